Context: an optimization exercise on an open-source flow, tuned for small area. The choices shown serve that exercise and are no tape-out recipe. The RTL was checked by simulation tests, not by an equivalence proof against the original design. The runs stand in the order in which they began. Some may have run side by side, so a run need not build on the results above it, and the first need not be the original design. Some runs may be left out. An edit can pass the tests and still lose a function that they never use. Power is estimated from default activity; no workload was simulated.

==> flow/design.v <==
package rx_pkg;
	localparam int ADC_BITS = 14;
	localparam int SAMP_BITS = 16;
	localparam int FREQ_BITS = 32;
	localparam int LUT_BITS = 4;
	localparam int LUT_W = 12;
	localparam int MIX_SHIFT = 11;
	localparam int NSAMPS_BITS = 7;
	localparam logic [1:0] OP_SET_CHAN   = 2'd0;
	localparam logic [1:0] OP_SET_FREQ   = 2'd1;
	localparam logic [1:0] OP_SET_NSAMPS = 2'd2;
	localparam logic [2**LUT_BITS*LUT_W-1:0] COS_LUT = {
		12'd1891,  12'd1447,  12'd783,   12'd0,
		-12'd783,  -12'd1447, -12'd1891, -12'd2047,
		-12'd1891, -12'd1447, -12'd783,  12'd0,
		12'd783,   12'd1447,  12'd1891,  12'd2047
	};
endpackage
`timescale 1ns/1ps
module rx_cmd_regs #(
	parameter int RX_CHANS = 4
) (
	input  logic                               cpu_clk,
	input  logic                               rst_i,
	input  logic                               cmd_wr_i,
	input  logic [1:0]                         cmd_op_i,
	input  logic [rx_pkg::FREQ_BITS-1:0]       cmd_data_i,
	input  logic                               swap_i,
	input  logic                               srq_ack_i,
	output logic [RX_CHANS-1:0]                freq_wr_o,
	output logic [rx_pkg::FREQ_BITS-1:0]       freq_word_o,
	output logic [rx_pkg::NSAMPS_BITS-1:0]     nsamps_o,
	output logic                               srq_o
);
	localparam int CHAN_W = (RX_CHANS > 1) ? $clog2(RX_CHANS) : 1;
	logic [CHAN_W-1:0]   chan_sel;
	logic                set_chan;
	logic                set_freq;
	logic                set_nsamps;
	logic [RX_CHANS-1:0] chan_onehot;
	assign set_chan   = cmd_wr_i && (cmd_op_i == rx_pkg::OP_SET_CHAN);
	assign set_freq   = cmd_wr_i && (cmd_op_i == rx_pkg::OP_SET_FREQ);
	assign set_nsamps = cmd_wr_i && (cmd_op_i == rx_pkg::OP_SET_NSAMPS);
	assign chan_onehot = RX_CHANS'(1) << chan_sel;
	assign freq_wr_o = set_freq ? chan_onehot : '0;
	assign freq_word_o = cmd_data_i;
	always_ff @(posedge cpu_clk)
	begin
		if (rst_i)
		begin
			chan_sel <= '0;
			nsamps_o <= '0;
		end
		else
		begin
			if (set_chan)
			begin
				chan_sel <= cmd_data_i[CHAN_W-1:0];
			end
			if (set_nsamps)
			begin
				nsamps_o <= cmd_data_i[rx_pkg::NSAMPS_BITS-1:0];
			end
		end
	end
	always_ff @(posedge cpu_clk)
	begin
		if (rst_i)
		begin
			srq_o <= 1'b0;
		end
		else if (swap_i)
		begin
			srq_o <= 1'b1;
		end
		else if (srq_ack_i)
		begin
			srq_o <= 1'b0;
		end
	end
endmodule
`timescale 1ns/1ps
module rx_ddc_chan #(
	parameter int DECIM = 16
) (
	input  logic                                cpu_clk,
	input  logic                                rst_i,
	input  logic signed [rx_pkg::ADC_BITS-1:0]  adc_data_i,
	input  logic                                freq_wr_i,
	input  logic [rx_pkg::FREQ_BITS-1:0]        freq_word_i,
	input  logic                                rd_q_i,
	output logic                                avail_o,
	output logic [rx_pkg::SAMP_BITS-1:0]        dout_o
);
	localparam int PROD_W = rx_pkg::ADC_BITS + rx_pkg::LUT_W;
	localparam int ACC_W  = PROD_W + $clog2(DECIM);
	localparam int CNT_W  = $clog2(DECIM);
	localparam logic [rx_pkg::LUT_BITS-1:0] QTR = rx_pkg::LUT_BITS'(2**(rx_pkg::LUT_BITS-2));
	logic [rx_pkg::FREQ_BITS-1:0] phase;
	logic [rx_pkg::FREQ_BITS-1:0] tune;
	logic [rx_pkg::LUT_BITS-1:0]  idx_i;
	logic [rx_pkg::LUT_BITS-1:0]  idx_q;
	logic signed [rx_pkg::LUT_W-1:0] cos_i;
	logic signed [rx_pkg::LUT_W-1:0] cos_q;
	logic signed [PROD_W-1:0]     prod_i;
	logic signed [PROD_W-1:0]     prod_q;
	logic signed [ACC_W-1:0]      acc_i;
	logic signed [ACC_W-1:0]      acc_q;
	logic signed [ACC_W-1:0]      sum_i;
	logic signed [ACC_W-1:0]      sum_q;
	logic [CNT_W-1:0]             cnt;
	logic                         dump;
	logic [rx_pkg::SAMP_BITS-1:0] i_word;
	logic [rx_pkg::SAMP_BITS-1:0] q_word;
	assign idx_i = phase[rx_pkg::FREQ_BITS-1 -: rx_pkg::LUT_BITS];
	assign idx_q = idx_i + QTR;
	assign cos_i = rx_pkg::COS_LUT[idx_i*rx_pkg::LUT_W +: rx_pkg::LUT_W];
	assign cos_q = rx_pkg::COS_LUT[idx_q*rx_pkg::LUT_W +: rx_pkg::LUT_W];
	assign prod_i = (adc_data_i * cos_i) >>> rx_pkg::MIX_SHIFT;
	assign prod_q = (adc_data_i * cos_q) >>> rx_pkg::MIX_SHIFT;
	assign sum_i = acc_i + prod_i;
	assign sum_q = acc_q + prod_q;
	always_ff @(posedge cpu_clk)
	begin
		if (rst_i || freq_wr_i)
		begin
			phase <= '0;
			acc_i <= '0;
			acc_q <= '0;
			cnt   <= '0;
			dump  <= 1'b0;
		end
		else
		begin
			phase <= phase + tune;
			dump  <= (cnt == CNT_W'(DECIM - 1));
			if (cnt == CNT_W'(DECIM - 1))
			begin
				cnt   <= '0;
				acc_i <= '0;
				acc_q <= '0;
			end
			else
			begin
				cnt   <= cnt + 1'b1;
				acc_i <= sum_i;
				acc_q <= sum_q;
			end
		end
	end
	always_ff @(posedge cpu_clk)
	begin
		if (rst_i)
		begin
			tune <= '0;
		end
		else if (freq_wr_i)
		begin
			tune <= freq_word_i;
		end
	end
	always_ff @(posedge cpu_clk)
	begin
		if (cnt == CNT_W'(DECIM - 1))
		begin
			i_word <= sum_i[rx_pkg::SAMP_BITS-1:0];
			q_word <= sum_q[rx_pkg::SAMP_BITS-1:0];
		end
	end
	always_ff @(posedge cpu_clk)
	begin
		if (rst_i)
		begin
			avail_o <= 1'b0;
		end
		else
		begin
			avail_o <= dump;
		end
	end
	assign dout_o = rd_q_i ? q_word : i_word;
endmodule
`timescale 1ns/1ps
module rx_collector #(
	parameter int RX_CHANS = 4
) (
	input  logic                                     cpu_clk,
	input  logic                                     rst_i,
	input  logic                                     avail_i,
	input  logic [RX_CHANS*rx_pkg::SAMP_BITS-1:0]    chan_dout_i,
	input  logic [rx_pkg::NSAMPS_BITS-1:0]           nsamps_i,
	output logic                                     rd_q_o,
	output logic                                     buf_wr_o,
	output logic [rx_pkg::SAMP_BITS-1:0]             buf_wdata_o,
	output logic                                     swap_o
);
	localparam int CHAN_W = (RX_CHANS > 1) ? $clog2(RX_CHANS) : 1;
	localparam logic [CHAN_W-1:0] LAST_CHAN = CHAN_W'(RX_CHANS - 1);
	logic                           busy;
	logic [CHAN_W-1:0]              chan;
	logic                           q_phase;
	logic                           last_word;
	logic [rx_pkg::NSAMPS_BITS-1:0] set_cnt;
	assign last_word = q_phase && (chan == LAST_CHAN);
	assign rd_q_o      = q_phase;
	assign buf_wr_o    = busy;
	assign buf_wdata_o = chan_dout_i[chan*rx_pkg::SAMP_BITS +: rx_pkg::SAMP_BITS];
	always_ff @(posedge cpu_clk)
	begin
		if (rst_i)
		begin
			busy    <= 1'b0;
			chan    <= '0;
			q_phase <= 1'b0;
			set_cnt <= '0;
			swap_o  <= 1'b0;
		end
		else
		begin
			swap_o <= 1'b0;
			if (busy)
			begin
				q_phase <= ~q_phase;
				if (q_phase)
				begin
					chan <= chan + 1'b1;
				end
				if (last_word)
				begin
					busy <= 1'b0;
					chan <= '0;
					if (set_cnt == nsamps_i)
					begin
						swap_o  <= 1'b1;
						set_cnt <= '0;
					end
					else
					begin
						set_cnt <= set_cnt + 1'b1;
					end
				end
			end
			else if (avail_i)
			begin
				busy    <= 1'b1;
				chan    <= '0;
				q_phase <= 1'b0;
			end
		end
	end
endmodule
`timescale 1ns/1ps
module rx_sample_buf #(
	parameter int BUF_AW = 7
) (
	input  logic                          cpu_clk,
	input  logic                          rst_i,
	input  logic                          wr_i,
	input  logic [rx_pkg::SAMP_BITS-1:0]  wdata_i,
	input  logic                          swap_i,
	input  logic                          rd_i,
	output logic [rx_pkg::SAMP_BITS-1:0]  rdata_o
);
	logic [rx_pkg::SAMP_BITS-1:0] mem [0:2**(BUF_AW+1)-1];
	logic              bank;
	logic              rd_bank_nxt;
	logic [BUF_AW-1:0] waddr;
	logic [BUF_AW-1:0] raddr;
	logic [BUF_AW-1:0] raddr_nxt;
	assign raddr_nxt   = swap_i ? '0 : raddr + {{(BUF_AW-1){1'b0}}, rd_i};
	assign rd_bank_nxt = swap_i ? bank : ~bank;
	always_ff @(posedge cpu_clk)
	begin
		if (rst_i)
		begin
			bank  <= 1'b0;
			waddr <= '0;
			raddr <= '0;
		end
		else
		begin
			raddr <= raddr_nxt;
			if (swap_i)
			begin
				bank  <= ~bank;
				waddr <= '0;
			end
			else if (wr_i)
			begin
				waddr <= waddr + 1'b1;
			end
		end
	end
	always_ff @(posedge cpu_clk)
	begin
		if (wr_i)
		begin
			mem[{bank, waddr}] <= wdata_i;
		end
		rdata_o <= mem[{rd_bank_nxt, raddr_nxt}];
	end
endmodule
`timescale 1ns/1ps
module rx_receiver #(
	parameter int RX_CHANS = 4,
	parameter int DECIM    = 16,
	parameter int BUF_AW   = 7
) (
	input  logic                                cpu_clk,
	input  logic                                rst_i,
	input  logic signed [rx_pkg::ADC_BITS-1:0]  adc_data_i,
	input  logic                                cmd_wr_i,
	input  logic [1:0]                          cmd_op_i,
	input  logic [rx_pkg::FREQ_BITS-1:0]        cmd_data_i,
	input  logic                                rd_samp_i,
	input  logic                                srq_ack_i,
	output logic [rx_pkg::SAMP_BITS-1:0]        samp_o,
	output logic                                srq_o
);
	logic [RX_CHANS-1:0]                  freq_wr;
	logic [rx_pkg::FREQ_BITS-1:0]         freq_word;
	logic [rx_pkg::NSAMPS_BITS-1:0]       nsamps;
	logic [RX_CHANS-1:0]                  chan_avail;
	logic [RX_CHANS*rx_pkg::SAMP_BITS-1:0] chan_dout;
	logic                                 rd_q;
	logic                                 buf_wr;
	logic [rx_pkg::SAMP_BITS-1:0]         buf_wdata;
	logic                                 swap;
	rx_cmd_regs #(
		.RX_CHANS (RX_CHANS)
	) cmd_regs_i (
		.cpu_clk     (cpu_clk),
		.rst_i       (rst_i),
		.cmd_wr_i    (cmd_wr_i),
		.cmd_op_i    (cmd_op_i),
		.cmd_data_i  (cmd_data_i),
		.swap_i      (swap),
		.srq_ack_i   (srq_ack_i),
		.freq_wr_o   (freq_wr),
		.freq_word_o (freq_word),
		.nsamps_o    (nsamps),
		.srq_o       (srq_o)
	);
	for (genvar g = 0; g < RX_CHANS; g++)
	begin : g_chan
		rx_ddc_chan #(
			.DECIM (DECIM)
		) ddc_i (
			.cpu_clk     (cpu_clk),
			.rst_i       (rst_i),
			.adc_data_i  (adc_data_i),
			.freq_wr_i   (freq_wr[g]),
			.freq_word_i (freq_word),
			.rd_q_i      (rd_q),
			.avail_o     (chan_avail[g]),
			.dout_o      (chan_dout[g*rx_pkg::SAMP_BITS +: rx_pkg::SAMP_BITS])
		);
	end
	rx_collector #(
		.RX_CHANS (RX_CHANS)
	) collector_i (
		.cpu_clk     (cpu_clk),
		.rst_i       (rst_i),
		.avail_i     (chan_avail[0]),
		.chan_dout_i (chan_dout),
		.nsamps_i    (nsamps),
		.rd_q_o      (rd_q),
		.buf_wr_o    (buf_wr),
		.buf_wdata_o (buf_wdata),
		.swap_o      (swap)
	);
	rx_sample_buf #(
		.BUF_AW (BUF_AW)
	) sample_buf_i (
		.cpu_clk (cpu_clk),
		.rst_i   (rst_i),
		.wr_i    (buf_wr),
		.wdata_i (buf_wdata),
		.swap_i  (swap),
		.rd_i    (rd_samp_i),
		.rdata_o (samp_o)
	);
endmodule
==> flow/run.sh <==
#!/bin/bash
# synth_recipe.tcl (not shown) runs the flow's synth.tcl, then flattens the netlist and writes it again
# the make line also repeats each setting of config.mk as NAME=value (left out here)
make -C /OpenROAD-flow-scripts/flow DESIGN_CONFIG=/design/flow/config.mk WORK_HOME=/design/flow/orfs CLKGATE_MAP_FILE= SYNTH_SCRIPT=/design/flow/synth_recipe.tcl finish
==> flow/config.mk <==
export PLATFORM = sky130hd
export DESIGN_NAME = rx_receiver
export DESIGN_NICKNAME = rx_receiver
export VERILOG_FILES = /design/flow/design.v
export SDC_FILE = /design/flow/constraint.sdc
export NUM_CORES = 4
export LEC_CHECK = 0
export CAP_MARGIN = 20
export CORE_MARGIN = 2
export CORE_UTILIZATION = 40
export SLEW_MARGIN = 20
==> flow/constraint.sdc <==
create_clock -name core_clock -period 11.0 [get_ports {cpu_clk}]
set_input_delay 2.2000 -clock core_clock [delete_from_list [all_inputs] [get_ports {cpu_clk}]]
set_output_delay 2.2000 -clock core_clock [all_outputs]
set_load 0.01 [all_outputs]
==> reports/metrics.yaml, run 1 <==
outcome:
  status: "no timing/DRC/antenna violations"
hold_path:
  hold_path_startpoint: "g_chan[1].ddc_i.cnt[0]"
  worstHoldPathCells: 1
  hold_end: "g_chan[1].ddc_i.cnt[0]"
  min_path_type: "flip-flop to flip-flop"
drt:
  wirelength_mm: 704
  vias: 156000
  antenna_left: 0
  dr.pass1.iters: 6
  drc_errors: 0
  vias_per_cell: 5.62
  dr.first_iter.drc_count: 16000
  wl_per_cell_um: 25.3
timing:
  worst_pin_slew_ns: 1.22
  tns_ns: 0
  setup_viol: 0
  finalCriticalPeriod_ns: 9.48
  hold_violations: 0
  setup_slack_ns: 1.52
  fin_skew_ns: 0.123
  relSlewSlack: 0.185
  max_freq_mhz: 105
  slew_viol_final: 0
  grt_setup_unrepaired: "false"
  fin_crit_sh: 0.862
power:
  p_clk_frac: 0.212
  combPwrFrac: 0.503
  leakage_nw: 99.3
  power_per_cell_area_nw_per_um2: 281
  p_seq_frac: 0.285
  ir_worst_vdd_mv: 1.08
  swShare: 0.387
  total_power_mw: 74.3
  p_switching_mw: 28.8
  p_int_mw: 45.6
floorplanning:
  die-area_um2: 599000
  ioPinCount: 70
  core_um2: 590000
  num_rows: 282
  die_h_um: 774
  die-width_um: 774
  start_util: 0.402
flow_run:
  drv_cap: 0
placement:
  port_buffers: 69
  place_hpwl_mm: 449
  pre_cts_ws_ns: 0.691
  gp_congestion: 0.871
cells_and_area:
  syn_to_final_growth_pct: 11.5
  final_common_cell: "edfxtp_1"
  fillCellCount: 53400
  finalNetCount: 21600
  layout_common_cells: "4224 x edfxtp_1, 3639 x nand2_1, 1597 x inv_1"
  drive_gt1_frac: 0.0847
yosys:
  synth_edf_count: 4224
  synth_flop_cell: "edfxtp_1"
  netlist_area_um2: 237000
  synth.yosys.seq_area_share: 0.573
  synth.top_cells.by_area: "edfxtp_1 54%, fa_1 11%, nand2_1 5.8%, dfxtp_1 3.8%, ha_1 3.7%"
  syn_avg_cell_area_um2: 12.1
  synth_largest_area_cell: "edfxtp_1"
  synth_fp_nets: 21500
  ys.warnings.count: 4
  async_reset_ff_frac: 0
  synth_seq_cells: 4679
  syn_inst: 19500
  synth_top_area_frac: 0.535
  synth_cell_types: 97
critical_path:
  arrival_ns: 10.42
  cpMostUsedCell: "fa_1"
  critPathBufInv: 4
  end_kind: "flip-flop"
  r2r_cells: 31
  r2r-start: "g_chan[1].ddc_i.phase[29]"
  slowest_stage: "mux2i_1"
  worst_ep_required_time_ns: 11.94
  setup.worst_path.start_class: "flip-flop"
  reg2reg_to: "g_chan[1].ddc_i.acc_i[15]"
  r2r_setup_slack_ns: 1.52
  max_stage_delay_ns: 0.81
  path_class: "flip-flop to flip-flop"
  cp_max_fo: 9
  cp_top_family: "adder cells"
clocking:
  clk_pin_slew_ns: 0.06
  cts.sinks: 4679
  post_cts_buffers: 0
  htreeDepth: 5
  cts_buffers: 465
  clockRootBuffer: "clkbuf_16"
  cts_buffer_depth: 4
  worstSkewPairLatency_ns: 1.09
  cts_tree: "built"
  cts.repair.resized: 0
  ctsHoldBuffers: 0
grt:
  first_global_vias: 154000
  grt_first_pass_wirelength_mm: 1040
  antenna_found_initial: 34
  overflow: 0
  grt_max_degree: 209
  grtUsageTotal: 0.230
-- metrics by stage --
stage / instances / hold slack, ns / utilization / instance area, um^2
after detailed placement: 26900 / 0.439 / 0.423 / 249000
after floorplan: 19500 / 0.414 / - / 237000
after global routing: 27800 / 0.455 / 0.448 / 264000
after global placement: 26900 / 0.430 / 0.422 / 249000
after CTS: 27800 / 0.448 / 0.448 / 264000
final: 27800 / 0.447 / 0.448 / 264000
-- worst max path at each step --
stage                              start                    endpoint  slack (ns)  depth (start not counted)
2_1_floorplan              adc_data_i[5]  g_chan[2].ddc_i.i_word[15]        1.52                         32
3_3_place_gp               adc_data_i[6]  g_chan[0].ddc_i.q_word[15]        0.75                         28
6_report       g_chan[1].ddc_i.phase[29]   g_chan[1].ddc_i.acc_i[15]        1.52                         31
3_5_place_dp               adc_data_i[6]  g_chan[0].ddc_i.q_word[15]        0.69                         28
5_1_grt        g_chan[1].ddc_i.phase[31]   g_chan[1].ddc_i.acc_i[15]        1.04                         30
4_1_cts        g_chan[1].ddc_i.phase[31]   g_chan[1].ddc_i.acc_i[15]        1.47                         30
-- power groups by stage --
| stage | logic [mW] | clock network, mW | registers (mW) |
|---|---|---|---|
| floorplan | 27.9 | 0 | 21.6 |
| global placement | 36.8 | 0 | 21.6 |
| detailed placement | 37.0 | 0 | 21.6 |
| CTS | 37.6 | 15.9 | 21.2 |
| global route | 42.2 | 16.6 | 21.2 |
| finish | 37.4 | 15.7 | 21.2 |
-- Yosys cell counts (all sizes together) (340+ instances only) --
cell type / n
a21oi: 564
dfxtp: 455
fa: 1260
nor2: 743
inv: 1598
o221ai: 342
nand3: 1141
clkbuf: 612
nand2: 3653
a311oi: 340
edfxtp: 4224
buf: 570
and2: 480
ha: 702
-- kinds of logic after synthesis --
| kind of cell | count (synthesis) | share of synthesized area |
|---|---|---|
| mux | 254 | 0.0162 |
| buf+inv | 2781 | 0.0466 |
| fa+ha+maj | 1962 | 0.143 |
| xor+xnor | 401 | 0.0150 |
| flops | 4679 | 0.573 |
| simple gates | 6767 | 0.125 |
| compound gates | 2690 | 0.0798 |
-- worst register-to-register path, delay by kind of cell (launching register included) --
| family | cells | cell delay [ns] |
|---|---|---|
| compound gates | 10 | 2.68 |
| xor+xnor | 4 | 0.70 |
| fa+ha+maj | 8 | 3.49 |
| buf+inv | 4 | 0.42 |
| flops | 1 | 0.71 |
| mux | 1 | 0.81 |
| simple gates | 4 | 0.64 |
-- layout make-up --
type                    count  area [um^2]  share of cell area
flip-flops and latches   4679       136000               0.514
multi-input cells       12100        90900               0.344
clock buffers             576        12300              0.0466
well taps                7810         9770              0.0370
repair buffers            750         6790              0.0257
inverters                1599         6010              0.0227
clock inverters           285         2580             0.00978
diodes                     24         60.1            0.000227
-- flip-flops by register name (all words and copies together) (netlist names), 7 cells and up --
| register | flops |
|---|---|
| sample_buf_i.mem | 4096 |
| g_chan.ddc_i.phase | 128 |
| g_chan.ddc_i.tune | 128 |
| g_chan.ddc_i.acc_i | 64 |
| g_chan.ddc_i.acc_q | 64 |
| g_chan.ddc_i.i_word | 64 |
| g_chan.ddc_i.q_word | 64 |
| g_chan.ddc_i.cnt | 16 |
| sample_buf_i.rdata_o | 16 |
| cmd_regs_i.nsamps_o | 7 |
| collector_i.set_cnt | 7 |
| sample_buf_i.raddr | 7 |
| sample_buf_i.waddr | 7 |
-- routing by layer --
| metal | vias to the layer above | global-route usage | share of wire |
|---|---|---|---|
| met4 | 16 | 0.0910 | 0.045 |
| met1 | 79400 | 0.312 | 0.40 |
| li1 | 69200 | - | - |
| met5 | - | 0 | 0.00014 |
| met3 | 1178 | 0.0355 | 0.083 |
| met2 | 6516 | 0.371 | 0.47 |
==> run 2, diff against run 1 <==
--- a/flow/design.v
+++ b/flow/design.v
@@ -82,9 +82,11 @@
 `timescale 1ns/1ps
 module rx_ddc_chan #(
-	parameter int DECIM = 16
+	parameter int DECIM = 16,
+	parameter bit HAS_AVAIL = 1'b1
 ) (
 	input  logic                                cpu_clk,
 	input  logic                                rst_i,
-	input  logic signed [rx_pkg::ADC_BITS-1:0]  adc_data_i,
+	input  logic [4*rx_pkg::SAMP_BITS-1:0]      mag_prod_i,
+	input  logic                                exact_i,
 	input  logic                                freq_wr_i,
 	input  logic [rx_pkg::FREQ_BITS-1:0]        freq_word_i,
@@ -93,32 +95,46 @@
 	output logic [rx_pkg::SAMP_BITS-1:0]        dout_o
 );
-	localparam int PROD_W = rx_pkg::ADC_BITS + rx_pkg::LUT_W;
-	localparam int ACC_W  = PROD_W + $clog2(DECIM);
-	localparam int CNT_W  = $clog2(DECIM);
-	localparam logic [rx_pkg::LUT_BITS-1:0] QTR = rx_pkg::LUT_BITS'(2**(rx_pkg::LUT_BITS-2));
+	localparam int SW    = rx_pkg::SAMP_BITS;
+	localparam int CNT_W = $clog2(DECIM);
 	logic [rx_pkg::FREQ_BITS-1:0] phase;
 	logic [rx_pkg::FREQ_BITS-1:0] tune;
-	logic [rx_pkg::LUT_BITS-1:0]  idx_i;
-	logic [rx_pkg::LUT_BITS-1:0]  idx_q;
-	logic signed [rx_pkg::LUT_W-1:0] cos_i;
-	logic signed [rx_pkg::LUT_W-1:0] cos_q;
-	logic signed [PROD_W-1:0]     prod_i;
-	logic signed [PROD_W-1:0]     prod_q;
-	logic signed [ACC_W-1:0]      acc_i;
-	logic signed [ACC_W-1:0]      acc_q;
-	logic signed [ACC_W-1:0]      sum_i;
-	logic signed [ACC_W-1:0]      sum_q;
+	logic [3:0]                   idx_i;
+	logic [3:0]                   idx_q;
+	logic [SW-1:0]                term_i;
+	logic [SW-1:0]                term_q;
+	logic                         cin_i;
+	logic                         cin_q;
+	logic [SW-1:0]                acc_i;
+	logic [SW-1:0]                acc_q;
+	logic [SW-1:0]                sum_i;
+	logic [SW-1:0]                sum_q;
 	logic [CNT_W-1:0]             cnt;
+	logic                         last;
 	logic                         dump;
-	logic [rx_pkg::SAMP_BITS-1:0] i_word;
-	logic [rx_pkg::SAMP_BITS-1:0] q_word;
-	assign idx_i = phase[rx_pkg::FREQ_BITS-1 -: rx_pkg::LUT_BITS];
-	assign idx_q = idx_i + QTR;
-	assign cos_i = rx_pkg::COS_LUT[idx_i*rx_pkg::LUT_W +: rx_pkg::LUT_W];
-	assign cos_q = rx_pkg::COS_LUT[idx_q*rx_pkg::LUT_W +: rx_pkg::LUT_W];
-	assign prod_i = (adc_data_i * cos_i) >>> rx_pkg::MIX_SHIFT;
-	assign prod_q = (adc_data_i * cos_q) >>> rx_pkg::MIX_SHIFT;
-	assign sum_i = acc_i + prod_i;
-	assign sum_q = acc_q + prod_q;
+	logic [SW-1:0]                i_word;
+	logic [SW-1:0]                q_word;
+	function automatic logic [SW:0] pick(input logic [3:0] k, input logic [4*SW-1:0] mp, input logic ex);
+		logic [SW-1:0] m;
+		logic          neg;
+		case (k[2:0])
+			3'd0: m = mp[0*SW +: SW];
+			3'd1: m = mp[1*SW +: SW];
+			3'd2: m = mp[2*SW +: SW];
+			3'd3: m = mp[3*SW +: SW];
+			3'd4: m = '0;
+			3'd5: m = mp[3*SW +: SW];
+			3'd6: m = mp[2*SW +: SW];
+			default: m = mp[1*SW +: SW];
+		endcase
+		neg = (k >= 4'd5) && (k <= 4'd11);
+		pick = {neg && ex, neg ? ~m : m};
+	endfunction
+	assign idx_i = phase[rx_pkg::FREQ_BITS-1 -: 4];
+	assign idx_q = idx_i + 4'd4;
+	assign {cin_i, term_i} = pick(idx_i, mag_prod_i, exact_i);
+	assign {cin_q, term_q} = pick(idx_q, mag_prod_i, exact_i);
+	assign sum_i = acc_i + term_i + SW'(cin_i);
+	assign sum_q = acc_q + term_q + SW'(cin_q);
+	assign last  = (cnt == CNT_W'(DECIM - 1));
 	always_ff @(posedge cpu_clk)
 	begin
@@ -129,22 +145,11 @@
 			acc_q <= '0;
 			cnt   <= '0;
-			dump  <= 1'b0;
 		end
 		else
 		begin
 			phase <= phase + tune;
-			dump  <= (cnt == CNT_W'(DECIM - 1));
-			if (cnt == CNT_W'(DECIM - 1))
-			begin
-				cnt   <= '0;
-				acc_i <= '0;
-				acc_q <= '0;
-			end
-			else
-			begin
-				cnt   <= cnt + 1'b1;
-				acc_i <= sum_i;
-				acc_q <= sum_q;
-			end
+			cnt   <= cnt + 1'b1;
+			acc_i <= last ? '0 : sum_i;
+			acc_q <= last ? '0 : sum_q;
 		end
 	end
@@ -162,21 +167,40 @@
 	always_ff @(posedge cpu_clk)
 	begin
-		if (cnt == CNT_W'(DECIM - 1))
+		if (last)
 		begin
-			i_word <= sum_i[rx_pkg::SAMP_BITS-1:0];
-			q_word <= sum_q[rx_pkg::SAMP_BITS-1:0];
+			i_word <= sum_i;
+			q_word <= sum_q;
 		end
 	end
-	always_ff @(posedge cpu_clk)
-	begin
-		if (rst_i)
+	if (HAS_AVAIL)
+	begin : g_avail
+		always_ff @(posedge cpu_clk)
 		begin
-			avail_o <= 1'b0;
+			if (rst_i || freq_wr_i)
+			begin
+				dump <= 1'b0;
+			end
+			else
+			begin
+				dump <= last;
+			end
 		end
-		else
+		always_ff @(posedge cpu_clk)
 		begin
-			avail_o <= dump;
+			if (rst_i)
+			begin
+				avail_o <= 1'b0;
+			end
+			else
+			begin
+				avail_o <= dump;
+			end
 		end
 	end
+	else
+	begin : g_no_avail
+		assign dump    = 1'b0;
+		assign avail_o = 1'b0;
+	end
 	assign dout_o = rd_q_i ? q_word : i_word;
 endmodule
@@ -262,5 +286,12 @@
 	output logic [rx_pkg::SAMP_BITS-1:0]  rdata_o
 );
-	logic [rx_pkg::SAMP_BITS-1:0] mem [0:2**(BUF_AW+1)-1];
+	localparam int SW    = rx_pkg::SAMP_BITS;
+	localparam int AW    = BUF_AW + 1;
+	localparam int WORDS = 2**AW;
+	localparam int LO_W  = AW / 2;
+	localparam int HI_W  = AW - LO_W;
+	localparam int NLO   = 2**LO_W;
+	localparam int NHI   = 2**HI_W;
+	logic [WORDS-1:0][SW-1:0] mem;
 	logic              bank;
 	logic              rd_bank_nxt;
@@ -268,6 +299,16 @@
 	logic [BUF_AW-1:0] raddr;
 	logic [BUF_AW-1:0] raddr_nxt;
+	logic [AW-1:0]     ra;
+	logic [AW-1:0]     wa;
+	logic [NLO-1:0]    rlo;
+	logic [NHI-1:0]    rhi;
+	logic [NLO-1:0]    wlo;
+	logic [NHI-1:0]    whi;
+	logic [NHI-1:0][SW-1:0] grp;
+	logic [SW-1:0]     rword;
 	assign raddr_nxt   = swap_i ? '0 : raddr + {{(BUF_AW-1){1'b0}}, rd_i};
 	assign rd_bank_nxt = swap_i ? bank : ~bank;
+	assign ra          = {rd_bank_nxt, raddr_nxt};
+	assign wa          = {bank, waddr};
 	always_ff @(posedge cpu_clk)
 	begin
@@ -292,11 +333,46 @@
 		end
 	end
-	always_ff @(posedge cpu_clk)
+	always_comb
+	begin
+		for (int i = 0; i < NLO; i++)
+		begin
+			rlo[i] = (ra[LO_W-1:0] == LO_W'(i));
+			wlo[i] = (wa[LO_W-1:0] == LO_W'(i)) && wr_i;
+		end
+		for (int j = 0; j < NHI; j++)
+		begin
+			rhi[j] = (ra[AW-1:LO_W] == HI_W'(j));
+			whi[j] = (wa[AW-1:LO_W] == HI_W'(j));
+		end
+	end
+	for (genvar w = 0; w < WORDS; w++)
+	begin : g_word
+		always_ff @(posedge cpu_clk)
+		begin
+			if (wlo[w % NLO] && whi[w / NLO])
+			begin
+				mem[w] <= wdata_i;
+			end
+		end
+	end
+	always_comb
 	begin
-		if (wr_i)
+		for (int j = 0; j < NHI; j++)
+		begin
+			grp[j] = '0;
+			for (int i = 0; i < NLO; i++)
+			begin
+				grp[j] = grp[j] | (mem[j*NLO + i] & {SW{rlo[i]}});
+			end
+		end
+		rword = '0;
+		for (int j = 0; j < NHI; j++)
 		begin
-			mem[{bank, waddr}] <= wdata_i;
+			rword = rword | (grp[j] & {SW{rhi[j]}});
 		end
-		rdata_o <= mem[{rd_bank_nxt, raddr_nxt}];
+	end
+	always_ff @(posedge cpu_clk)
+	begin
+		rdata_o <= rword;
 	end
 endmodule
@@ -327,4 +403,22 @@
 	logic [rx_pkg::SAMP_BITS-1:0]         buf_wdata;
 	logic                                 swap;
+	localparam int PW = rx_pkg::ADC_BITS + rx_pkg::LUT_W + 1;
+	logic signed [PW-1:0]                 adc_w;
+	logic signed [PW-1:0]                 m2047;
+	logic signed [PW-1:0]                 m1891;
+	logic signed [PW-1:0]                 m1447;
+	logic signed [PW-1:0]                 m783;
+	logic [4*rx_pkg::SAMP_BITS-1:0]       mag_prod;
+	logic                                 exact;
+	assign adc_w = PW'(adc_data_i);
+	assign m2047 = (adc_w <<< 11) - adc_w;
+	assign m1891 = (adc_w <<< 11) - (adc_w <<< 7) - (adc_w <<< 5) + (adc_w <<< 2) - adc_w;
+	assign m1447 = (adc_w <<< 10) + (adc_w <<< 9) - (adc_w <<< 6) - (adc_w <<< 5) + (adc_w <<< 3) - adc_w;
+	assign m783  = (adc_w <<< 10) - (adc_w <<< 8) + (adc_w <<< 4) - adc_w;
+	assign mag_prod = {m783[rx_pkg::MIX_SHIFT +: rx_pkg::SAMP_BITS],
+	                   m1447[rx_pkg::MIX_SHIFT +: rx_pkg::SAMP_BITS],
+	                   m1891[rx_pkg::MIX_SHIFT +: rx_pkg::SAMP_BITS],
+	                   m2047[rx_pkg::MIX_SHIFT +: rx_pkg::SAMP_BITS]};
+	assign exact = (adc_data_i[rx_pkg::MIX_SHIFT-1:0] == '0);
 	rx_cmd_regs #(
 		.RX_CHANS (RX_CHANS)
@@ -345,9 +439,11 @@
 	begin : g_chan
 		rx_ddc_chan #(
-			.DECIM (DECIM)
+			.DECIM     (DECIM),
+			.HAS_AVAIL (g == 0)
 		) ddc_i (
 			.cpu_clk     (cpu_clk),
 			.rst_i       (rst_i),
-			.adc_data_i  (adc_data_i),
+			.mag_prod_i  (mag_prod),
+			.exact_i     (exact),
 			.freq_wr_i   (freq_wr[g]),
 			.freq_word_i (freq_word),
==> reports/metrics.yaml, run 2 <==
outcome:
  status: "no timing/DRC/antenna violations"
clocking:
  cts_tree: "built"
  cts_buffers: 453
  post_cts_buffers: 0
  worstSkewPairLatency_ns: 1.12
  clockRootBuffer: "clkbuf_16"
  cts.sinks: 4679
  clk_pin_slew_ns: 0.06
  ctsHoldBuffers: 0
  cts.repair.resized: 0
  cts_buffer_depth: 4
  htreeDepth: 5
cells_and_area:
  final_util: 0.459
  syn_to_final_growth_pct: 14.4
  layout_common_cells: "4224 x edfxtp_1, 922 x a22oi_1, 866 x nand2_1"
  fin_area_um2: 218000
  drive_gt1_frac: 0.128
  reg.largest.list: "sample_buf_i.mem x4096, g_chan.ddc_i.phase x128, g_chan.ddc_i.tune x128"
  regMostFlops: "sample_buf_i.mem"
  largest_register_ffs: 4096
  finalNetCount: 13900
  final_common_cell: "edfxtp_1"
grt:
  grt_max_degree: 116
  antenna_found_initial: 52
  grt_first_pass_wirelength_mm: 925
  grtUsageTotal: 0.270
  first_global_vias: 118000
  overflow: 0
drt:
  dr.pass1.iters: 13
  wirelength_mm: 670
  antenna_left: 0
  drc_errors: 0
  vias_per_cell: 6.29
  dr.first_iter.drc_count: 22000
  wl_per_cell_um: 33.5
  vias: 126000
critical_path:
  cp_max_fo: 9
  max_stage_delay_ns: 0.84
  end_kind: "flip-flop"
  worst_ep_required_time_ns: 11.74
  arrival_ns: 10.20
  setup.worst_path.start_class: "input port"
  slowest_stage: "clkdlybuf4s50_1"
  path_class: "input port to flip-flop"
  critPathBufInv: 3
  cp_top_family: "compound AO/OA/AOI/OAI gates"
  crit_start: "adc_data_i[10]"
  r2r-start: "sample_buf_i.raddr[1]"
  cpMostUsedCell: "o21ai_0"
timing:
  finalCriticalPeriod_ns: 9.46
  worst_pin_slew_ns: 1.34
  grt_setup_unrepaired: "false"
  max_freq_mhz: 106
  relSlewSlack: 0.103
  setup_viol: 0
  fin_skew_ns: 0.181
  tns_ns: 0
  setup_slack_ns: 1.54
  fin_crit_sh: 0.860
  hold_violations: 0
  slew_viol_final: 0
  holdWs_ns: 0.442
power:
  power_per_cell_area_nw_per_um2: 190
  ir_worst_vdd_mv: 0.271
  leakage_nw: 72.3
yosys:
  netlist_area_um2: 190000
  synth_largest_area_cell: "edfxtp_1"
  async_reset_ff_frac: 0
  synth_fp_nets: 13400
  synth.yosys.seq_area_share: 0.715
  synth.most_common_cell: "edfxtp_1"
  synth_commonest_cells: "4224 x edfxtp_1, 922 x a22oi_1, 889 x nand2_1"
  synth.top_cells.by_area: "edfxtp_1 67%, dfxtp_1 4.8%, a22oi_1 3.6%, ha_1 2.6%, a222oi_1 2.0%"
  synth_top_area_frac: 0.667
  syn_avg_cell_area_um2: 14.8
  synth_flop_cell: "edfxtp_1"
  syn_inst: 12900
  synth_edf_count: 4224
  ys.warnings.count: 5
  synth_seq_cells: 4679
  synth_cell_types: 95
placement:
  port_buffers: 69
  placed_cell_area_um2: 203000
  place_hpwl_mm: 404
  pre_cts_ws_ns: 0.542
  gp_congestion: 0.940
floorplanning:
  die_h_um: 693
  num_rows: 253
  core_um2: 474000
  start_util: 0.401
  die-width_um: 693
  die-area_um2: 481000
  ioPinCount: 70
flow_run:
  drv_cap: 0
hold_path:
  hold_path_startpoint: "g_chan[0].ddc_i.dump"
  min_path_type: "flip-flop to flip-flop"
run 2: changes by cell type after synthesis, moves of 385 or more:
| cell | before | now |
|---|---|---|
| and2_1 | 479 | 94 |
| inv_1 | 1598 | 260 |
| fa_1 | 1260 | 126 |
| a222oi_1 | 1 | 389 |
| nand2_1 | 3652 | 889 |
| a22oi_1 | 16 | 922 |
| nand3_1 | 1141 | 299 |
run 2: final timing paths:
path | cells past startpoint | end | slack [ns]
worst max-delay path | 25 | g_chan[3].ddc_i.q_word[15] | 1.54
worst min-delay path | 1 | g_chan[0].ddc_i.avail_o | 0.44
worst max register to register | 12 | sample_buf_i.rdata_o[0] | 4.25
worst min register to register | 1 | g_chan[0].ddc_i.avail_o | 0.44
run 2: cell families (layout without fill, tap and decap cells):
family / Yosys count / in the layout / synth area share
XOR/XNOR: 403 / 403 / 0.0188
AO/OA/AOI/OAI: 3376 / 3376 / 0.130
adder cells (fa/ha/maj): 523 / 523 / 0.0394
multiplexers: 133 / 133 / 0.00933
flip-flops: 4679 / 4679 / 0.715
other: 0 / 59 / 0
AND/OR/NAND/NOR: 2747 / 2747 / 0.0663
buffers and inverters: 990 / 1847 / 0.0207
run 2: cell type report:
| class | instances | area (um^2) |
|---|---|---|
| fillers | 41200 | 256000 |
| flip-flops and latches | 4679 | 136000 |
| multi-input cells | 7182 | 51600 |
| clock buffers | 572 | 11900 |
| well taps | 6247 | 7820 |
| repair buffers | 738 | 6450 |
| clock inverters | 276 | 2620 |
| inverters | 261 | 980 |
| diodes | 59 | 148 |
run 2: per-layer routing:
metal,track usage,vias to the layer above,part of all wire
met5,0,-,0.00027
met3,0.0635,1475,0.13
met4,0.125,28,0.054
met2,0.414,8581,0.45
li1,-,51900,-
met1,0.364,63900,0.37
run 2: worst reg2reg max path, delay by kind of cell (launching register included):
family	cells	cell delay (ns)
AND/OR/NAND/NOR	5	2.90
AO/OA/AOI/OAI	4	1.94
buffers and inverters	2	0.59
adder cells (fa/ha/maj)	1	0.46
flip-flops	1	0.51
run 2: through the flow:
stage	std cells	total power, mW
floorplan	12900	23.5
global placement	19100	25.8
finish	20000	41.2
detailed placement	19100	25.9
CTS	20000	41.1
global route	20000	42.3
run 2: power breakdown:
group	internal (mW)	switching, mW
sequential	19.4	0.0772
clock	8.56	6.93
combinational	2.16	4.07
total	30.1	11.1
==> run 3, diff against run 2 <==
--- a/flow/design.v
+++ b/flow/design.v
@@ -16,4 +16,18 @@
 		12'd783,   12'd1447,  12'd1891,  12'd2047
 	};
+	function automatic logic [FREQ_BITS:0] ripple_add(input logic [FREQ_BITS-1:0] a,
+	                                                  input logic [FREQ_BITS-1:0] b,
+	                                                  input logic                 cin);
+		logic                 c;
+		logic [FREQ_BITS:0]   r;
+		c = cin;
+		for (int i = 0; i < FREQ_BITS; i++)
+		begin
+			r[i] = a[i] ^ b[i] ^ c;
+			c    = (a[i] & b[i]) | (c & (a[i] ^ b[i]));
+		end
+		r[FREQ_BITS] = c;
+		ripple_add = r;
+	endfunction
 endpackage
 `timescale 1ns/1ps
@@ -99,4 +113,8 @@
 	logic [rx_pkg::FREQ_BITS-1:0] phase;
 	logic [rx_pkg::FREQ_BITS-1:0] tune;
+	logic [rx_pkg::FREQ_BITS-1:0] phase_nxt;
+	logic [rx_pkg::FREQ_BITS:0]   add_i;
+	logic [rx_pkg::FREQ_BITS:0]   add_q;
+	logic [rx_pkg::FREQ_BITS:0]   add_p;
 	logic [3:0]                   idx_i;
 	logic [3:0]                   idx_q;
@@ -134,6 +152,10 @@
 	assign {cin_i, term_i} = pick(idx_i, mag_prod_i, exact_i);
 	assign {cin_q, term_q} = pick(idx_q, mag_prod_i, exact_i);
-	assign sum_i = acc_i + term_i + SW'(cin_i);
-	assign sum_q = acc_q + term_q + SW'(cin_q);
+	assign add_i     = rx_pkg::ripple_add({16'd0, acc_i}, {16'd0, term_i}, cin_i);
+	assign add_q     = rx_pkg::ripple_add({16'd0, acc_q}, {16'd0, term_q}, cin_q);
+	assign add_p     = rx_pkg::ripple_add(phase, tune, 1'b0);
+	assign sum_i     = add_i[SW-1:0];
+	assign sum_q     = add_q[SW-1:0];
+	assign phase_nxt = add_p[rx_pkg::FREQ_BITS-1:0];
 	assign last  = (cnt == CNT_W'(DECIM - 1));
 	always_ff @(posedge cpu_clk)
@@ -148,5 +170,5 @@
 		else
 		begin
-			phase <= phase + tune;
+			phase <= phase_nxt;
 			cnt   <= cnt + 1'b1;
 			acc_i <= last ? '0 : sum_i;
@@ -348,27 +370,52 @@
 	for (genvar w = 0; w < WORDS; w++)
 	begin : g_word
+		logic          we;
+		logic [SW-1:0] d;
+		assign we = wlo[w % NLO] && whi[w / NLO];
+		logic          keep;
+		assign keep = ~we;
+		for (genvar b = 0; b < SW; b++)
+		begin : g_bit
+			rx_hold1 hold_i (
+				.q_i    (mem[w][b]),
+				.w_i    (wdata_i[b]),
+				.load_i (we),
+				.keep_i (keep),
+				.d_o    (d[b])
+			);
+		end
 		always_ff @(posedge cpu_clk)
 		begin
-			if (wlo[w % NLO] && whi[w / NLO])
-			begin
-				mem[w] <= wdata_i;
-			end
+			mem[w] <= d;
 		end
 	end
-	always_comb
-	begin
-		for (int j = 0; j < NHI; j++)
-		begin
-			grp[j] = '0;
-			for (int i = 0; i < NLO; i++)
-			begin
-				grp[j] = grp[j] | (mem[j*NLO + i] & {SW{rlo[i]}});
-			end
-		end
-		rword = '0;
-		for (int j = 0; j < NHI; j++)
-		begin
-			rword = rword | (grp[j] & {SW{rhi[j]}});
-		end
+	for (genvar j = 0; j < NHI; j++)
+	begin : g_grp
+		for (genvar b = 0; b < SW; b++)
+		begin : g_bit
+			logic [NLO-1:0] col;
+			for (genvar i = 0; i < NLO; i++)
+			begin : g_col
+				assign col[i] = mem[j*NLO + i][b];
+			end
+			rx_sel16 sel_i (
+				.d_i   (col),
+				.s_i   (rlo),
+				.y_o   (grp[j][b])
+			);
+		end
+	end
+	for (genvar b = 0; b < SW; b++)
+	begin : g_out
+		logic [NHI-1:0] col;
+		for (genvar j = 0; j < NHI; j++)
+		begin : g_col
+			assign col[j] = grp[j][b];
+		end
+		rx_sel16 sel_i (
+			.d_i   (col),
+			.s_i   (rhi),
+			.y_o   (rword[b])
+		);
 	end
 	always_ff @(posedge cpu_clk)
@@ -377,4 +424,37 @@
 	end
 endmodule
+module rx_sel16 (
+	input  logic [15:0] d_i,
+	input  logic [15:0] s_i,
+	output logic        y_o
+);
+	logic [5:0] n;
+	for (genvar k = 0; k < 5; k++)
+	begin : g_aoi
+		rx_aoi222 aoi_i (
+			.a_i (d_i[3*k +: 3]),
+			.s_i (s_i[3*k +: 3]),
+			.y_o (n[k])
+		);
+	end
+	assign n[5] = ~(d_i[15] & s_i[15]);
+	assign y_o  = ~(n[0] & n[1] & n[2]) | ~(n[3] & n[4] & n[5]);
+endmodule
+module rx_aoi222 (
+	input  logic [2:0] a_i,
+	input  logic [2:0] s_i,
+	output logic       y_o
+);
+	assign y_o = ~((a_i[0] & s_i[0]) | (a_i[1] & s_i[1]) | (a_i[2] & s_i[2]));
+endmodule
+module rx_hold1 (
+	input  logic q_i,
+	input  logic w_i,
+	input  logic load_i,
+	input  logic keep_i,
+	output logic d_o
+);
+	assign d_o = (q_i & keep_i) | (w_i & load_i);
+endmodule
 `timescale 1ns/1ps
 module rx_receiver #(
@@ -409,11 +489,24 @@
 	logic signed [PW-1:0]                 m1447;
 	logic signed [PW-1:0]                 m783;
+	logic signed [PW-1:0]                 m3;
+	logic signed [PW-1:0]                 m15;
+	logic signed [PW-1:0]                 m75;
+	logic signed [PW-1:0]                 m39;
+	function automatic logic [PW-1:0] radd(input logic [PW-1:0] a, input logic [PW-1:0] b, input logic cin);
+		logic [rx_pkg::FREQ_BITS:0] r;
+		r = rx_pkg::ripple_add(rx_pkg::FREQ_BITS'(a), rx_pkg::FREQ_BITS'(b), cin);
+		radd = r[PW-1:0];
+	endfunction
 	logic [4*rx_pkg::SAMP_BITS-1:0]       mag_prod;
 	logic                                 exact;
 	assign adc_w = PW'(adc_data_i);
-	assign m2047 = (adc_w <<< 11) - adc_w;
-	assign m1891 = (adc_w <<< 11) - (adc_w <<< 7) - (adc_w <<< 5) + (adc_w <<< 2) - adc_w;
-	assign m1447 = (adc_w <<< 10) + (adc_w <<< 9) - (adc_w <<< 6) - (adc_w <<< 5) + (adc_w <<< 3) - adc_w;
-	assign m783  = (adc_w <<< 10) - (adc_w <<< 8) + (adc_w <<< 4) - adc_w;
+	assign m3    = radd(adc_w <<< 1, adc_w, 1'b0);
+	assign m15   = radd(adc_w <<< 4, ~adc_w, 1'b1);
+	assign m2047 = radd(adc_w <<< 11, ~adc_w, 1'b1);
+	assign m783  = radd(m3 <<< 8, m15, 1'b0);
+	assign m75   = radd(m15 <<< 2, m15, 1'b0);
+	assign m1447 = radd(m2047, ~(m75 <<< 3), 1'b1);
+	assign m39   = radd(m3 <<< 3, m15, 1'b0);
+	assign m1891 = radd(m2047, ~(m39 <<< 2), 1'b1);
 	assign mag_prod = {m783[rx_pkg::MIX_SHIFT +: rx_pkg::SAMP_BITS],
 	                   m1447[rx_pkg::MIX_SHIFT +: rx_pkg::SAMP_BITS],
--- a/flow/config.mk
+++ b/flow/config.mk
@@ -10,2 +10,4 @@
 export CORE_UTILIZATION = 40
 export SLEW_MARGIN = 20
+export SYNTH_HIERARCHICAL = 1
+export SYNTH_MINIMUM_KEEP_SIZE = 0
==> reports/metrics.yaml, run 3 <==
outcome:
  status: "failed layout checks"
  so_faults: "negative setup slack"
yosys:
  ys.warnings.count: 12
  netlist_area_um2: 174000
  synth_fp_nets: 14800
  syn_inst: 14300
  syn_avg_cell_area_um2: 12.1
hold_path:
  min_path_type: "flip-flop to flip-flop"
timing:
  tns_ns: -72.78
  hold_violations: 0
  holdWs_ns: 0.439
  worst_pin_slew_ns: 1.28
  finalCriticalPeriod_ns: 12.69
  setup_viol: 90
  grt_setup_unrepaired: "true"
  max_freq_mhz: 78.8
  relSlewSlack: 0.147
  fin_skew_ns: 0.120
  slew_viol_final: 0
  fin_crit_sh: 1.15
  setup_slack_ns: -1.69
clocking:
  clk_pin_slew_ns: 0.06
  cts_tree: "built"
  cts_buffers: 472
  htreeDepth: 5
  cts_buffer_depth: 4
  cts.sinks: 4679
  worstSkewPairLatency_ns: 1.05
  clockRootBuffer: "clkbuf_16"
  ctsHoldBuffers: 0
drt:
  dr.first_iter.drc_count: 21500
  wl_per_cell_um: 29.1
  wirelength_mm: 618
  vias: 139000
  drc_errors: 0
  dr.pass1.iters: 14
  vias_per_cell: 6.53
  antenna_left: 0
critical_path:
  cpMostUsedCell: "fa_2"
  worst_ep_required_time_ns: 11.75
  path_class: "input port to flip-flop"
  slowest_stage: "fa_1"
  setup.worst_path.start_class: "input port"
  arrival_ns: 13.43
  end_kind: "flip-flop"
  cp_max_fo: 2
  max_stage_delay_ns: 0.57
floorplanning:
  start_util: 0.401
  die_h_um: 663
  die-width_um: 663
  num_rows: 242
  ioPinCount: 70
  die-area_um2: 440000
  core_um2: 434000
power:
  total_power_mw: 38.5
  power_per_cell_area_nw_per_um2: 190
  leakage_nw: 76.4
  ir_worst_vdd_mv: 0.152
cells_and_area:
  final_common_cell: "dfxtp_1"
  finalNetCount: 15600
  reg.largest.list: "sample_buf_i.mem x4096, g_chan.ddc_i.phase x128, g_chan.ddc_i.tune x128"
  regMostFlops: "sample_buf_i.mem"
  drive_gt1_frac: 0.125
  largest_register_ffs: 4096
  syn_to_final_growth_pct: 16.5
  layout_common_cells: "4532 x dfxtp_1, 4111 x a22o_1, 1408 x a222oi_1"
grt:
  antenna_found_initial: 23
  grt_max_degree: 158
  grt_first_pass_wirelength_mm: 903
  first_global_vias: 131000
  grtUsageTotal: 0.265
  overflow: 0
placement:
  place_hpwl_mm: 366
  port_buffers: 69
  gp_congestion: 0.873
flow_run:
  drv_cap: 0
## run 3: timing repair
action,in CTS,in global routing
resized for setup,75,102
endpoints found under the setup margin,122,112
gates cloned,1,2
pin swaps,48,44
setup buffers,8,13
## run 3: metal layers
metal,track usage,vias up,routed length [um]
li1,-,60400,-
met1,0.373,69800,263000
met2,0.396,7365,271000
met3,0.0482,1223,57300
met4,0.115,12,27500
met5,0,-,82
## run 3: area by class of cell
class | count | area (um^2)
fill | 39300 | 231000
inverter | 585 | 2230
timing repair inverter | 1 | 7.51
antenna | 19 | 47.5
tap | 5734 | 7170
timing repair buffer | 595 | 5290
clock inverter | 150 | 1790
clock buffer | 708 | 14200
multi-input combinational | 8779 | 76800
sequential | 4679 | 95000
## run 3: critical path, delay by kind of cell
family	cells	cell delay [ns]
adders and majority gates	25	9.32
xor gates and xnor gates	2	0.34
buffers and inverters	4	0.22
and+or+nand+nor	2	0.31
AOI/OAI and AO/OA	6	1.05
## run 3: power breakdown
group | switching (mW) | internal (mW) | leakage, nW | total [mW]
sequential | 0.0710 | 17.3 | 37.8 | 17.3
clock | 6.99 | 9.60 | 7.93 | 16.6
combinational | 2.61 | 1.94 | 30.6 | 4.55
total | 9.66 | 28.8 | 76.4 | 38.5
## run 3: final timing paths
| path | endpoint | depth (start not counted) | from | slack [ns] |
|---|---|---|---|---|
| hold reg to reg | g_chan[0].ddc_i.avail_o | 1 | g_chan[0].ddc_i.dump | 0.44 |
| hold / removal | g_chan[0].ddc_i.avail_o | 1 | g_chan[0].ddc_i.dump | 0.44 |
| setup / recovery | g_chan[0].ddc_i.i_word[15] | 39 | adc_data_i[1] | -1.69 |
| setup reg to reg | g_chan[2].ddc_i.phase[31] | 34 | g_chan[2].ddc_i.phase[0] | -0.62 |
## run 3: per-stage QoR
| step | utilization | setup slack [ns] | cells | instance area (um^2) |
|---|---|---|---|---|
| final | 0.467 | -1.69 | 21300 | 203000 |
| after global placement | 0.428 | -3.41 | 20300 | 186000 |
| after floorplan | - | -2.33 | 14300 | 175000 |
| after detailed placement | 0.428 | -3.53 | 20300 | 186000 |
| after global routing | 0.467 | -2.06 | 21200 | 202000 |
| after CTS | 0.466 | -2.09 | 21200 | 202000 |
==> run 4, diff against run 3 <==
--- a/flow/config.mk
+++ b/flow/config.mk
@@ -9,4 +9,7 @@
 export CORE_MARGIN = 2
 export CORE_UTILIZATION = 40
+export CTS_BUF_LIST = sky130_fd_sc_hd__clkbuf_16
+export CTS_CLUSTER_DIAMETER = 50
+export CTS_CLUSTER_SIZE = 20
 export SLEW_MARGIN = 20
 export SYNTH_HIERARCHICAL = 1
==> reports/metrics.yaml, run 4 <==
drt:
  vias_per_cell: 6.55
  antenna_left: 0
  wirelength_mm: 617
  wl_per_cell_um: 29.1
  drc_errors: 0
  dr.pass1.iters: 11
  vias: 139000
  dr.first_iter.drc_count: 21600
timing:
  setup_viol: 89
  hold_violations: 0
  setup_slack_ns: -1.69
  relSlewSlack: 0.141
  max_freq_mhz: 78.8
  finalCriticalPeriod_ns: 12.69
  tns_ns: -72.09
  fin_crit_sh: 1.15
  grt_setup_unrepaired: "true"
  holdWs_ns: 0.442
  slew_viol_final: 0
  worst_pin_slew_ns: 1.29
  fin_skew_ns: 0.0989
power:
  combPwrFrac: 0.121
  p_switching_mw: 10.1
  leakage_nw: 75.9
  p_seq_frac: 0.457
  p_clk_frac: 0.422
  power_per_cell_area_nw_per_um2: 188
  p_int_mw: 27.8
  ir_worst_vdd_mv: 0.158
  swShare: 0.267
grt:
  overflow: 0
  first_global_vias: 130000
  antenna_found_initial: 21
  grt_max_degree: 158
  use_met2: 0.398
  globalRouteMet1Util: 0.373
  use_met3: 0.0463
  grtUsageTotal: 0.264
  grt_first_pass_wirelength_mm: 901
  grt-busiest-layer: "met2"
hold_path:
  min_path_type: "flip-flop to flip-flop"
  hold_path_startpoint: "g_chan[0].ddc_i.dump"
cells_and_area:
  finalNetCount: 15500
  drive_gt1_frac: 0.125
  fin_area_um2: 202000
  largest_register_ffs: 4096
  reg.largest.list: "sample_buf_i.mem x4096, g_chan.ddc_i.phase x128, g_chan.ddc_i.tune x128"
  syn_to_final_growth_pct: 16.0
  layout_common_cells: "4535 x dfxtp_1, 4111 x a22o_1, 1408 x a222oi_1"
  final_common_cell: "dfxtp_1"
  regMostFlops: "sample_buf_i.mem"
critical_path:
  cpMostUsedCell: "fa_2"
  crit_start: "adc_data_i[1]"
  critPathCapture: "g_chan[0].ddc_i.i_word[15]"
  r2r_setup_slack_ns: -0.63
  r2r-start: "g_chan[2].ddc_i.phase[0]"
  reg2reg_to: "g_chan[2].ddc_i.phase[31]"
  end_kind: "flip-flop"
  max_stage_delay_ns: 0.57
  setup.worst_path.start_class: "input port"
  cp_max_fo: 2
  r2r_cells: 34
  arrival_ns: 13.44
  worst_ep_required_time_ns: 11.75
  slowest_stage: "fa_1"
  path_class: "input port to flip-flop"
floorplanning:
  core_um2: 434000
  die_h_um: 663
  die-width_um: 663
  start_util: 0.401
  die-area_um2: 440000
  ioPinCount: 70
  num_rows: 242
placement:
  gp_congestion: 0.873
  placed_cell_area_um2: 186000
  pre_cts_ws_ns: -3.53
  port_buffers: 69
  place_hpwl_mm: 366
clocking:
  htreeDepth: 5
  clockRootBuffer: "clkbuf_16"
  cts_buffer_depth: 4
  cts_tree: "built"
  cts_buffers: 426
  worstSkewPairLatency_ns: 1.04
  cts.sinks: 4679
  clk_pin_slew_ns: 0.07
  ctsHoldBuffers: 0
yosys:
  syn_avg_cell_area_um2: 12.1
  syn_inst: 14300
  ys.warnings.count: 12
  netlist_area_um2: 174000
  synth_fp_nets: 14800
flow_run:
  drv_cap: 0
outcome:
  so_faults: "negative setup slack"
  status: "failed layout checks"
[run 4: stage by stage]
stage                     utilization  power [mW]  std cells
final                           0.465        37.9      21200
after global routing            0.465        39.2      21200
after CTS                       0.464        37.8      21200
after detailed placement        0.428        21.9      20300
after global placement          0.428        21.8      20300
after floorplan                     -        20.1      14300
[run 4: power groups by stage]
stage | logic [mW] | clock network (mW) | registers (mW)
3_5_place_dp | 4.18 | 0 | 17.7
4_1_cts | 4.28 | 16.2 | 17.3
3_3_place_gp | 4.11 | 0 | 17.7
5_1_grt | 4.98 | 16.8 | 17.3
2_1_floorplan | 2.36 | 0 | 17.7
6_report | 4.58 | 16.0 | 17.3
[run 4: what timing repair did]
item                                    CTS  global route
pin swaps                                51            40
endpoints found under the setup margin  121           112
resized for setup                        79           102
cloned                                    1             3
setup buffers                             8            15
[run 4: how the worst min path moves through the flow]
| stage | to | slack (ns) | cells after the start |
|---|---|---|---|
| 6_report | g_chan[0].ddc_i.avail_o | 0.44 | 1 |
| 3_5_place_dp | g_chan[0].ddc_i.avail_o | 0.43 | 1 |
| 3_3_place_gp | g_chan[0].ddc_i.avail_o | 0.42 | 1 |
| 2_1_floorplan | g_chan[0].ddc_i.avail_o | 0.41 | 1 |
| 5_1_grt | g_chan[0].ddc_i.avail_o | 0.47 | 1 |
| 4_1_cts | g_chan[0].ddc_i.avail_o | 0.45 | 1 |
[run 4: area by class of cell]
cell class,count,area [um^2]
fill,39400,232000
multi-input combinational,8779,76800
timing repair buffer,598,5340
antenna,17,42.5
timing repair inverter,1,7.51
inverter,585,2230
clock buffer,442,11100
tap,5734,7170
sequential,4679,95000
clock inverter,359,4050
[run 4: critical path: cells and delay by family]
family | cells | cell delay (ns)
AND/OR/NAND/NOR | 2 | 0.30
adder cells (fa/ha/maj) | 25 | 9.32
XOR/XNOR | 2 | 0.34
buffers and inverters | 4 | 0.22
AO/OA/AOI/OAI | 6 | 1.05
[run 4: routing by layer]
metal  share of wire  vias up
li1                -    60400
met1            0.42    70100
met2            0.44     7241
met3           0.091     1148
met4           0.044       26
met5         0.00033        -
==> run 5, diff against run 4 <==
--- a/flow/design.v
+++ b/flow/design.v
@@ -58,5 +58,5 @@
 	assign chan_onehot = RX_CHANS'(1) << chan_sel;
 	assign freq_wr_o = set_freq ? chan_onehot : '0;
-	assign freq_word_o = cmd_data_i;
+	assign freq_word_o = rst_i ? '0 : cmd_data_i;
 	always_ff @(posedge cpu_clk)
 	begin
@@ -105,16 +105,16 @@
 	input  logic                                freq_wr_i,
 	input  logic [rx_pkg::FREQ_BITS-1:0]        freq_word_i,
-	input  logic                                rd_q_i,
 	output logic                                avail_o,
-	output logic [rx_pkg::SAMP_BITS-1:0]        dout_o
+	output logic [2*rx_pkg::SAMP_BITS-1:0]      dout_o
 );
 	localparam int SW    = rx_pkg::SAMP_BITS;
 	localparam int CNT_W = $clog2(DECIM);
-	logic [rx_pkg::FREQ_BITS-1:0] phase;
+	localparam int HW    = rx_pkg::FREQ_BITS / 2;
+	logic [HW-1:0]                ph_lo;
+	logic [HW-1:0]                ph_hi;
+	logic                         ph_c;
 	logic [rx_pkg::FREQ_BITS-1:0] tune;
-	logic [rx_pkg::FREQ_BITS-1:0] phase_nxt;
-	logic [rx_pkg::FREQ_BITS:0]   add_i;
-	logic [rx_pkg::FREQ_BITS:0]   add_q;
-	logic [rx_pkg::FREQ_BITS:0]   add_p;
+	logic [rx_pkg::FREQ_BITS:0]   add_lo;
+	logic [rx_pkg::FREQ_BITS:0]   add_hi;
 	logic [3:0]                   idx_i;
 	logic [3:0]                   idx_q;
@@ -148,14 +148,12 @@
 		pick = {neg && ex, neg ? ~m : m};
 	endfunction
-	assign idx_i = phase[rx_pkg::FREQ_BITS-1 -: 4];
-	assign idx_q = idx_i + 4'd4;
+	assign add_lo = rx_pkg::ripple_add({16'd0, ph_lo}, {16'd0, tune[HW-1:0]}, 1'b0);
+	assign add_hi = rx_pkg::ripple_add({16'd0, ph_hi}, {16'd0, tune[rx_pkg::FREQ_BITS-1:HW]}, ph_c);
+	assign idx_i  = ph_hi[HW-1 -: 4] + 4'(ph_c & (&ph_hi[HW-5:0]));
+	assign idx_q  = idx_i + 4'd4;
 	assign {cin_i, term_i} = pick(idx_i, mag_prod_i, exact_i);
 	assign {cin_q, term_q} = pick(idx_q, mag_prod_i, exact_i);
-	assign add_i     = rx_pkg::ripple_add({16'd0, acc_i}, {16'd0, term_i}, cin_i);
-	assign add_q     = rx_pkg::ripple_add({16'd0, acc_q}, {16'd0, term_q}, cin_q);
-	assign add_p     = rx_pkg::ripple_add(phase, tune, 1'b0);
-	assign sum_i     = add_i[SW-1:0];
-	assign sum_q     = add_q[SW-1:0];
-	assign phase_nxt = add_p[rx_pkg::FREQ_BITS-1:0];
+	assign sum_i = acc_i + term_i + SW'(cin_i);
+	assign sum_q = acc_q + term_q + SW'(cin_q);
 	assign last  = (cnt == CNT_W'(DECIM - 1));
 	always_ff @(posedge cpu_clk)
@@ -163,5 +161,7 @@
 		if (rst_i || freq_wr_i)
 		begin
-			phase <= '0;
+			ph_lo <= '0;
+			ph_hi <= '0;
+			ph_c  <= 1'b0;
 			acc_i <= '0;
 			acc_q <= '0;
@@ -170,5 +170,7 @@
 		else
 		begin
-			phase <= phase_nxt;
+			ph_lo <= add_lo[HW-1:0];
+			ph_c  <= add_lo[HW];
+			ph_hi <= add_hi[HW-1:0];
 			cnt   <= cnt + 1'b1;
 			acc_i <= last ? '0 : sum_i;
@@ -176,22 +178,45 @@
 		end
 	end
-	always_ff @(posedge cpu_clk)
-	begin
-		if (rst_i)
-		begin
-			tune <= '0;
-		end
-		else if (freq_wr_i)
-		begin
-			tune <= freq_word_i;
-		end
+	logic tune_ld;
+	logic tune_keep;
+	logic word_keep;
+	logic [rx_pkg::FREQ_BITS-1:0] tune_d;
+	logic [SW-1:0]                i_word_d;
+	logic [SW-1:0]                q_word_d;
+	assign tune_ld   = rst_i | freq_wr_i;
+	assign tune_keep = ~tune_ld;
+	assign word_keep = ~last;
+	for (genvar b = 0; b < rx_pkg::FREQ_BITS; b++)
+	begin : g_tune
+		rx_hold1 hold_i (
+			.q_i    (tune[b]),
+			.w_i    (freq_word_i[b]),
+			.load_i (tune_ld),
+			.keep_i (tune_keep),
+			.d_o    (tune_d[b])
+		);
+	end
+	for (genvar b = 0; b < SW; b++)
+	begin : g_word
+		rx_hold1 hold_i_i (
+			.q_i    (i_word[b]),
+			.w_i    (sum_i[b]),
+			.load_i (last),
+			.keep_i (word_keep),
+			.d_o    (i_word_d[b])
+		);
+		rx_hold1 hold_q_i (
+			.q_i    (q_word[b]),
+			.w_i    (sum_q[b]),
+			.load_i (last),
+			.keep_i (word_keep),
+			.d_o    (q_word_d[b])
+		);
 	end
 	always_ff @(posedge cpu_clk)
 	begin
-		if (last)
-		begin
-			i_word <= sum_i;
-			q_word <= sum_q;
-		end
+		tune   <= tune_d;
+		i_word <= i_word_d;
+		q_word <= q_word_d;
 	end
 	if (HAS_AVAIL)
@@ -225,5 +250,5 @@
 		assign avail_o = 1'b0;
 	end
-	assign dout_o = rd_q_i ? q_word : i_word;
+	assign dout_o = {q_word, i_word};
 endmodule
 `timescale 1ns/1ps
@@ -234,5 +259,5 @@
 	input  logic                                     rst_i,
 	input  logic                                     avail_i,
-	input  logic [RX_CHANS*rx_pkg::SAMP_BITS-1:0]    chan_dout_i,
+	input  logic [2*RX_CHANS*rx_pkg::SAMP_BITS-1:0]  chan_dout_i,
 	input  logic [rx_pkg::NSAMPS_BITS-1:0]           nsamps_i,
 	output logic                                     rd_q_o,
@@ -251,5 +276,26 @@
 	assign rd_q_o      = q_phase;
 	assign buf_wr_o    = busy;
-	assign buf_wdata_o = chan_dout_i[chan*rx_pkg::SAMP_BITS +: rx_pkg::SAMP_BITS];
+	localparam int NW = 2 * RX_CHANS;
+	logic [NW-1:0] wsel;
+	always_comb
+	begin
+		for (int i = 0; i < NW; i++)
+		begin
+			wsel[i] = ({chan, q_phase} == (CHAN_W+1)'(i));
+		end
+	end
+	for (genvar b = 0; b < rx_pkg::SAMP_BITS; b++)
+	begin : g_bit
+		logic [NW-1:0] col;
+		for (genvar i = 0; i < NW; i++)
+		begin : g_col
+			assign col[i] = chan_dout_i[i*rx_pkg::SAMP_BITS + b];
+		end
+		rx_sel8 sel_i (
+			.d_i (col),
+			.s_i (wsel),
+			.y_o (buf_wdata_o[b])
+		);
+	end
 	always_ff @(posedge cpu_clk)
 	begin
@@ -322,4 +368,5 @@
 	logic [BUF_AW-1:0] raddr_nxt;
 	logic [AW-1:0]     ra;
+	logic [AW-1:0]     ra_q;
 	logic [AW-1:0]     wa;
 	logic [NLO-1:0]    rlo;
@@ -359,10 +406,10 @@
 		for (int i = 0; i < NLO; i++)
 		begin
-			rlo[i] = (ra[LO_W-1:0] == LO_W'(i));
+			rlo[i] = (ra_q[LO_W-1:0] == LO_W'(i));
 			wlo[i] = (wa[LO_W-1:0] == LO_W'(i)) && wr_i;
 		end
 		for (int j = 0; j < NHI; j++)
 		begin
-			rhi[j] = (ra[AW-1:LO_W] == HI_W'(j));
+			rhi[j] = (ra_q[AW-1:LO_W] == HI_W'(j));
 			whi[j] = (wa[AW-1:LO_W] == HI_W'(j));
 		end
@@ -390,30 +437,19 @@
 		end
 	end
-	for (genvar j = 0; j < NHI; j++)
-	begin : g_grp
-		for (genvar b = 0; b < SW; b++)
-		begin : g_bit
-			logic [NLO-1:0] col;
-			for (genvar i = 0; i < NLO; i++)
-			begin : g_col
-				assign col[i] = mem[j*NLO + i][b];
-			end
-			rx_sel16 sel_i (
-				.d_i   (col),
-				.s_i   (rlo),
-				.y_o   (grp[j][b])
-			);
-		end
+	logic [WORDS-1:0] rsel;
+	for (genvar w = 0; w < WORDS; w++)
+	begin : g_rsel
+		assign rsel[w] = rlo[w % NLO] & rhi[w / NLO];
 	end
 	for (genvar b = 0; b < SW; b++)
 	begin : g_out
-		logic [NHI-1:0] col;
-		for (genvar j = 0; j < NHI; j++)
+		logic [WORDS-1:0] col;
+		for (genvar w = 0; w < WORDS; w++)
 		begin : g_col
-			assign col[j] = grp[j][b];
+			assign col[w] = mem[w][b];
 		end
-		rx_sel16 sel_i (
+		rx_sel256 sel_i (
 			.d_i   (col),
-			.s_i   (rhi),
+			.s_i   (rsel),
 			.y_o   (rword[b])
 		);
@@ -421,6 +457,7 @@
 	always_ff @(posedge cpu_clk)
 	begin
-		rdata_o <= rword;
+		ra_q <= ra;
 	end
+	assign rdata_o = rword;
 endmodule
 module rx_sel16 (
@@ -457,4 +494,54 @@
 	assign d_o = (q_i & keep_i) | (w_i & load_i);
 endmodule
+module rx_sel8 (
+	input  logic [7:0] d_i,
+	input  logic [7:0] s_i,
+	output logic       y_o
+);
+	logic [2:0] n;
+	for (genvar k = 0; k < 2; k++)
+	begin : g_aoi
+		rx_aoi222 aoi_i (
+			.a_i (d_i[3*k +: 3]),
+			.s_i (s_i[3*k +: 3]),
+			.y_o (n[k])
+		);
+	end
+	assign n[2] = ~((d_i[6] & s_i[6]) | (d_i[7] & s_i[7]));
+	assign y_o  = ~(n[0] & n[1] & n[2]);
+endmodule
+module rx_sel12 (
+	input  logic [11:0] d_i,
+	input  logic [11:0] s_i,
+	output logic        y_o
+);
+	logic [3:0] n;
+	for (genvar k = 0; k < 4; k++)
+	begin : g_aoi
+		rx_aoi222 aoi_i (
+			.a_i (d_i[3*k +: 3]),
+			.s_i (s_i[3*k +: 3]),
+			.y_o (n[k])
+		);
+	end
+	assign y_o = ~(&n);
+endmodule
+module rx_sel256 (
+	input  logic [255:0] d_i,
+	input  logic [255:0] s_i,
+	output logic         y_o
+);
+	logic [21:0] g;
+	for (genvar k = 0; k < 21; k++)
+	begin : g_grp
+		rx_sel12 sel_i (
+			.d_i (d_i[12*k +: 12]),
+			.s_i (s_i[12*k +: 12]),
+			.y_o (g[k])
+		);
+	end
+	assign g[21] = |(d_i[255:252] & s_i[255:252]);
+	assign y_o   = |g;
+endmodule
 `timescale 1ns/1ps
 module rx_receiver #(
@@ -478,5 +565,5 @@
 	logic [rx_pkg::NSAMPS_BITS-1:0]       nsamps;
 	logic [RX_CHANS-1:0]                  chan_avail;
-	logic [RX_CHANS*rx_pkg::SAMP_BITS-1:0] chan_dout;
+	logic [2*RX_CHANS*rx_pkg::SAMP_BITS-1:0] chan_dout;
 	logic                                 rd_q;
 	logic                                 buf_wr;
@@ -489,24 +576,11 @@
 	logic signed [PW-1:0]                 m1447;
 	logic signed [PW-1:0]                 m783;
-	logic signed [PW-1:0]                 m3;
-	logic signed [PW-1:0]                 m15;
-	logic signed [PW-1:0]                 m75;
-	logic signed [PW-1:0]                 m39;
-	function automatic logic [PW-1:0] radd(input logic [PW-1:0] a, input logic [PW-1:0] b, input logic cin);
-		logic [rx_pkg::FREQ_BITS:0] r;
-		r = rx_pkg::ripple_add(rx_pkg::FREQ_BITS'(a), rx_pkg::FREQ_BITS'(b), cin);
-		radd = r[PW-1:0];
-	endfunction
 	logic [4*rx_pkg::SAMP_BITS-1:0]       mag_prod;
 	logic                                 exact;
 	assign adc_w = PW'(adc_data_i);
-	assign m3    = radd(adc_w <<< 1, adc_w, 1'b0);
-	assign m15   = radd(adc_w <<< 4, ~adc_w, 1'b1);
-	assign m2047 = radd(adc_w <<< 11, ~adc_w, 1'b1);
-	assign m783  = radd(m3 <<< 8, m15, 1'b0);
-	assign m75   = radd(m15 <<< 2, m15, 1'b0);
-	assign m1447 = radd(m2047, ~(m75 <<< 3), 1'b1);
-	assign m39   = radd(m3 <<< 3, m15, 1'b0);
-	assign m1891 = radd(m2047, ~(m39 <<< 2), 1'b1);
+	assign m2047 = (adc_w <<< 11) - adc_w;
+	assign m1891 = (adc_w <<< 11) - (adc_w <<< 7) - (adc_w <<< 5) + (adc_w <<< 2) - adc_w;
+	assign m1447 = (adc_w <<< 10) + (adc_w <<< 9) - (adc_w <<< 6) - (adc_w <<< 5) + (adc_w <<< 3) - adc_w;
+	assign m783  = (adc_w <<< 10) - (adc_w <<< 8) + (adc_w <<< 4) - adc_w;
 	assign mag_prod = {m783[rx_pkg::MIX_SHIFT +: rx_pkg::SAMP_BITS],
 	                   m1447[rx_pkg::MIX_SHIFT +: rx_pkg::SAMP_BITS],
@@ -541,7 +615,6 @@
 			.freq_wr_i   (freq_wr[g]),
 			.freq_word_i (freq_word),
-			.rd_q_i      (rd_q),
 			.avail_o     (chan_avail[g]),
-			.dout_o      (chan_dout[g*rx_pkg::SAMP_BITS +: rx_pkg::SAMP_BITS])
+			.dout_o      (chan_dout[2*g*rx_pkg::SAMP_BITS +: 2*rx_pkg::SAMP_BITS])
 		);
 	end
--- a/flow/config.mk
+++ b/flow/config.mk
@@ -10,6 +10,6 @@
 export CORE_UTILIZATION = 40
 export CTS_BUF_LIST = sky130_fd_sc_hd__clkbuf_16
-export CTS_CLUSTER_DIAMETER = 50
-export CTS_CLUSTER_SIZE = 20
+export CTS_CLUSTER_DIAMETER = 90
+export CTS_CLUSTER_SIZE = 22
 export SLEW_MARGIN = 20
 export SYNTH_HIERARCHICAL = 1
==> reports/metrics.yaml, run 5 <==
outcome:
  status: "no timing/DRC/antenna violations"
cells_and_area:
  regMostFlops: "sample_buf_i.mem"
  largest_register_ffs: 4096
  drive_gt1_frac: 0.0792
  fin_area_um2: 199000
  layout_common_cells: "4675 x dfxtp_1, 4357 x a22o_1, 1416 x a222oi_1"
  fillCellCount: 41200
  final_common_cell: "dfxtp_1"
  reg.largest.list: "sample_buf_i.mem x4096, g_chan.ddc_i.tune x128"
  syn_to_final_growth_pct: 11.2
  finalNetCount: 16600
critical_path:
  max_stage_delay_ns: 1.22
  critPathBufInv: 3
  path_class: "flip-flop to output port"
  cp_top_family: "simple AND/OR/NAND/NOR gates"
  worst_ep_required_time_ns: 8.80
  path_cells: "nor2b_1 -> nand2_2 -> buf_4 -> nor2_1 -> buf_4 -> a222oi_1 -> nand4_1 -> nor4_1 -> and4_1 -> nand4_1 -> clkdlybuf4s50_1"
  slowest_stage: "nor4_1"
  arrival_ns: 7.16
  setup.worst_path.start_class: "flip-flop"
  cp_max_fo: 16
  end_kind: "output port"
clocking:
  cts_buffers: 242
  clockRootBuffer: "clkbuf_16"
  post_cts_buffers: 0
  worstSkewPairLatency_ns: 1.05
  clk_pin_slew_ns: 0.09
  cts_tree: "built"
  cts_buffer_depth: 4
  cts.sinks: 4675
  cts.repair.resized: 0
  ctsHoldBuffers: 0
  htreeDepth: 4
floorplanning:
  ioPinCount: 70
  die-width_um: 672
  num_rows: 245
  start_util: 0.401
  die_h_um: 672
  core_um2: 445000
  die-area_um2: 452000
grt:
  grtUsageTotal: 0.288
  antenna_found_initial: 30
  overflow: 0
  first_global_vias: 137000
  grt_max_degree: 159
  grt_first_pass_wirelength_mm: 986
placement:
  place_hpwl_mm: 435
  gp_congestion: 0.921
  port_buffers: 69
  pre_cts_ws_ns: 0.907
  placed_cell_area_um2: 192000
drt:
  dr.first_iter.drc_count: 25600
  antenna_left: 0
  wirelength_mm: 690
  dr.pass1.iters: 12
  wl_per_cell_um: 31.3
  drc_errors: 0
  vias: 149000
  vias_per_cell: 6.78
yosys:
  synth_fp_nets: 15900
  syn_inst: 15300
  syn_avg_cell_area_um2: 11.7
  ys.warnings.count: 11
  netlist_area_um2: 179000
timing:
  fin_skew_ns: 0.102
  relSlewSlack: 0.0619
  fin_crit_sh: 0.850
  setup_slack_ns: 1.64
  grt_setup_unrepaired: "false"
  tns_ns: 0
  hold_violations: 0
  setup_viol: 0
  max_freq_mhz: 107
  finalCriticalPeriod_ns: 9.36
  worst_pin_slew_ns: 1.39
  slew_viol_final: 0
power:
  p_clk_frac: 0.271
  combPwrFrac: 0.248
  p_switching_mw: 11.5
  swShare: 0.317
  ir_worst_vdd_mv: 0.178
  p_seq_frac: 0.481
  leakage_nw: 74.5
  p_int_mw: 24.8
  power_per_cell_area_nw_per_um2: 183
hold_path:
  min_path_type: "flip-flop to flip-flop"
flow_run:
  drv_cap: 0
## run 5: metrics by stage
stage                     power [mW]  std cells  utilization  hold slack, ns
final                           36.3      22000        0.446           0.449
after CTS                       36.2      22000        0.446           0.452
after detailed placement        26.6      21700        0.431           0.428
after global placement          26.5      21700        0.431           0.428
after floorplan                 24.0      15300            -           0.414
after global routing            37.8      22000        0.446           0.473
## run 5: per-layer routing
metal  global-route usage  vias to the layer above  routed length, um
met2                0.420                     8427             293000
met5             0.000850                        -                151
met1                0.404                    75100             291000
met3               0.0622                     1314              70100
met4                0.136                       18              36000
li1                     -                    64600                  -
## run 5: area by class of cell
class                           count  area [um^2]  share of cell area
Clock buffer                      245         6130              0.0309
Sequential cell                  4675        93600               0.471
Antenna cell                       31         77.6            0.000391
Clock inverter                     35          453             0.00228
Inverter                          291         1100             0.00555
Multi-Input combinational cell  10000        83600               0.421
Tap cell                         5928         7420              0.0373
Timing Repair Buffer              796         6270              0.0316
## run 5: power groups by stage
stage,combinational (mW),clock (mW),sequential (mW)
2_1_floorplan,6.25,0,17.8
3_3_place_gp,8.69,0,17.8
3_5_place_dp,8.75,0,17.8
4_1_cts,8.81,9.95,17.5
5_1_grt,9.83,10.5,17.5
6_report,8.98,9.83,17.4
## run 5: worst register-to-register path, cell delays in order (launching register included)
cell,delay (ns)
dfxtp_1,0.33
inv_1,0.08
fa_1,0.17
inv_1,0.05
fa_1,0.38
fa_1,0.39
fa_1,0.42
fa_1,0.40
fa_1,0.39
fa_1,0.42
fa_1,0.39
fa_1,0.41
fa_1,0.42
fa_1,0.40
fa_1,0.41
fa_1,0.42
fa_1,0.40
fa_1,0.39
xor2_1,0.22
xnor2_1,0.14
nor2_1,0.05
## run 5: worst paths after layout
check,from,endpoint,slack [ns],cells past startpoint
hold / removal,g_chan[0].ddc_i.cnt[0],g_chan[0].ddc_i.cnt[0],0.45,1
setup reg to reg,g_chan[1].ddc_i.ph_hi[0],g_chan[1].ddc_i.ph_hi[15],4.22,20
setup / recovery,sample_buf_i.ra_q[2],samp_o[13],1.64,11
hold reg to reg,g_chan[0].ddc_i.cnt[0],g_chan[0].ddc_i.cnt[0],0.45,1
==> run 6, diff against run 5 <==
--- a/flow/config.mk
+++ b/flow/config.mk
@@ -10,6 +10,6 @@
 export CORE_UTILIZATION = 40
 export CTS_BUF_LIST = sky130_fd_sc_hd__clkbuf_16
-export CTS_CLUSTER_DIAMETER = 90
-export CTS_CLUSTER_SIZE = 22
+export CTS_CLUSTER_DIAMETER = 80
+export CTS_CLUSTER_SIZE = 25
 export SLEW_MARGIN = 20
 export SYNTH_HIERARCHICAL = 1
==> reports/metrics.yaml, run 6 <==
cells_and_area:
  drive_gt1_frac: 0.0788
  final_common_cell: "dfxtp_1"
  finalNetCount: 16600
  layout_common_cells: "4675 x dfxtp_1, 4357 x a22o_1, 1416 x a222oi_1"
  stdcell_count: 22000
  largest_register_ffs: 4096
  syn_to_final_growth_pct: 11.1
  regMostFlops: "sample_buf_i.mem"
  reg.largest.list: "sample_buf_i.mem x4096, g_chan.ddc_i.tune x128"
timing:
  fin_crit_sh: 0.862
  relSlewSlack: 0.0807
  finalCriticalPeriod_ns: 9.48
  grt_setup_unrepaired: "false"
  setup_viol: 0
  max_freq_mhz: 105
  tns_ns: 0
  worst_pin_slew_ns: 1.37
  slew_viol_final: 0
  fin_skew_ns: 0.149
  holdWs_ns: 0.453
  hold_violations: 0
drt:
  antenna_left: 0
  drc_errors: 0
  wl_per_cell_um: 31.3
  dr.pass1.iters: 17
  vias_per_cell: 6.77
  wirelength_mm: 691
  dr.first_iter.drc_count: 25600
  vias: 149000
grt:
  use_met3: 0.0602
  antenna_found_initial: 44
  grt_max_degree: 159
  use_met2: 0.419
  grtUsageTotal: 0.288
  overflow: 0
  first_global_vias: 137000
  grt_first_pass_wirelength_mm: 986
  grt-busiest-layer: "met2"
  globalRouteMet1Util: 0.405
power:
  p_seq_frac: 0.484
  p_clk_frac: 0.267
  p_switching_mw: 11.5
  leakage_nw: 74.4
  combPwrFrac: 0.249
  p_int_mw: 24.6
  total_power_mw: 36.1
  power_per_cell_area_nw_per_um2: 182
  swShare: 0.318
  ir_worst_vdd_mv: 0.178
clocking:
  cts.repair.resized: 0
  htreeDepth: 4
  cts_tree: "built"
  cts.sinks: 4675
  cts_buffers: 222
  cts_buffer_depth: 4
  clk_pin_slew_ns: 0.10
  post_cts_buffers: 0
  ctsHoldBuffers: 0
  worstSkewPairLatency_ns: 1.05
  clockRootBuffer: "clkbuf_16"
floorplanning:
  start_util: 0.401
  die-area_um2: 452000
  core_um2: 445000
  die-width_um: 672
  ioPinCount: 70
  die_h_um: 672
  num_rows: 245
outcome:
  status: "no timing/DRC/antenna violations"
critical_path:
  cp_top_family: "simple AND/OR/NAND/NOR gates"
  path_class: "flip-flop to output port"
  end_kind: "output port"
  slowest_stage: "nor4_1"
  worst_ep_required_time_ns: 8.80
  cp_max_fo: 16
  critPathBufInv: 3
  arrival_ns: 7.28
  max_stage_delay_ns: 1.20
  path_cells: "nor2_1 -> nand2_2 -> buf_4 -> nor2_1 -> buf_4 -> a222oi_1 -> nand4_1 -> nor4_1 -> and4_1 -> nand4_1 -> clkdlybuf4s50_1"
  setup.worst_path.start_class: "flip-flop"
placement:
  dp.cells: 21700
  place_hpwl_mm: 435
  gp_congestion: 0.921
  port_buffers: 69
flow_run:
  drv_cap: 0
yosys:
  ys.warnings.count: 11
  netlist_area_um2: 179000
  synth_fp_nets: 15900
  syn_inst: 15300
  syn_avg_cell_area_um2: 11.7
hold_path:
  min_path_type: "flip-flop to flip-flop"
run 6: changes by cell type in the layout (fill, tap and decap cells not counted), sizes merged:
cell,before,now
bufinv,1,4
diode,31,40
clkinvlp,2,5
clkbuf,246,226
buf,727,728
inv,304,314
run 6: final cells by class:
type                            count  area, um^2
Timing Repair Buffer              797        6280
Clock inverter                     51         661
Inverter                          291        1100
Antenna cell                       40         100
Clock buffer                      225        5630
Tap cell                         5928        7420
Sequential cell                  4675       93600
Multi-Input combinational cell  10000       83500
Fill cell                       41300      246000
run 6: power groups by stage:
stage               sequential (mW)  clock (mW)  combinational [mW]
floorplan                      17.8           0                6.25
global route                   17.5        10.3                9.84
global placement               17.8           0                8.69
CTS                            17.5        9.74                8.81
finish                         17.5        9.63                8.99
detailed placement             17.8           0                8.75
run 6: stage by stage:
step / cell area, um^2 / utilization / worst slack (ns)
2_1_floorplan: 179000 / - / 1.45
3_3_place_gp: 192000 / 0.431 / 0.494
3_5_place_dp: 192000 / 0.431 / 0.907
4_1_cts: 198000 / 0.445 / 1.85
5_1_grt: 198000 / 0.446 / 1.36
6_report: 198000 / 0.446 / 1.52
run 6: path summary, 6_finish.rpt:
check                           start                        end  slack (ns)  depth (start not counted)
max              sample_buf_i.ra_q[0]                 samp_o[11]        1.52                         11
min            g_chan[0].ddc_i.cnt[0]     g_chan[0].ddc_i.cnt[0]        0.45                          1
max reg2reg  g_chan[1].ddc_i.ph_hi[0]  g_chan[1].ddc_i.ph_hi[15]        4.23                         20
min reg2reg    g_chan[0].ddc_i.cnt[0]     g_chan[0].ddc_i.cnt[0]        0.45                          1
run 6: routing by layer:
| metal | up-vias | routed length, um |
|---|---|---|
| met2 | 8692 | 293000 |
| met1 | 74700 | 290000 |
| met5 | - | 436 |
| met3 | 1318 | 71400 |
| li1 | 64500 | - |
| met4 | 28 | 35800 |
==> run 7, diff against run 6 <==
--- a/flow/design.v
+++ b/flow/design.v
@@ -106,5 +106,5 @@
 	input  logic [rx_pkg::FREQ_BITS-1:0]        freq_word_i,
 	output logic                                avail_o,
-	output logic [2*rx_pkg::SAMP_BITS-1:0]      dout_o
+	output logic [2*rx_pkg::SAMP_BITS+1:0]      dout_o
 );
 	localparam int SW    = rx_pkg::SAMP_BITS;
@@ -117,5 +117,12 @@
 	logic [rx_pkg::FREQ_BITS:0]   add_lo;
 	logic [rx_pkg::FREQ_BITS:0]   add_hi;
+	logic [rx_pkg::FREQ_BITS:0]   add_i_lo;
+	logic [rx_pkg::FREQ_BITS:0]   add_i_hi;
+	logic [rx_pkg::FREQ_BITS:0]   add_q_lo;
+	logic [rx_pkg::FREQ_BITS:0]   add_q_hi;
+	logic [3:0]                   idx_now;
 	logic [3:0]                   idx_i;
+	logic                         clr;
+	logic                         clr_d;
 	logic [3:0]                   idx_q;
 	logic [SW-1:0]                term_i;
@@ -123,13 +130,15 @@
 	logic                         cin_i;
 	logic                         cin_q;
-	logic [SW-1:0]                acc_i;
-	logic [SW-1:0]                acc_q;
-	logic [SW-1:0]                sum_i;
-	logic [SW-1:0]                sum_q;
+	localparam int XW = SW + 1;
+	localparam int BW = SW / 2;
+	logic [XW-1:0]                acc_i;
+	logic [XW-1:0]                acc_q;
+	logic [XW-1:0]                sum_i;
+	logic [XW-1:0]                sum_q;
 	logic [CNT_W-1:0]             cnt;
 	logic                         last;
 	logic                         dump;
-	logic [SW-1:0]                i_word;
-	logic [SW-1:0]                q_word;
+	logic [XW-1:0]                i_word;
+	logic [XW-1:0]                q_word;
 	function automatic logic [SW:0] pick(input logic [3:0] k, input logic [4*SW-1:0] mp, input logic ex);
 		logic [SW-1:0] m;
@@ -150,21 +159,23 @@
 	assign add_lo = rx_pkg::ripple_add({16'd0, ph_lo}, {16'd0, tune[HW-1:0]}, 1'b0);
 	assign add_hi = rx_pkg::ripple_add({16'd0, ph_hi}, {16'd0, tune[rx_pkg::FREQ_BITS-1:HW]}, ph_c);
-	assign idx_i  = ph_hi[HW-1 -: 4] + 4'(ph_c & (&ph_hi[HW-5:0]));
+	assign idx_now = ph_hi[HW-1 -: 4] + 4'(ph_c & (&ph_hi[HW-5:0]));
+	assign clr     = rst_i | freq_wr_i;
 	assign idx_q  = idx_i + 4'd4;
 	assign {cin_i, term_i} = pick(idx_i, mag_prod_i, exact_i);
 	assign {cin_q, term_q} = pick(idx_q, mag_prod_i, exact_i);
-	assign sum_i = acc_i + term_i + SW'(cin_i);
-	assign sum_q = acc_q + term_q + SW'(cin_q);
+	assign add_i_lo = rx_pkg::ripple_add(32'(acc_i[BW-1:0]), 32'(term_i[BW-1:0]), cin_i);
+	assign add_i_hi = rx_pkg::ripple_add(32'(acc_i[SW-1:BW]), 32'(term_i[SW-1:BW]), acc_i[SW]);
+	assign add_q_lo = rx_pkg::ripple_add(32'(acc_q[BW-1:0]), 32'(term_q[BW-1:0]), cin_q);
+	assign add_q_hi = rx_pkg::ripple_add(32'(acc_q[SW-1:BW]), 32'(term_q[SW-1:BW]), acc_q[SW]);
+	assign sum_i = {add_i_lo[BW], add_i_hi[BW-1:0], add_i_lo[BW-1:0]};
+	assign sum_q = {add_q_lo[BW], add_q_hi[BW-1:0], add_q_lo[BW-1:0]};
 	assign last  = (cnt == CNT_W'(DECIM - 1));
 	always_ff @(posedge cpu_clk)
 	begin
-		if (rst_i || freq_wr_i)
+		if (clr)
 		begin
 			ph_lo <= '0;
 			ph_hi <= '0;
 			ph_c  <= 1'b0;
-			acc_i <= '0;
-			acc_q <= '0;
-			cnt   <= '0;
 		end
 		else
@@ -173,4 +184,21 @@
 			ph_c  <= add_lo[HW];
 			ph_hi <= add_hi[HW-1:0];
+		end
+	end
+	always_ff @(posedge cpu_clk)
+	begin
+		idx_i <= idx_now;
+		clr_d <= clr;
+	end
+	always_ff @(posedge cpu_clk)
+	begin
+		if (clr_d)
+		begin
+			acc_i <= '0;
+			acc_q <= '0;
+			cnt   <= '0;
+		end
+		else
+		begin
 			cnt   <= cnt + 1'b1;
 			acc_i <= last ? '0 : sum_i;
@@ -182,6 +210,6 @@
 	logic word_keep;
 	logic [rx_pkg::FREQ_BITS-1:0] tune_d;
-	logic [SW-1:0]                i_word_d;
-	logic [SW-1:0]                q_word_d;
+	logic [XW-1:0]                i_word_d;
+	logic [XW-1:0]                q_word_d;
 	assign tune_ld   = rst_i | freq_wr_i;
 	assign tune_keep = ~tune_ld;
@@ -197,5 +225,5 @@
 		);
 	end
-	for (genvar b = 0; b < SW; b++)
+	for (genvar b = 0; b < XW; b++)
 	begin : g_word
 		rx_hold1 hold_i_i (
@@ -220,19 +248,9 @@
 		q_word <= q_word_d;
 	end
+	assign dump = last & ~clr_d;
 	if (HAS_AVAIL)
 	begin : g_avail
 		always_ff @(posedge cpu_clk)
 		begin
-			if (rst_i || freq_wr_i)
-			begin
-				dump <= 1'b0;
-			end
-			else
-			begin
-				dump <= last;
-			end
-		end
-		always_ff @(posedge cpu_clk)
-		begin
 			if (rst_i)
 			begin
@@ -247,5 +265,4 @@
 	else
 	begin : g_no_avail
-		assign dump    = 1'b0;
 		assign avail_o = 1'b0;
 	end
@@ -259,5 +276,5 @@
 	input  logic                                     rst_i,
 	input  logic                                     avail_i,
-	input  logic [2*RX_CHANS*rx_pkg::SAMP_BITS-1:0]  chan_dout_i,
+	input  logic [2*RX_CHANS*(rx_pkg::SAMP_BITS+1)-1:0] chan_dout_i,
 	input  logic [rx_pkg::NSAMPS_BITS-1:0]           nsamps_i,
 	output logic                                     rd_q_o,
@@ -278,24 +295,33 @@
 	localparam int NW = 2 * RX_CHANS;
 	logic [NW-1:0] wsel;
+	logic [CHAN_W:0] wpos_d;
+	always_ff @(posedge cpu_clk)
+	begin
+		wpos_d <= {chan, q_phase};
+	end
 	always_comb
 	begin
 		for (int i = 0; i < NW; i++)
 		begin
-			wsel[i] = ({chan, q_phase} == (CHAN_W+1)'(i));
+			wsel[i] = (wpos_d == (CHAN_W+1)'(i));
 		end
 	end
-	for (genvar b = 0; b < rx_pkg::SAMP_BITS; b++)
+	localparam int XW = rx_pkg::SAMP_BITS + 1;
+	localparam int BW = rx_pkg::SAMP_BITS / 2;
+	logic [XW-1:0] wsplit;
+	for (genvar b = 0; b < XW; b++)
 	begin : g_bit
 		logic [NW-1:0] col;
 		for (genvar i = 0; i < NW; i++)
 		begin : g_col
-			assign col[i] = chan_dout_i[i*rx_pkg::SAMP_BITS + b];
+			assign col[i] = chan_dout_i[i*XW + b];
 		end
 		rx_sel8 sel_i (
 			.d_i (col),
 			.s_i (wsel),
-			.y_o (buf_wdata_o[b])
+			.y_o (wsplit[b])
 		);
 	end
+	assign buf_wdata_o = {wsplit[rx_pkg::SAMP_BITS-1:BW] + BW'(wsplit[rx_pkg::SAMP_BITS]), wsplit[BW-1:0]};
 	always_ff @(posedge cpu_clk)
 	begin
@@ -402,4 +428,11 @@
 		end
 	end
+	logic          wr_d;
+	logic [AW-1:0] wa_d;
+	always_ff @(posedge cpu_clk)
+	begin
+		wr_d <= wr_i;
+		wa_d <= wa;
+	end
 	always_comb
 	begin
@@ -407,10 +440,10 @@
 		begin
 			rlo[i] = (ra_q[LO_W-1:0] == LO_W'(i));
-			wlo[i] = (wa[LO_W-1:0] == LO_W'(i)) && wr_i;
+			wlo[i] = (wa_d[LO_W-1:0] == LO_W'(i)) && wr_d;
 		end
 		for (int j = 0; j < NHI; j++)
 		begin
 			rhi[j] = (ra_q[AW-1:LO_W] == HI_W'(j));
-			whi[j] = (wa[AW-1:LO_W] == HI_W'(j));
+			whi[j] = (wa_d[AW-1:LO_W] == HI_W'(j));
 		end
 	end
@@ -565,5 +598,5 @@
 	logic [rx_pkg::NSAMPS_BITS-1:0]       nsamps;
 	logic [RX_CHANS-1:0]                  chan_avail;
-	logic [2*RX_CHANS*rx_pkg::SAMP_BITS-1:0] chan_dout;
+	logic [2*RX_CHANS*(rx_pkg::SAMP_BITS+1)-1:0] chan_dout;
 	logic                                 rd_q;
 	logic                                 buf_wr;
@@ -578,5 +611,10 @@
 	logic [4*rx_pkg::SAMP_BITS-1:0]       mag_prod;
 	logic                                 exact;
-	assign adc_w = PW'(adc_data_i);
+	logic signed [rx_pkg::ADC_BITS-1:0] adc_d;
+	always_ff @(posedge cpu_clk)
+	begin
+		adc_d <= adc_data_i;
+	end
+	assign adc_w = PW'(adc_d);
 	assign m2047 = (adc_w <<< 11) - adc_w;
 	assign m1891 = (adc_w <<< 11) - (adc_w <<< 7) - (adc_w <<< 5) + (adc_w <<< 2) - adc_w;
@@ -587,5 +625,5 @@
 	                   m1891[rx_pkg::MIX_SHIFT +: rx_pkg::SAMP_BITS],
 	                   m2047[rx_pkg::MIX_SHIFT +: rx_pkg::SAMP_BITS]};
-	assign exact = (adc_data_i[rx_pkg::MIX_SHIFT-1:0] == '0);
+	assign exact = (adc_d[rx_pkg::MIX_SHIFT-1:0] == '0);
 	rx_cmd_regs #(
 		.RX_CHANS (RX_CHANS)
@@ -616,5 +654,5 @@
 			.freq_word_i (freq_word),
 			.avail_o     (chan_avail[g]),
-			.dout_o      (chan_dout[2*g*rx_pkg::SAMP_BITS +: 2*rx_pkg::SAMP_BITS])
+			.dout_o      (chan_dout[2*g*(rx_pkg::SAMP_BITS+1) +: 2*(rx_pkg::SAMP_BITS+1)])
 		);
 	end
--- a/flow/config.mk
+++ b/flow/config.mk
@@ -10,6 +10,6 @@
 export CORE_UTILIZATION = 40
 export CTS_BUF_LIST = sky130_fd_sc_hd__clkbuf_16
-export CTS_CLUSTER_DIAMETER = 80
-export CTS_CLUSTER_SIZE = 25
+export CTS_CLUSTER_DIAMETER = 90
+export CTS_CLUSTER_SIZE = 22
 export SLEW_MARGIN = 20
 export SYNTH_HIERARCHICAL = 1
==> reports/metrics.yaml, run 7 <==
cells_and_area:
  drive_gt1_frac: 0.0774
  largest_register_ffs: 4096
  reg.largest.list: "sample_buf_i.mem x4096, g_chan.ddc_i.tune x128"
  final_util: 0.447
  final_common_cell: "dfxtp_1"
  finalNetCount: 16100
  syn_to_final_growth_pct: 11.2
  layout_common_cells: "4732 x dfxtp_1, 4361 x a22o_1, 1406 x a222oi_1"
  regMostFlops: "sample_buf_i.mem"
  fillCellCount: 40500
  stdcell_count: 21400
yosys:
  synth_fp_nets: 15300
  netlist_area_um2: 176000
  ys.warnings.count: 12
  syn_inst: 14700
  syn_avg_cell_area_um2: 11.9
critical_path:
  setup.worst_path.start_class: "flip-flop"
  cp_max_fo: 12
  arrival_ns: 10.28
  max_stage_delay_ns: 0.73
  path_class: "flip-flop to flip-flop"
  end_kind: "flip-flop"
  cpMostUsedCell: "fa_1"
  slowest_stage: "fa_1"
  worst_ep_required_time_ns: 11.92
clocking:
  clockRootBuffer: "clkbuf_16"
  post_cts_buffers: 0
  cts.repair.resized: 0
  cts_buffers: 245
  cts_tree: "built"
  worstSkewPairLatency_ns: 1.04
  htreeDepth: 4
  cts.sinks: 4736
  clk_pin_slew_ns: 0.09
  cts_buffer_depth: 4
  ctsHoldBuffers: 0
drt:
  vias: 146000
  vias_per_cell: 6.79
  dr.first_iter.drc_count: 26000
  dr.pass1.iters: 17
  drc_errors: 0
  wl_per_cell_um: 31.8
  antenna_left: 0
  wirelength_mm: 682
timing:
  relSlewSlack: 0.154
  fin_skew_ns: 0.0884
  tns_ns: 0
  setup_viol: 0
  slew_viol_final: 0
  holdWs_ns: 0.376
  grt_setup_unrepaired: "false"
  worst_pin_slew_ns: 1.26
  hold_violations: 0
  max_freq_mhz: 107
  finalCriticalPeriod_ns: 9.37
  fin_crit_sh: 0.852
grt:
  antenna_found_initial: 45
  first_global_vias: 134000
  grt_max_degree: 142
  use_met3: 0.0704
  grtUsageTotal: 0.290
  grt-busiest-layer: "met2"
  globalRouteMet1Util: 0.405
  use_met2: 0.418
  grt_first_pass_wirelength_mm: 976
  overflow: 0
placement:
  port_buffers: 69
  place_hpwl_mm: 422
  dp.cells: 21100
  gp_congestion: 0.932
power:
  leakage_nw: 72.9
  ir_worst_vdd_mv: 0.160
  power_per_cell_area_nw_per_um2: 174
floorplanning:
  die-area_um2: 446000
  die_h_um: 668
  ioPinCount: 70
  die-width_um: 668
  core_um2: 438000
  num_rows: 243
  start_util: 0.402
outcome:
  status: "no timing/DRC/antenna violations"
flow_run:
  drv_cap: 0
hold_path:
  min_path_type: "flip-flop to flip-flop"
## run 7: cell types whose count changed in the layout (fill, tap and decap cells not counted), moves of 59 or more
cell and delta:
nand2_1 -95, buf_4 -61, mux2i_1 -82, nand3_1 -104, and2_1 -59, inv_1 +141, o311ai_0 +90, fa_1 +104
a221oi_1 -60, nor2_1 +66, a21oi_1 -59, ha_1 -108
## run 7: worst paths after layout
check | from | depth (start not counted) | end | slack, ns
min reg2reg | sample_buf_i.bank | 0 | sample_buf_i.wa_d[7] | 0.38
max | adc_d[9] | 30 | g_chan[0].ddc_i.q_word[15] | 1.63
max reg2reg | adc_d[9] | 30 | g_chan[0].ddc_i.q_word[15] | 1.63
min | sample_buf_i.bank | 0 | sample_buf_i.wa_d[7] | 0.38
## run 7: power breakdown
part	switching (mW)	internal (mW)
Sequential	0.198	17.5
Clock	5.90	4.09
Combinational	4.00	2.34
Total	10.1	23.9
## run 7: metal layers
layer  vias up  routed length [um]  part of all wire
met5         -                 191           0.00028
li1      62100                   -                 -
met4        28               36300             0.053
met2      8659              288000              0.42
met1     73300              281000              0.41
met3      1403               76200              0.11
## run 7: metrics by stage
| step | setup slack [ns] | instance area [um^2] | total power, mW |
|---|---|---|---|
| after floorplan | 1.96 | 176000 | 22.3 |
| after global placement | 1.68 | 189000 | 24.2 |
| after detailed placement | 1.68 | 189000 | 24.3 |
| after CTS | 1.68 | 196000 | 34.1 |
| after global routing | 1.07 | 196000 | 35.5 |
| final | 1.63 | 196000 | 34.0 |
## run 7: layout make-up
| cell class | count | area [um^2] | area share |
|---|---|---|---|
| Tap cell | 5880 | 7360 | 0.0375 |
| Multi-Input combinational cell | 9330 | 79500 | 0.406 |
| Inverter | 431 | 1620 | 0.00826 |
| Timing Repair Buffer | 743 | 5950 | 0.0304 |
| Sequential cell | 4736 | 94800 | 0.484 |
| Clock buffer | 246 | 6160 | 0.0314 |
| Antenna cell | 29 | 72.6 | 0.000370 |
| Clock inverter | 31 | 507 | 0.00259 |
## run 7: critical path, delay by kind of cell (launching register included)
kind                     cells  cell delay, ns
adder cells (fa/ha/maj)     11            4.60
AO/OA/AOI/OAI                7            1.29
XOR/XNOR                     5            1.07
buffers and inverters        5            0.75
AND/OR/NAND/NOR              1            0.71
flip-flops                   1            0.64
multiplexers                 1            0.22
==> run 8, diff against run 7 <==
--- a/flow/design.v
+++ b/flow/design.v
@@ -609,4 +609,8 @@
 	logic signed [PW-1:0]                 m1447;
 	logic signed [PW-1:0]                 m783;
+	logic signed [PW-1:0]                 m3;
+	logic signed [PW-1:0]                 m15;
+	logic signed [PW-1:0]                 m75;
+	logic signed [PW-1:0]                 m39;
 	logic [4*rx_pkg::SAMP_BITS-1:0]       mag_prod;
 	logic                                 exact;
@@ -617,8 +621,12 @@
 	end
 	assign adc_w = PW'(adc_d);
+	assign m3    = (adc_w <<< 1) + adc_w;
+	assign m15   = (adc_w <<< 4) - adc_w;
 	assign m2047 = (adc_w <<< 11) - adc_w;
-	assign m1891 = (adc_w <<< 11) - (adc_w <<< 7) - (adc_w <<< 5) + (adc_w <<< 2) - adc_w;
-	assign m1447 = (adc_w <<< 10) + (adc_w <<< 9) - (adc_w <<< 6) - (adc_w <<< 5) + (adc_w <<< 3) - adc_w;
-	assign m783  = (adc_w <<< 10) - (adc_w <<< 8) + (adc_w <<< 4) - adc_w;
+	assign m783  = (m3 <<< 8) + m15;
+	assign m75   = (m15 <<< 2) + m15;
+	assign m1447 = m2047 - (m75 <<< 3);
+	assign m39   = (m3 <<< 3) + m15;
+	assign m1891 = m2047 - (m39 <<< 2);
 	assign mag_prod = {m783[rx_pkg::MIX_SHIFT +: rx_pkg::SAMP_BITS],
 	                   m1447[rx_pkg::MIX_SHIFT +: rx_pkg::SAMP_BITS],
==> reports/metrics.yaml, run 8 <==
power:
  total_power_mw: 34.5
  power_per_cell_area_nw_per_um2: 177
  leakage_nw: 71.9
  ir_worst_vdd_mv: 0.179
clocking:
  worstSkewPairLatency_ns: 1.08
  htreeDepth: 4
  cts_tree: "built"
  ctsHoldBuffers: 0
  clk_pin_slew_ns: 0.09
  cts.repair.resized: 0
  clockRootBuffer: "clkbuf_16"
  cts_buffer_depth: 4
  cts.sinks: 4736
  cts_buffers: 245
  post_cts_buffers: 0
floorplanning:
  num_rows: 243
  core_um2: 438000
  die-width_um: 666
  start_util: 0.401
  ioPinCount: 70
  die_h_um: 666
  die-area_um2: 444000
grt:
  antenna_found_initial: 42
  first_global_vias: 135000
  use_met3: 0.0656
  grt_max_degree: 138
  overflow: 0
  use_met2: 0.420
  grt_first_pass_wirelength_mm: 966
  grt-busiest-layer: "met2"
  grtUsageTotal: 0.286
  globalRouteMet1Util: 0.398
cells_and_area:
  fin_area_um2: 195000
  reg.largest.list: "sample_buf_i.mem x4096, g_chan.ddc_i.tune x128"
  finalNetCount: 15900
  regMostFlops: "sample_buf_i.mem"
  syn_to_final_growth_pct: 11.0
  largest_register_ffs: 4096
  layout_common_cells: "4731 x dfxtp_1, 4362 x a22o_1, 1394 x a222oi_1"
  final_common_cell: "dfxtp_1"
  fillCellCount: 40300
  drive_gt1_frac: 0.0778
  final_util: 0.445
  stdcell_count: 21300
drt:
  wl_per_cell_um: 31.6
  vias: 145000
  dr.first_iter.drc_count: 24500
  wirelength_mm: 672
  vias_per_cell: 6.82
  dr.pass1.iters: 12
  drc_errors: 0
  antenna_left: 0
flow_run:
  drv_cap: 0
critical_path:
  setup.worst_path.start_class: "flip-flop"
  critPathCapture: "g_chan[3].ddc_i.q_word[15]"
  reg2reg_to: "g_chan[3].ddc_i.q_word[15]"
  r2r_cells: 36
  worst_ep_required_time_ns: 11.90
  arrival_ns: 11.01
  r2r-start: "adc_d[2]"
  crit_start: "adc_d[2]"
  end_kind: "flip-flop"
  slowest_stage: "dfxtp_1"
  max_stage_delay_ns: 0.56
  path_class: "flip-flop to flip-flop"
  r2r_setup_slack_ns: 0.89
  cp_max_fo: 7
  cpMostUsedCell: "fa_1"
placement:
  place_hpwl_mm: 425
  pre_cts_ws_ns: 0.969
  dp.cells: 21000
  port_buffers: 69
  placed_cell_area_um2: 188000
  gp_congestion: 0.926
yosys:
  netlist_area_um2: 175000
  syn_inst: 14800
  syn_avg_cell_area_um2: 11.9
  synth_fp_nets: 15300
  ys.warnings.count: 12
timing:
  fin_crit_sh: 0.919
  finalCriticalPeriod_ns: 10.11
  worst_pin_slew_ns: 1.39
  hold_violations: 0
  grt_setup_unrepaired: "false"
  setup_viol: 0
  holdWs_ns: 0.374
  slew_viol_final: 0
  fin_skew_ns: 0.102
  setup_slack_ns: 0.892
  relSlewSlack: 0.0652
  tns_ns: 0
  max_freq_mhz: 98.9
hold_path:
  min_path_type: "flip-flop to flip-flop"
outcome:
  status: "no timing/DRC/antenna violations"
==> run 8: worst min path at each step <==
stage | from | slack, ns | end | cells after the start
global route | sample_buf_i.bank | 0.37 | sample_buf_i.wa_d[7] | 0
detailed placement | sample_buf_i.waddr[6] | 0.35 | sample_buf_i.wa_d[6] | 0
global placement | sample_buf_i.waddr[6] | 0.35 | sample_buf_i.wa_d[6] | 0
finish | sample_buf_i.waddr[6] | 0.37 | sample_buf_i.wa_d[6] | 0
floorplan | sample_buf_i.waddr[6] | 0.34 | sample_buf_i.wa_d[6] | 0
CTS | sample_buf_i.waddr[6] | 0.37 | sample_buf_i.wa_d[6] | 0
==> run 8: layout make-up <==
type                    count  area, um^2  share of cell area
inverters                 364        1370             0.00702
well taps                5757        7200              0.0370
multi-input cells        9446       79200               0.407
flip-flops and latches   4736       94800               0.487
repair buffers            670        5400              0.0277
clock inverters            32         494             0.00254
clock buffers             247        6180              0.0317
diodes                     32        80.1            0.000411
==> run 8: routing by layer <==
metal	part of all wire	wire length (um)	up-vias
li1	-	-	62500
met1	0.42	279000	73100
met2	0.43	287000	8281
met3	0.11	70600	1339
met4	0.051	34100	26
met5	0.00028	186	-
==> run 8: report_power, final <==
part           switching [mW]  total (mW)  internal [mW]  leakage [nW]
Sequential              0.212        17.7           17.5          38.2
Clock                    5.85        9.94           4.09          3.26
Combinational            4.22        6.87           2.64          30.4
==> run 8: worst max-delay path: cells and delay by family (launching register included) <==
kind | cells | cell delay (ns)
xor+xnor | 4 | 1.11
fa+ha+maj | 10 | 3.63
simple gates | 8 | 1.89
buf+inv | 2 | 0.17
compound gates | 12 | 2.65
flops | 1 | 0.56
==> run 9, diff against run 8 <==
--- a/flow/config.mk
+++ b/flow/config.mk
@@ -12,4 +12,5 @@
 export CTS_CLUSTER_DIAMETER = 90
 export CTS_CLUSTER_SIZE = 22
+export PLACE_DENSITY = 0.72
 export SLEW_MARGIN = 20
 export SYNTH_HIERARCHICAL = 1
==> reports/metrics.yaml, run 9 <==
cells_and_area:
  largest_register_ffs: 4096
  stdcell_count: 21200
  layout_common_cells: "4732 x dfxtp_1, 4362 x a22o_1, 1394 x a222oi_1"
  final_common_cell: "dfxtp_1"
  drive_gt1_frac: 0.0757
  syn_to_final_growth_pct: 10.6
  fillCellCount: 40000
  reg.largest.list: "sample_buf_i.mem x4096, g_chan.ddc_i.tune x128"
  regMostFlops: "sample_buf_i.mem"
  finalNetCount: 15900
grt:
  first_global_vias: 136000
  grt_max_degree: 149
  grtUsageTotal: 0.270
  grt_first_pass_wirelength_mm: 927
  antenna_found_initial: 45
  overflow: 0
timing:
  max_freq_mhz: 99.9
  fin_crit_sh: 0.910
  setup_viol: 0
  worst_pin_slew_ns: 1.36
  hold_violations: 0
  fin_skew_ns: 0.0884
  grt_setup_unrepaired: "false"
  relSlewSlack: 0.0856
  finalCriticalPeriod_ns: 10.01
  slew_viol_final: 0
  tns_ns: 0
clocking:
  worstSkewPairLatency_ns: 1.07
  cts_buffers: 242
  cts_buffer_depth: 4
  htreeDepth: 4
  clockRootBuffer: "clkbuf_16"
  cts.sinks: 4736
  ctsHoldBuffers: 0
  cts_tree: "built"
  clk_pin_slew_ns: 0.09
  cts.repair.resized: 0
  post_cts_buffers: 0
drt:
  dr.pass1.iters: 22
  drc_errors: 0
  vias: 148000
  wl_per_cell_um: 30.1
  met3_length_mm: 82.0
  vias_per_cell: 6.95
  dr.first_iter.drc_count: 29300
  wl_met1_mm: 247
  wl_met2_mm: 269
  wirelength_mm: 639
  routed.top_layer: "met5"
  antenna_left: 0
floorplanning:
  ioPinCount: 70
  die-area_um2: 444000
  die-width_um: 666
  start_util: 0.401
  core_um2: 438000
  die_h_um: 666
  num_rows: 243
critical_path:
  end_kind: "flip-flop"
  cp_max_fo: 7
  crit_start: "adc_d[2]"
  worst_ep_required_time_ns: 11.90
  r2r_setup_slack_ns: 0.99
  arrival_ns: 10.91
  cpMostUsedCell: "fa_1"
  path_class: "flip-flop to flip-flop"
  setup.worst_path.start_class: "flip-flop"
  r2r-start: "adc_d[2]"
  reg2reg_to: "g_chan[2].ddc_i.q_word[15]"
  slowest_stage: "o311ai_0"
  max_stage_delay_ns: 0.56
  r2r_cells: 36
power:
  ir_worst_vdd_mv: 0.159
  leakage_nw: 71.4
  power_per_cell_area_nw_per_um2: 177
placement:
  dp.cells: 20900
  place_hpwl_mm: 398
  port_buffers: 69
  gp_congestion: 0.948
hold_path:
  min_path_type: "flip-flop to flip-flop"
  hold_end: "sample_buf_i.wa_d[7]"
  worstHoldPathCells: 0
  hold_path_startpoint: "sample_buf_i.bank"
outcome:
  status: "no timing/DRC/antenna violations"
yosys:
  synth_fp_nets: 15300
  ys.warnings.count: 12
  syn_avg_cell_area_um2: 11.9
  netlist_area_um2: 175000
  syn_inst: 14800
flow_run:
  drv_cap: 0
==> run 9: power by group <==
group	switching [mW]	leakage [nW]	internal, mW	total (mW)
clock network	5.69	3.15	3.99	9.68
logic	4.26	30.0	2.66	6.92
registers	0.201	38.2	17.5	17.7
==> run 9: final cells by class <==
type,instances,area [um^2],share of cell area
multi-input cells,9446,79100,0.408
clock inverters,22,284,0.00146
repair buffers,618,5050,0.0260
flip-flops and latches,4736,94800,0.489
clock buffers,244,6110,0.0315
well taps,5757,7200,0.0371
inverters,364,1370,0.00705
diodes,34,85.1,0.000439
==> run 9: how the worst max path moves through the flow <==
stage	to	slack, ns	depth (start not counted)
2_1_floorplan	g_chan[1].ddc_i.q_word[15]	2.31	39
3_3_place_gp	g_chan[2].ddc_i.q_word[15]	1.17	36
3_5_place_dp	g_chan[2].ddc_i.i_word[15]	1.08	34
4_1_cts	g_chan[2].ddc_i.q_word[15]	1.03	36
5_1_grt	g_chan[2].ddc_i.q_word[15]	0.30	36
6_report	g_chan[2].ddc_i.q_word[15]	0.99	36
==> run 9: through the flow <==
step / worst slack [ns] / hold WS (ns) / power [mW] / area (um^2) / util
floorplan: 2.31 / 0.339 / 23.1 / 175000 / -
global placement: 1.17 / 0.355 / 24.7 / 187000 / 0.427
detailed placement: 1.08 / 0.357 / 24.9 / 187000 / 0.428
CTS: 1.03 / 0.369 / 34.3 / 193000 / 0.442
global route: 0.300 / 0.373 / 35.7 / 194000 / 0.443
finish: 0.986 / 0.370 / 34.3 / 194000 / 0.443
==> run 9: worst max-delay path, delay by kind of cell, from the launching register on <==
| family | cells | cell delay, ns |
|---|---|---|
| XOR/XNOR | 4 | 1.09 |
| buffers and inverters | 2 | 0.17 |
| AO/OA/AOI/OAI | 12 | 2.67 |
| flip-flops | 1 | 0.55 |
| adder cells (fa/ha/maj) | 10 | 3.53 |
| AND/OR/NAND/NOR | 8 | 1.91 |
==> run 9: metal layers <==
metal | up-vias | global-route usage
met3 | 1746 | 0.0743
li1 | 62300 | -
met4 | 22 | 0.148
met1 | 73000 | 0.361
met2 | 10500 | 0.393
met5 | - | 0
==> run 10, diff against run 9 <==
--- a/flow/config.mk
+++ b/flow/config.mk
@@ -10,6 +10,6 @@
 export CORE_UTILIZATION = 40
 export CTS_BUF_LIST = sky130_fd_sc_hd__clkbuf_16
-export CTS_CLUSTER_DIAMETER = 90
-export CTS_CLUSTER_SIZE = 22
+export CTS_CLUSTER_DIAMETER = 70
+export CTS_CLUSTER_SIZE = 26
 export PLACE_DENSITY = 0.72
 export SLEW_MARGIN = 20
==> reports/metrics.yaml, run 10 <==
outcome:
  status: "no timing/DRC/antenna violations"
critical_path:
  max_stage_delay_ns: 0.56
  path_class: "flip-flop to flip-flop"
  end_kind: "flip-flop"
  cpMostUsedCell: "fa_1"
  critPathBufInv: 2
  r2r_cells: 36
  setup.worst_path.start_class: "flip-flop"
  cp_top_family: "adder cells"
  arrival_ns: 10.94
  cp_num_cells: 36
  slowest_stage: "dfxtp_1"
  worst_ep_required_time_ns: 11.88
  cp_max_fo: 7
clocking:
  htreeDepth: 4
  cts_buffer_depth: 4
  cts_tree: "built"
  ctsHoldBuffers: 0
  clockRootBuffer: "clkbuf_16"
  cts.repair.resized: 0
  worstSkewPairLatency_ns: 1.04
  cts.sinks: 4736
  post_cts_buffers: 0
  clk_pin_slew_ns: 0.11
  cts_buffers: 219
power:
  leakage_nw: 71.3
  power_per_cell_area_nw_per_um2: 176
  total_power_mw: 34.1
  ir_worst_vdd_mv: 0.159
cells_and_area:
  finalNetCount: 15800
  final_common_cell: "dfxtp_1"
  drive_gt1_frac: 0.0756
  final_util: 0.443
  fin_area_um2: 194000
  largest_register_ffs: 4096
  syn_to_final_growth_pct: 10.4
  reg.largest.list: "sample_buf_i.mem x4096, g_chan.ddc_i.tune x128"
  stdcell_count: 21200
  regMostFlops: "sample_buf_i.mem"
  layout_common_cells: "4732 x dfxtp_1, 4362 x a22o_1, 1394 x a222oi_1"
drt:
  dr.first_iter.drc_count: 28500
  wirelength_mm: 637
  antenna_left: 0
  vias: 148000
  drc_errors: 0
  wl_per_cell_um: 30.0
  dr.pass1.iters: 17
  vias_per_cell: 6.95
grt:
  overflow: 0
  antenna_found_initial: 36
  grt_max_degree: 149
  first_global_vias: 136000
  grt_first_pass_wirelength_mm: 926
  grtUsageTotal: 0.269
timing:
  holdWs_ns: 0.370
  fin_skew_ns: 0.0863
  finalCriticalPeriod_ns: 10.05
  hold_violations: 0
  fin_crit_sh: 0.914
  slew_viol_final: 0
  worst_pin_slew_ns: 1.33
  relSlewSlack: 0.113
  setup_viol: 0
  tns_ns: 0
  grt_setup_unrepaired: "false"
  setup_slack_ns: 0.950
  max_freq_mhz: 99.5
placement:
  placed_cell_area_um2: 187000
  place_hpwl_mm: 398
  pre_cts_ws_ns: 1.08
  port_buffers: 69
  gp_congestion: 0.948
  dp.cells: 20900
floorplanning:
  num_rows: 243
  die-area_um2: 444000
  core_um2: 438000
  ioPinCount: 70
  die_h_um: 666
  die-width_um: 666
  start_util: 0.401
hold_path:
  worstHoldPathCells: 0
  min_path_type: "flip-flop to flip-flop"
yosys:
  syn_inst: 14800
  synth_fp_nets: 15300
  syn_avg_cell_area_um2: 11.9
  netlist_area_um2: 175000
  ys.warnings.count: 12
flow_run:
  drv_cap: 0
-- run 10: cell count changes in the layout (fill, tap and decap cells not counted), moves of 2 or more --
cell / previous run / this run
clkinvlp_4: 0 / 4
bufinv_16: 0 / 2
clkbuf_16: 244 / 221
clkinv_1: 4 / 9
nor2_2: 172 / 170
clkinv_2: 2 / 8
inv_6: 3 / 9
inv_1: 359 / 365
diode_2: 34 / 40
clkinv_16: 0 / 4
-- run 10: path summary, 6_finish.rpt --
check	start	to	slack (ns)
max	adc_d[2]	g_chan[2].ddc_i.q_word[15]	0.95
min	sample_buf_i.bank	sample_buf_i.wa_d[7]	0.37
max reg2reg	adc_d[2]	g_chan[2].ddc_i.q_word[15]	0.95
min reg2reg	sample_buf_i.bank	sample_buf_i.wa_d[7]	0.37
-- run 10: power breakdown --
part	total, mW	internal, mW	switching, mW
clock	9.48	3.76	5.72
combinational	6.91	2.66	4.25
sequential	17.7	17.5	0.199
-- run 10: layout make-up --
cell class	count	area (um^2)
Antenna cell	40	100
Clock buffer	221	5530
Clock inverter	59	671
Fill cell	40000	244000
Inverter	364	1370
Multi-Input combinational cell	9446	79000
Sequential cell	4736	94800
Tap cell	5757	7200
Timing Repair Buffer	617	5040
-- run 10: per-layer routing --
layer | track usage | wire length (um) | vias to the layer above
met5 | 0 | 218 | -
met4 | 0.151 | 40300 | 20
met3 | 0.0742 | 79300 | 1641
met2 | 0.392 | 270000 | 10200
met1 | 0.359 | 248000 | 73300
li1 | - | - | 62300

[port drivers added, routing unchanged]
No port has a modelled driver above. Below, the same layouts with a new extraction and two added sets of constraints. Step 1 assumes that a clkbuf_16 drives the clock port and a buf_2 every other input. Step 2 also shifts input and output timing later by t, the mid clock arrival at the registers, as if the neighbouring blocks saw the same clock. a / b / c = ideal / step 1 / step 2; a / b = the first two.
run	shift t [ns]	slack for setup (ns)	cell pins on the clock port's net
run 1	1.155	1.519 / 1.519 / 0.581	1
run 2	1.140	1.539 / 1.630 / 0.489	1
run 3	1.109	-1.686 / -1.637 / -2.745	1
run 4	1.107	-1.690 / -1.634 / -2.741	1
run 5	1.103	1.645 / 1.531 / 0.776	1
run 6	1.083	1.518 / 1.410 / 0.738	1
run 7	1.141	1.633 / 1.633 / 1.633	1
run 8	1.143	0.892 / 0.892 / 0.892	1
run 9	1.136	0.986 / 0.986 / 0.986	1
run 10	1.125	0.950 / 0.950 / 0.950	1
For run 3, which loses most, drivers alone change the setup slack by +0.049 ns; drivers and shift together by -1.059 ns.
